From an optimization exercise on the open Yosys and OpenROAD flow, aimed at small area, a short achievable clock period and few clock cycles; shortcuts taken in it are not production practice.
The RTL was checked by simulation tests, not by an equivalence proof against the original design.
The runs stand in the order in which they began. Some may have run side by side, so a run need not build on the results above it, and the first need not be the original design.
Some runs may be left out. An edit can pass the tests and still lose a function that they never use.
Power and IR drop assume default switching activity.

==> flow/design.v <==
package cpu_pkg;
    typedef enum logic [5:0] {
        OP_ADD  = 6'h01,
        OP_SUB  = 6'h02,
        OP_AND  = 6'h03,
        OP_OR   = 6'h04,
        OP_SLT  = 6'h05,
        OP_ADDI = 6'h08,
        OP_LW   = 6'h10,
        OP_SW   = 6'h11,
        OP_BEQZ = 6'h12,
        OP_BNEZ = 6'h13,
        OP_J    = 6'h14,
        OP_HALT = 6'h3f
    } opcode_e;
    typedef enum logic [2:0] {
        ALU_ADD,
        ALU_SUB,
        ALU_AND,
        ALU_OR,
        ALU_SLT
    } alu_op_e;
    typedef enum logic [1:0] {
        FWD_REG,
        FWD_MEM,
        FWD_WB
    } fwd_sel_e;
endpackage
`timescale 1ns/100ps
module exec_unit #(
    parameter int W = 32
) (
    input  logic [W-1:0] a,
    input  logic [W-1:0] b,
    input  logic         cin,
    output logic [W-1:0] s
);
    localparam int LV = (W > 16) ? 5 : (W > 8) ? 4 : (W > 4) ? 3 : (W > 2) ? 2 : 1;
    logic [W-1:0] p;
    logic [W-1:0] g [0:LV];
    logic [W-1:0] t [0:LV];
    assign p    = a ^ b;
    assign g[0] = (a & b) | {{(W-1){1'b0}}, p[0] & cin};
    assign t[0] = p;
    for (genvar l = 0; l < LV; l++) begin : g_lvl
        localparam int D = 1 << l;
        for (genvar i = 0; i < W; i++) begin : g_bit
            if (i >= D) begin : g_op
                assign g[l+1][i] = g[l][i] | (t[l][i] & g[l][i-D]);
                assign t[l+1][i] = t[l][i] & t[l][i-D];
            end else begin : g_pass
                assign g[l+1][i] = g[l][i];
                assign t[l+1][i] = t[l][i];
            end
        end
    end
    assign s = p ^ {g[LV][W-2:0], cin};
endmodule
module addr_hi (
    input  logic [15:0] base_hi,
    input  logic        sign,
    output logic [15:0] up,
    output logic [15:0] dn
);
    logic [15:0] inc, dec;
    assign inc = base_hi + 16'd1;
    assign dec = base_hi - 16'd1;
    assign up  = sign ? base_hi : inc;
    assign dn  = sign ? dec : base_hi;
endmodule
module add_nc #(
    parameter int W = 16
) (
    input  logic [W-1:0] a,
    input  logic [W-1:0] b,
    output logic [W-1:0] s,
    output logic         co
);
    localparam int LV = (W > 16) ? 5 : (W > 8) ? 4 : (W > 4) ? 3 : (W > 2) ? 2 : 1;
    logic [W-1:0] p;
    logic [W-1:0] g [0:LV];
    logic [W-1:0] t [0:LV];
    assign p    = a ^ b;
    assign g[0] = a & b;
    assign t[0] = p;
    for (genvar l = 0; l < LV; l++) begin : g_lvl
        localparam int D = 1 << l;
        for (genvar i = 0; i < W; i++) begin : g_bit
            if (l == 0 && i == 1) begin : g_b1
                assign g[l+1][i] = (a[1] & b[1]) | (a[1] & a[0] & b[0]) | (b[1] & a[0] & b[0]);
                assign t[l+1][i] = t[l][i] & t[l][i-D];
            end else if (i >= D) begin : g_op
                assign g[l+1][i] = g[l][i] | (t[l][i] & g[l][i-D]);
                assign t[l+1][i] = t[l][i] & t[l][i-D];
            end else begin : g_pass
                assign g[l+1][i] = g[l][i];
                assign t[l+1][i] = t[l][i];
            end
        end
    end
    assign s  = p ^ {g[LV][W-2:0], 1'b0};
    assign co = g[LV][W-1];
endmodule
`timescale 1ns/100ps
module regfile (
    input  logic               clk,
    input  logic               rst_n,
    input  logic [5-1:0] rs1,
    input  logic [5-1:0] rs2,
    output logic [32-1:0]   bus_a,
    output logic [32-1:0]   bus_b,
    output logic               zero_a,
    input  logic [5-1:0] rd,
    input  logic [32-1:0]   wr_data,
    input  logic               wr_zero,
    input  logic               wr_en
);
    localparam int NREGS = 1 << 5;
    logic [32-1:0] wdata;
    logic             wnz;
    logic [32-1:0] q [1:NREGS-1];
    logic             nz [1:NREGS-1];
    logic             nz_a;
    assign wdata = rst_n ? wr_data : '0;
    assign wnz   = rst_n && !wr_zero;
    for (genvar i = 1; i < NREGS; i++) begin : g_reg
        always_ff @(posedge clk) begin
            if (!rst_n || (wr_en && rd == i)) begin
                q[i]  <= wdata;
                nz[i] <= wnz;
            end
        end
    end
    always_comb begin
        bus_a = '0;
        bus_b = '0;
        nz_a  = 1'b0;
        for (int i = 1; i < NREGS; i++) begin
            bus_a = bus_a | (q[i] & {32{rs1 == i}});
            bus_b = bus_b | (q[i] & {32{rs2 == i}});
            nz_a  = nz_a | (nz[i] && rs1 == i);
        end
    end
    assign zero_a = !nz_a;
endmodule
`timescale 1ns/100ps
module cpu_top (
    input  logic             clk,
    input  logic             rst_n,
    input  logic [32-1:0] instr,
    output logic [32-1:0] i_addr,
    input  logic [32-1:0] mem_rd_data,
    output logic [32-1:0] mem_addr,
    output logic [32-1:0] mem_wr_data,
    output logic             mem_wr,
    output logic             halted
);
    localparam int PW = 32 - 2;    
    logic [PW-1:0]      pc;
    logic               e_valid;
    logic               e_wr;
    logic [5-1:0] e_dest;
    logic               e_ld, e_st;
    logic               e_and, e_or, e_slt, e_cin;
    logic [32-1:0]   e_a, e_b;
    logic [15:0]        e_ad_lo, e_ad_up, e_ad_dn;    
    logic               e_ad_c16;
    logic             e_lt;
    logic [32-1:0] e_sum, e_alu, e_res;
    exec_unit #(.W(32)) u_add (.a(e_a), .b(e_b), .cin(e_cin), .s(e_sum));
    assign e_lt = (e_a[32-1] == e_b[32-1]) ? e_a[32-1] : e_sum[32-1];
    always_comb begin
        if (e_and)
            e_alu = e_a & e_b;
        else if (e_or)
            e_alu = e_a | e_b;
        else if (e_slt)
            e_alu = {{(32-1){1'b0}}, e_lt};
        else
            e_alu = e_sum;
    end
    assign e_res = e_ld ? mem_rd_data : e_alu;
    logic [32-1:0] e_p;
    logic             e_sum_zero, e_res_zero;
    assign e_p        = e_a ^ e_b;
    assign e_sum_zero = (e_p[0] == e_cin) && (e_p[32-1:1] == (e_a[32-2:0] | e_b[32-2:0]));
    always_comb begin
        if (e_ld)
            e_res_zero = (mem_rd_data == '0);
        else if (e_and)
            e_res_zero = ((e_a & e_b) == '0);
        else if (e_or)
            e_res_zero = ((e_a | e_b) == '0);
        else if (e_slt)
            e_res_zero = !e_lt;
        else
            e_res_zero = e_sum_zero;
    end
    assign mem_addr    = {e_ad_c16 ? e_ad_up : e_ad_dn, e_ad_lo};
    assign mem_wr_data = e_b;
    assign mem_wr      = e_valid && e_st;
    assign i_addr = {pc, 2'b00};
    logic [5:0]         op;
    logic [5-1:0] rs, rt, f_dest;
    logic [32-1:0]   imm;
    logic               is_r, is_addi, is_lw, is_sw, is_beqz, is_bnez, is_j, is_halt;
    logic               is_sub, is_and, is_or, is_slt, f_wr;
    logic [32-1:0]   rf_a, rf_b, f_a, f_b;
    logic               rf_zero_a;
    assign op  = instr[31:26];
    assign rs  = instr[25:21];
    assign rt  = instr[20:16];
    assign imm = {{(32-16){instr[15]}}, instr[15:0]};
    assign is_r    = (op == 6'h01) || (op == 6'h02) || (op == 6'h03) || (op == 6'h04) || (op == 6'h05);
    assign is_sub  = (op == 6'h02);
    assign is_and  = (op == 6'h03);
    assign is_or   = (op == 6'h04);
    assign is_slt  = (op == 6'h05);
    assign is_addi = (op == 6'h08);
    assign is_lw   = (op == 6'h10);
    assign is_sw   = (op == 6'h11);
    assign is_beqz = (op == 6'h12);
    assign is_bnez = (op == 6'h13);
    assign is_j    = (op == 6'h14);
    assign is_halt = (op == 6'h3f);
    assign f_dest = is_r ? instr[15:11] : rt;
    assign f_wr   = (is_r || is_addi || is_lw) && (f_dest != '0);
    regfile u_regfile (
        .clk(clk), .rst_n(rst_n),
        .rs1(rs), .rs2(rt), .bus_a(rf_a), .bus_b(rf_b), .zero_a(rf_zero_a),
        .rd(e_dest), .wr_data(e_res), .wr_zero(e_res_zero), .wr_en(e_valid && e_wr)
    );
    logic hit_a, hit_b, f_zero;
    assign hit_a  = e_valid && e_wr && e_dest == rs;
    assign hit_b  = e_valid && e_wr && e_dest == rt;
    assign f_a    = hit_a ? e_res : rf_a;
    assign f_b    = hit_b ? e_res : rf_b;
    assign f_zero = hit_a ? e_res_zero : rf_zero_a;
    logic [15:0] ad_lo, ad_up, ad_dn;
    logic        ad_c16, stall;
    add_nc #(.W(16)) u_adlo (.a(rf_a[15:0]), .b(imm[15:0]), .s(ad_lo), .co(ad_c16));
    addr_hi u_adhi (.base_hi(rf_a[31:16]), .sign(imm[15]), .up(ad_up), .dn(ad_dn));
    assign stall = (is_lw || is_sw) && hit_a;
    logic          f_taken;
    logic [PW-1:0] f_seq, f_target;
    assign f_taken = is_j || (is_beqz && f_zero) || (is_bnez && !f_zero);
    assign f_seq   = pc + 1'b1;
    exec_unit #(.W(PW)) u_tgt (.a(pc), .b(imm[PW-1:0]), .cin(1'b1), .s(f_target));
    always_ff @(posedge clk) begin
        if (!rst_n) begin
            pc      <= '0;
            e_valid <= 1'b0;
            halted  <= 1'b0;
        end else if (!halted) begin
            if (!stall && !is_halt)
                pc <= f_taken ? f_target : f_seq;
            e_valid <= !is_halt && !stall;
            halted  <= is_halt;
        end
    end
    always_ff @(posedge clk) begin
        e_wr     <= f_wr;
        e_dest   <= f_dest;
        e_ld     <= is_lw;
        e_st     <= is_sw;
        e_and    <= is_and;
        e_or     <= is_or;
        e_slt    <= is_slt;
        e_cin    <= is_sub || is_slt;
        e_a      <= f_a;
        e_b      <= (is_addi || is_lw) ? imm : ((is_sub || is_slt) ? ~f_b : f_b);
        e_ad_lo  <= ad_lo;
        e_ad_c16 <= ad_c16;
        e_ad_up  <= ad_up;
        e_ad_dn  <= ad_dn;
    end
endmodule
==> flow/run.sh <==
#!/bin/bash
# synth_recipe.tcl (not shown) runs the flow's synth.tcl, then flattens the netlist and writes it again
# the make line also repeats each setting of config.mk as NAME=value (left out here)
make -C /OpenROAD-flow-scripts/flow DESIGN_CONFIG=/design/flow/config.mk WORK_HOME=/design/flow/orfs CLKGATE_MAP_FILE= SYNTH_SCRIPT=/design/flow/synth_recipe.tcl finish
==> flow/config.mk <==
export PLATFORM = sky130hd
export DESIGN_NAME = cpu_top
export DESIGN_NICKNAME = cpu_top
export VERILOG_FILES = /design/flow/design.v
export SDC_FILE = /design/flow/constraint.sdc
export NUM_CORES = 4
export LEC_CHECK = 0
export CAP_MARGIN = 20
export CORE_MARGIN = 2
export CORE_UTILIZATION = 40
export PLACE_DENSITY = 0.6
export SETUP_SLACK_MARGIN = 3.0
export SLEW_MARGIN = 20
export SYNTH_HIERARCHICAL = 1
==> flow/constraint.sdc <==
create_clock -name core_clock -period 7.0 [get_ports {clk}]
set_input_delay 1.4000 -clock core_clock [delete_from_list [all_inputs] [get_ports {clk}]]
set_output_delay 1.4000 -clock core_clock [all_outputs]
set_load 0.01 [all_outputs]
==> flow_summary.toml, run 1 <==
[place]
post-dp-hpwl_um = 178000
dp_cells = 6846
place.gp.congestion = 1.00
io_buffer_count = 161

[setup_path]
slowest_stage = "and2_2"
cp-endpoint = "e_b[25]$_DFF_P_"
r2r-end = "pc[15]$_SDFFE_PN0P_"
worstSetupStartpoint = "instr[20]"
cp_max_fo = 18
crit_type = "in -> reg"
cp_cell_sequence = "clkdlybuf4s50_1 -> buf_12 -> nor2_4 -> and2_2 -> buf_12 -> a22oi_1 -> and4_1 -> nand4_1 -> mux2i_1 -> xnor2_1 -> a21oi_1"
crit_arrival_ns = 4.81
slowest_delay_ns = 0.76
timing.rr.start = "e_b[24]$_DFF_P_"
ff2ff_setup_slack_ns = 2.96
ff2ff_path_depth = 17
worstSetupStartpointType = "input pin"
path_common_cell = "buf_12"
end_kind = "flop"
cp.required_ns = 7.65

[logic_synthesis]
synth_edf_count = 1023
ys_seq_area_share_pct = 56.7
ys_ff_latch = 1180
avgSynthCellArea_sq_um = 12.2
ys.warnings.count = 19
synth_comb_area_leader = "compound AO/OA/AOI/OAI gates"
synth.area.mux_share_pct = 5.88
synthDistinctLibCells = 129
netlist_area_sq_um = 59700
synth_compound_area_share_pct = 16.1
synthFlopType = "edfxtp_1"
synthXorXnorAreaFrac_pct = 2.43
async_flop_share_pct = 0
synthAdderAreaFrac_pct = 3.09
synth-simple-area-share_pct = 12.5
synthCells = 4895

[floorplan]
die_area_sq_um = 152000
die-width_um = 390
core_area_sq_um = 148000
dieHeight_um = 390
initial_core_util_pct = 40.4
io_pins = 164
rows = 141

[cts]
cts_sinks = 1180
cts-buffers-inserted = 134
ctsHoldBuffers = 0
cts-root-buf = "clkbuf_16"
insertion_delay_ns = 0.81
h-tree-depth = 4
cts_tree = "done"
clk_pin_slew_ns = 0.06
cts.path.max_buffers = 3

[routing]
wl_um = 293000
drtIter0Drc = 10400
ant_nets = 0
num_vias = 52800
routed_via_density = 7.25
wire_per_inst_um = 40.2
drcViolationCount = 0
drt_pass1_iterations = 9

[min_path]
worstHoldPathCells = 2
min_from = "halted$_SDFF_PN0_"
hp-class = "reg -> reg"

[final_layout]
multi_input_area_sq_um = 26000
mostFrequentLayoutCells = "edfxtp_1, a22oi_1, buf_4, nand2_1, mux2i_1"
nFillCells = 12800
layout_commonest_cell = "edfxtp_1"
final_util_pct = 49.1
drive_gt1_share_pct = 20.7
layout.nets = 5440
final-instance-count-excl-fill = 7284
regArea_sq_um = 33900
syn_to_final_growth_pct = 21.8

[grt]
grt_use_total_pct = 36.9
grt_pass1_vias = 48900
grt_start_max_net_pins = 65
grt_pass1_wl_um = 391000
gr-total-overflow = 0
antenna_found_initial = 20

[sta]
slew_headroom_pct = 14.3
worst_clock_skew_ns = 0.0394
hold_viol = 0
grt_setup_unrepaired = "true"
holdWs_ns = 0.518
fin_tns_setup_ns = 0
worstMarginPinSlew_ns = 1.28
setup_viol = 0
slew_viol_final = 0
fin_crit_ns = 4.16
max_freq_mhz = 240
fin_crit_sh_pct = 59.5

[status]
outcome = "finished clean"

[pwr]
total_power_mw = 28.7
power_density_nw_per_um2 = 395
ir_drop_mv = 0.296
power.leakage_nw = 27.1

[job]
maxCapViolCount = 0
metrics by stage:
| stage | instance area (sq um) | setup slack (ns) |
|---|---|---|
| after floorplan | 60400 | 2.76 |
| after global placement | 64700 | 1.19 |
| after detailed placement | 64700 | 1.18 |
| after CTS | 71300 | 2.89 |
| after global routing | 72700 | 2.85 |
| final | 72700 | 2.84 |
modules after synthesis, one instance, submodules excluded, excerpt:
module   cells  flops+latches
addr_hi    100              0
regfile   3125           1023
cpu_top   1062            157
power by group:
group / internal [mW] / total [mW] / switching (mW)
Combinational: 3.07 / 8.50 / 5.43
Clock: 4.19 / 7.25 / 3.06
Sequential: 11.2 / 13.0 / 1.79
Total: 18.4 / 28.7 / 10.3
metal layers:
metal  part of all wire (%)  global-route usage [%]  vias to the layer above
li1                       -                       -                    20300
met1                     35                    45.1                    25600
met2                     41                    52.5                     5328
met3                     16                    15.5                     1529
met4                    8.4                    25.1                       26
met5                   0.22                   0.510                        -
Yosys cell counts (16+ instances only):
master,instances,area share (%)
edfxtp_1,1023,51
a22oi_1,455,5.7
nand2_1,219,1.4
mux2i_1,216,3.6
and3_1,212,2.2
clkbuf_1,209,1.3
nor2_1,196,1.2
a21oi_1,177,1.5
dfxtp_1,157,5.3
ha_1,141,3.0
nand4_1,140,1.5
nand3_1,135,1.1
o21ai_0,123,1.0
xnor2_1,120,1.8
mux2_2,100,1.9
inv_1,95,0.60
a22o_1,75,1.1
buf_2,75,0.63
and2_1,70,0.73
nor4_1,60,0.63
a2111oi_0,57,0.84
o22ai_1,56,0.59
nor3_1,53,0.44
xor2_1,46,0.67
a2bb2oi_1,43,0.63
and4_1,42,0.62
o211ai_1,38,0.48
a32oi_1,36,0.53
a21o_1,32,0.40
buf_1,30,0.19
or4_1,28,0.35
a31oi_1,27,0.28
a32o_1,24,0.40
a222oi_1,23,0.39
nor2b_1,22,0.23
or3_1,21,0.22
o221ai_1,20,0.29
buf_4,16,0.20
how the worst min path moves through the flow:
stage / endpoint / slack, ns
2_1_floorplan: e_valid$_SDFFE_PN0N_ / 0.44
3_3_place_gp: e_valid$_SDFFE_PN0N_ / 0.49
3_5_place_dp: e_valid$_SDFFE_PN0N_ / 0.51
4_1_cts: e_valid$_SDFFE_PN0N_ / 0.52
5_1_grt: e_valid$_SDFFE_PN0N_ / 0.55
6_report: e_valid$_SDFFE_PN0N_ / 0.52
timing repair:
item | CTS | global route
pin swaps | 36 | 56
gates resized for setup | 288 | 180
gates cloned | 23 | 6
setup endpoints to repair | 1054 | 848
setup buffers | 84 | 64
flip-flops by register name (all words and copies together), names as in the netlist, 5 cells and up:
signal	count
e_dest	5
e_ad_lo	16
pc	30
u_regfile.nz	31
e_b	32
u_regfile.q	992
e_a	32
e_ad_dn	16
e_ad_up	16
area by class of cell:
type                    count  share of cell area, %
multi-input cells        3283                   35.7
well taps                1930                   3.32
clock buffers             164                   4.87
diodes                     19                 0.0654
repair buffers            534                   7.61
flip-flops and latches   1180                   46.7
inverters                  96                  0.502
clock inverters            78                   1.26
kinds of logic after synthesis:
group,after synthesis
adders and majority gates,145
xor gates and xnor gates,166
AOI/OAI and AO/OA,1307
other,2
DFF,1180
buffers and inverters,448
and+or+nand+nor,1319
muxes,328
worst max-delay path: cells and delay by family:
kind                      cells  cell delay (ns)
AOI/OAI and AO/OA             2             0.21
xor gates and xnor gates      1             0.18
buffers and inverters         3             0.93
muxes                         1             0.17
and+or+nand+nor               4             1.86
Testbench counts, summed over its fixed seeds: cycles 349,410.
==> run 2: changes to the inputs <==
--- a/flow/config.mk
+++ b/flow/config.mk
@@ -10,5 +10,5 @@
 export CORE_UTILIZATION = 40
 export PLACE_DENSITY = 0.6
-export SETUP_SLACK_MARGIN = 3.0
+export SETUP_SLACK_MARGIN = 3.5
 export SLEW_MARGIN = 20
 export SYNTH_HIERARCHICAL = 1
==> run 2 against run 1 <==
Still clean on timing, DRC and antenna; sequential share of layout area shrank 2.0 points; maximum frequency increased by 0.89%; clock skew is 0.020 ns higher; hold slack worse by 0.0035 ns; sequential power about the same; via count is 2.4% higher; synthesized cell count stayed put; utilization rose by 2.2 points; first-iteration DRC count rose by 5.4%; clock power shrank 3.2%; clock-buffer cell count down 5; final area rose by 4.4%; highest routed layer unchanged.
==> flow_summary.toml, run 2 <==
[grt]
grt_pass1_wl_um = 394000
antenna_found_initial = 20
gr-total-overflow = 0
grt_use_total_pct = 37.2
grt_start_max_net_pins = 50
grt_pass1_vias = 49600

[sta]
holdWs_ns = 0.514
worst_clock_skew_ns = 0.0596
fin_crit_ns = 4.13
fin_crit_sh_pct = 59.0
slew_viol_final = 0
grt_setup_unrepaired = "true"
hold_viol = 0
slew_headroom_pct = 22.1
worstMarginPinSlew_ns = 1.17
setup_viol = 0
finalWorstSetupSlack_ns = 2.87
max_freq_mhz = 242
fin_tns_setup_ns = 0

[logic_synthesis]
synthCells = 4895
synth_top_area_share_pct = 51.4
synthDistinctLibCells = 129
post-synth-top-count-cell = "edfxtp_1"
avgSynthCellArea_sq_um = 12.2
synth_common_cells = "edfxtp_1, a22oi_1, nand2_1"
netlist_area_sq_um = 59700
synth_top_cell_by_area = "edfxtp_1"
ys.warnings.count = 19
synth_edf_count = 1023
synth_area_leaders = "edfxtp_1, a22oi_1, dfxtp_1, mux2i_1, ha_1"
ys_ff_latch = 1180
ys_seq_area_share_pct = 56.7
async_flop_share_pct = 0
synthFlopType = "edfxtp_1"

[final_layout]
layout.nets = 5623
largest_reg_flops = 992
syn_to_final_growth_pct = 27.1
layout_commonest_cell = "edfxtp_1"
mostFrequentLayoutCells = "edfxtp_1, a22oi_1, buf_4, nand2_1, mux2i_1"
drive_gt1_share_pct = 25.9
final_util_pct = 51.3
top_regs = "u_regfile.q x992, e_a x32, e_b x32"
final-instance-count-excl-fill = 7463
regMostFlops = "u_regfile.q"
stdcell_area_sq_um = 75900

[floorplan]
io_pins = 164
die_area_sq_um = 152000
core_area_sq_um = 148000
initial_core_util_pct = 40.4
rows = 141
die-width_um = 390
dieHeight_um = 390

[pwr]
power.leakage_nw = 28.6
power_density_nw_per_um2 = 390
ir_drop_mv = 0.268
total_power_mw = 29.6

[place]
placed_cell_area_sq_um = 64800
post-dp-hpwl_um = 173000
io_buffer_count = 161
place.gp.congestion = 1.01
dp_cells = 6837
pre_cts_slack_ns = 1.20

[cts]
cts_sinks = 1180
insertion_delay_ns = 0.83
clk_pin_slew_ns = 0.06
cts_tree = "done"
h-tree-depth = 4
ctsHoldBuffers = 0
cts-buffers-inserted = 133
cts.path.max_buffers = 3
cts-root-buf = "clkbuf_16"

[min_path]
hp-class = "reg -> reg"
worstHoldPathCells = 2

[setup_path]
worstSetupStartpointType = "input pin"
cp.required_ns = 7.69
end_kind = "flop"
crit_arrival_ns = 4.82
ff2ff_path_depth = 17
crit_type = "in -> reg"
cp_max_fo = 13

[routing]
wire_per_inst_um = 39.9
num_vias = 54100
routed_via_density = 7.25
ant_nets = 0
drt_pass1_iterations = 12
drtIter0Drc = 10900
wl_um = 298000
drcViolationCount = 0

[job]
maxCapViolCount = 0

[status]
outcome = "finished clean"
## run 2: cell count changes in the layout (fill, tap and decap cells not counted), moves of 14 or more
cell | before | now
a2111oi_2 | 7 | 21
dlygate4sd2_1 | 0 | 17
buf_6 | 26 | 75
a2111oi_0 | 35 | 20
clkdlybuf4s50_1 | 148 | 130
buf_16 | 11 | 28
buf_4 | 280 | 344
and2_4 | 37 | 80
buf_12 | 44 | 70
## run 2: area by class of cell
cell class | instances | area [sq um]
Fill cell | 12500 | 72100
Sequential cell | 1180 | 33900
Clock buffer | 159 | 3520
Multi-Input combinational cell | 3302 | 27200
Antenna cell | 16 | 40.0
Inverter | 96 | 370
Clock inverter | 81 | 781
Tap cell | 1930 | 2410
Timing Repair Buffer | 699 | 7700
## run 2: worst max-delay path, stage by stage
cell and delay, ns:
buf_16 0.12, buf_4 0.24, mux4_2 0.52, a22oi_1 0.17
o2111ai_1 0.15, nor3_1 0.59, inv_1 0.11, a31o_2 0.30
o31ai_1 0.10, a21oi_2 0.11, mux2i_4 0.26, buf_6 0.19
buf_4 0.14, and3_4 0.13, o31a_1 0.26
## run 2: what timing repair did
item                                    in CTS  in global routing
pin swaps                                  144                142
resized for setup                          591                255
gates cloned                                35                 23
endpoints found under the setup margin    1090                996
setup buffers                              230                 82
hold endpoints to repair                     0                  0
## run 2: per-module statistics from Yosys (local to each module, per instance), excerpt
module	flops+latches	cells
cpu_top	157	1062
addr_hi	0	100
regfile	1023	3125
## run 2: kinds of logic after synthesis
logic type / Yosys count / synth area share, %
fa+ha+maj: 145 / 3.09
xor+xnor: 166 / 2.43
other cells: 2 / 0.0126
compound gates: 1307 / 16.1
buf+inv: 448 / 3.33
mux: 328 / 5.88
simple gates: 1319 / 12.5
flops: 1180 / 56.7
## run 2: layer usage
layer	up-vias	global-route usage [%]	part of all wire [%]
met3	1693	16.4	16
li1	20700	-	-
met5	-	2.55	0.19
met4	14	25.5	9.2
met1	26100	44.9	34
met2	5543	53.1	41
## run 2: power breakdown
group	internal (mW)	total, mW	switching, mW
logic	3.67	9.60	5.93
clock network	3.93	7.02	3.09
registers	11.2	13.0	1.79
total	18.8	29.6	10.8
## run 2: path summary, 6_finish.rpt
path	from	end	slack, ns
worst max-delay path	instr[23]	pc[1]$_SDFFE_PN0P_	2.87
worst max register to register	e_b[25]$_DFF_P_	pc[1]$_SDFFE_PN0P_	2.98
worst min register to register	halted$_SDFF_PN0_	e_valid$_SDFFE_PN0N_	0.51
worst min-delay path	halted$_SDFF_PN0_	e_valid$_SDFFE_PN0N_	0.51
==> run 3: changes to the inputs <==
--- a/flow/design.v
+++ b/flow/design.v
@@ -119,28 +119,87 @@
     logic [32-1:0] wdata;
     logic             wnz;
-    logic [32-1:0] q [1:NREGS-1];
-    logic             nz [1:NREGS-1];
-    logic             nz_a;
+    logic [32:0]   q [NREGS];      
+    logic [NREGS-1:0] sel_a, sel_b;
+    logic [32:0]   rd_a, rd_b;
     assign wdata = rst_n ? wr_data : '0;
     assign wnz   = rst_n && !wr_zero;
+    assign q[0]  = '0;
     for (genvar i = 1; i < NREGS; i++) begin : g_reg
         always_ff @(posedge clk) begin
-            if (!rst_n || (wr_en && rd == i)) begin
-                q[i]  <= wdata;
-                nz[i] <= wnz;
-            end
+            if (!rst_n || (wr_en && rd == i))
+                q[i] <= {wnz, wdata};
         end
     end
     always_comb begin
-        bus_a = '0;
-        bus_b = '0;
-        nz_a  = 1'b0;
-        for (int i = 1; i < NREGS; i++) begin
-            bus_a = bus_a | (q[i] & {32{rs1 == i}});
-            bus_b = bus_b | (q[i] & {32{rs2 == i}});
-            nz_a  = nz_a | (nz[i] && rs1 == i);
+        for (int i = 0; i < NREGS; i++) begin
+            sel_a[i] = (rs1 == i);
+            sel_b[i] = (rs2 == i);
         end
     end
-    assign zero_a = !nz_a;
+    for (genvar j = 0; j <= 32; j++) begin : g_bit
+        logic [NREGS-1:0] col;
+        for (genvar i = 0; i < NREGS; i++) begin : g_col
+            assign col[i] = q[i][j];
+        end
+        rf_read u_ra (.d(col), .sel(sel_a), .y(rd_a[j]));
+        if (j < 32) begin : g_b
+            rf_read u_rb (.d(col), .sel(sel_b), .y(rd_b[j]));
+        end else begin : g_nb
+            assign rd_b[j] = 1'b0;
+        end
+    end
+    assign bus_a  = rd_a[32-1:0];
+    assign bus_b  = rd_b[32-1:0];
+    assign zero_a = !rd_a[32];
+endmodule
+module rf_read (
+    input  logic [31:0] d,
+    input  logic [31:0] sel,
+    output logic        y
+);
+    logic [10:0] t;     
+    logic [2:0]  u;     
+    for (genvar k = 0; k < 10; k++) begin : g_tri
+        rf_aoi222 u_t (
+            .a1(d[3*k+1]), .a2(sel[3*k+1]),
+            .b1(d[3*k+2]), .b2(sel[3*k+2]),
+            .c1(d[3*k+3]), .c2(sel[3*k+3]),
+            .y(t[k]));
+    end
+    rf_nand2 u_t10 (.a(d[31]), .b(sel[31]), .y(t[10]));
+    rf_nand4 u_u0 (.a(t[0]), .b(t[1]), .c(t[2]), .d(t[3]), .y(u[0]));
+    rf_nand4 u_u1 (.a(t[4]), .b(t[5]), .c(t[6]), .d(t[7]), .y(u[1]));
+    rf_nand3 u_u2 (.a(t[8]), .b(t[9]), .c(t[10]), .y(u[2]));
+    rf_or3   u_y  (.a(u[0]), .b(u[1]), .c(u[2]), .y(y));
+endmodule
+module rf_aoi222 (
+    input  logic a1, a2, b1, b2, c1, c2,
+    output logic y
+);
+    assign y = !((a1 && a2) || (b1 && b2) || (c1 && c2));
+endmodule
+module rf_nand4 (
+    input  logic a, b, c, d,
+    output logic y
+);
+    assign y = !(a && b && c && d);
+endmodule
+module rf_nand3 (
+    input  logic a, b, c,
+    output logic y
+);
+    assign y = !(a && b && c);
+endmodule
+module rf_nand2 (
+    input  logic a, b,
+    output logic y
+);
+    assign y = !(a && b);
+endmodule
+module rf_or3 (
+    input  logic a, b, c,
+    output logic y
+);
+    assign y = a || b || c;
 endmodule
 `timescale 1ns/100ps
@@ -185,16 +244,16 @@
     assign e_p        = e_a ^ e_b;
     assign e_sum_zero = (e_p[0] == e_cin) && (e_p[32-1:1] == (e_a[32-2:0] | e_b[32-2:0]));
+    logic e_byp_zero;
     always_comb begin
         if (e_ld)
-            e_res_zero = (mem_rd_data == '0);
+            e_byp_zero = (mem_rd_data == '0);
         else if (e_and)
-            e_res_zero = ((e_a & e_b) == '0);
+            e_byp_zero = ((e_a & e_b) == '0);
         else if (e_or)
-            e_res_zero = ((e_a | e_b) == '0);
-        else if (e_slt)
-            e_res_zero = !e_lt;
+            e_byp_zero = ((e_a | e_b) == '0);
         else
-            e_res_zero = e_sum_zero;
+            e_byp_zero = e_sum_zero;
     end
+    assign e_res_zero = e_slt ? !e_lt : e_byp_zero;
     assign mem_addr    = {e_ad_c16 ? e_ad_up : e_ad_dn, e_ad_lo};
     assign mem_wr_data = e_b;
@@ -236,10 +295,10 @@
     assign f_a    = hit_a ? e_res : rf_a;
     assign f_b    = hit_b ? e_res : rf_b;
-    assign f_zero = hit_a ? e_res_zero : rf_zero_a;
+    assign f_zero = hit_a ? e_byp_zero : rf_zero_a;
     logic [15:0] ad_lo, ad_up, ad_dn;
     logic        ad_c16, stall;
     add_nc #(.W(16)) u_adlo (.a(rf_a[15:0]), .b(imm[15:0]), .s(ad_lo), .co(ad_c16));
     addr_hi u_adhi (.base_hi(rf_a[31:16]), .sign(imm[15]), .up(ad_up), .dn(ad_dn));
-    assign stall = (is_lw || is_sw) && hit_a;
+    assign stall = ((is_lw || is_sw) || ((is_beqz || is_bnez) && e_slt)) && hit_a;
     logic          f_taken;
     logic [PW-1:0] f_seq, f_target;
--- a/flow/config.mk
+++ b/flow/config.mk
@@ -10,5 +10,5 @@
 export CORE_UTILIZATION = 40
 export PLACE_DENSITY = 0.6
-export SETUP_SLACK_MARGIN = 3.5
+export SETUP_SLACK_MARGIN = 3.0
 export SLEW_MARGIN = 20
 export SYNTH_HIERARCHICAL = 1
==> run 3 against run 2 <==
Still clean; via count down 20%; cell count shrank 16%; worst setup slack worse by 0.062 ns; non-clock buffer count fell by 235; utilization is 2.1 points lower; first-iteration DRC count is 12% lower; register-to-register slack better by 0.02 ns; critical path depth increased by 1; power shrank 10%; critical path type unchanged; largest power group unchanged; highest routed layer unchanged.
==> flow_summary.toml, run 3 <==
[cts]
cts_tree = "done"
h-tree-depth = 3
cts.path.max_buffers = 3
cts_sinks = 1180
insertion_delay_ns = 0.78
cts-buffers-inserted = 119
cts-root-buf = "clkbuf_16"
clk_pin_slew_ns = 0.06

[setup_path]
critical_path_buf_inv_count = 5
crit_type = "in -> reg"
cp_max_fo = 10
cp.depth = 16
timing.rr.start = "e_b[0]$_DFF_P_"
cp_cell_sequence = "buf_6 -> nand2b_4 -> buf_12 -> buf_8 -> buf_4 -> nor2_4 -> a222oi_1 -> nand4_1 -> or3_4 -> ha_4 -> and4_4 -> nand3_2 -> o31ai_2 -> a31oi_2 -> buf_4 -> xnor2_4"
slowest_delay_ns = 0.57
cpLargestDelayFamily = "simple AND/OR/NAND/NOR gates"
ff2ff_path_depth = 14
worstSetupStartpoint = "instr[21]"
cp.required_ns = 7.61
worstSetupStartpointType = "input pin"
slowest_stage = "or3_4"
path_common_cell = "buf_4"
end_kind = "flop"
crit_arrival_ns = 4.80

[status]
outcome = "finished clean"

[final_layout]
syn_to_final_growth_pct = 21.7
mostFrequentLayoutCells = "edfxtp_1, a222oi_1, buf_4, nand2_1, nand4_1"
layout_commonest_cell = "edfxtp_1"
top_regs = "u_regfile.q x1023, e_a x32, e_b x32"
layout.nets = 4615
drive_gt1_share_pct = 19.6
largest_reg_flops = 1023
stdcell_area_sq_um = 65900
final_util_pct = 49.2
regMostFlops = "u_regfile.q"

[floorplan]
io_pins = 164
die_area_sq_um = 138000
dieHeight_um = 372
rows = 134
die-width_um = 372
core_area_sq_um = 134000
initial_core_util_pct = 40.4

[routing]
wl_um = 211000
num_vias = 43200
drcViolationCount = 0
ant_nets = 0
drt_pass1_iterations = 14
wire_per_inst_um = 33.7
routed_via_density = 6.89
drtIter0Drc = 9583

[sta]
worstMarginPinSlew_ns = 1.04
fin_crit_sh_pct = 59.9
slew_headroom_pct = 30.8
worst_clock_skew_ns = 0.0543
holdWs_ns = 0.568
fin_tns_setup_ns = 0
setup_viol = 0
slew_viol_final = 0
max_freq_mhz = 239
grt_setup_unrepaired = "true"
hold_viol = 0
fin_crit_ns = 4.19

[pwr]
power_density_nw_per_um2 = 403
total_power_mw = 26.5
power.leakage_nw = 23.6
ir_drop_mv = 0.244

[place]
io_buffer_count = 161
post-dp-hpwl_um = 131000
placed_cell_area_sq_um = 59300
place.gp.congestion = 0.979

[grt]
grt.met2_usage_pct = 45.6
grt_pass1_vias = 40800
gr-total-overflow = 0
antenna_found_initial = 11
grt_use_total_pct = 29.2
grt_pass1_wl_um = 292000
use_met1_pct = 37.7
top_usage_layer = "met2"
met3_usage_pct = 8.73
grt_start_max_net_pins = 67

[min_path]
worstHoldPathCells = 2
min_from = "halted$_SDFF_PN0_"
hp-class = "reg -> reg"

[job]
maxCapViolCount = 0

[logic_synthesis]
avgSynthCellArea_sq_um = 13.8
ys.warnings.count = 18
netlist_area_sq_um = 54100
synthCells = 3933
-- run 3: power by group --
group / switching [mW] / internal [mW] / total (mW)
Sequential: 1.40 / 11.2 / 12.6
Combinational: 4.77 / 2.57 / 7.34
Clock: 2.87 / 3.74 / 6.61
-- run 3: layout make-up --
cell class              count  area [sq um]
multi-input cells        2540         21000
clock inverters            84           910
well taps                1768          2210
repair buffers            464          4350
flip-flops and latches   1180         33900
inverters                  99           374
clock buffers             141          3140
diodes                      1          2.50
fillers                 11400         68100
-- run 3: worst paths after layout --
| path | to | slack, ns |
|---|---|---|
| worst max-delay path | e_ad_lo[12]$_DFF_P_ | 2.81 |
| worst min-delay path | e_valid$_SDFFE_PN0N_ | 0.57 |
| worst max register to register | u_regfile.q[5][30]$_DFFE_PP_ | 3.00 |
| worst min register to register | e_valid$_SDFFE_PN0N_ | 0.57 |
-- run 3: layer usage --
layer	vias up	part of all wire, %
met1	21200	36
li1	18000	-
met3	527	15
met5	-	0.014
met2	3472	45
met4	4	4.3
-- run 3: worst register-to-register path, delay by kind of cell, from the launching register on --
kind                     cells  cell delay (ns)
AND/OR/NAND/NOR              3             0.60
adder cells (fa/ha/maj)      2             0.87
flip-flops                   1             0.37
buffers and inverters        1             0.17
AO/OA/AOI/OAI                8             1.79
-- run 3: timing repair --
item,4_1_cts,5_1_grt
endpoints found under the hold margin,0,0
gates resized for setup,167,150
gates cloned,13,7
setup buffers,75,86
endpoints found under the setup margin,930,664
pin swaps,61,122
hold buffers,0,0
-- run 3: through the flow --
stage               cells  setup WS (ns)
global placement     5868           1.04
floorplan            3934           2.86
finish               6277           2.81
CTS                  6183           2.98
detailed placement   5870           1.00
global route         6277           2.79
Testbench counts for the RTL of run 3, summed over its fixed seeds: cycles 349,546.
==> run 4: changes to the inputs <==
--- a/flow/design.v
+++ b/flow/design.v
@@ -142,5 +142,5 @@
             assign col[i] = q[i][j];
         end
-        rf_read u_ra (.d(col), .sel(sel_a), .y(rd_a[j]));
+        rf_read_fast u_ra (.d(col), .sel(sel_a), .y(rd_a[j]));
         if (j < 32) begin : g_b
             rf_read u_rb (.d(col), .sel(sel_b), .y(rd_b[j]));
@@ -173,4 +173,35 @@
     rf_or3   u_y  (.a(u[0]), .b(u[1]), .c(u[2]), .y(y));
 endmodule
+module rf_read_fast (
+    input  logic [31:0] d,
+    input  logic [31:0] sel,
+    output logic        y
+);
+    logic [15:0] t;     
+    logic [3:0]  u;     
+    logic [1:0]  v;
+    rf_nand2 u_t0 (.a(d[1]), .b(sel[1]), .y(t[0]));
+    for (genvar k = 1; k < 16; k++) begin : g_pair
+        rf_aoi22 u_t (.a1(d[2*k]), .a2(sel[2*k]), .b1(d[2*k+1]), .b2(sel[2*k+1]), .y(t[k]));
+    end
+    for (genvar k = 0; k < 4; k++) begin : g_grp
+        rf_nand4 u_u (.a(t[4*k]), .b(t[4*k+1]), .c(t[4*k+2]), .d(t[4*k+3]), .y(u[k]));
+    end
+    rf_nor2  u_v0 (.a(u[0]), .b(u[1]), .y(v[0]));
+    rf_nor2  u_v1 (.a(u[2]), .b(u[3]), .y(v[1]));
+    rf_nand2 u_y  (.a(v[0]), .b(v[1]), .y(y));
+endmodule
+module rf_aoi22 (
+    input  logic a1, a2, b1, b2,
+    output logic y
+);
+    assign y = !((a1 && a2) || (b1 && b2));
+endmodule
+module rf_nor2 (
+    input  logic a, b,
+    output logic y
+);
+    assign y = !(a || b);
+endmodule
 module rf_aoi222 (
     input  logic a1, a2, b1, b2, c1, c2,
--- a/flow/config.mk
+++ b/flow/config.mk
@@ -10,5 +10,5 @@
 export CORE_UTILIZATION = 40
 export PLACE_DENSITY = 0.6
-export SETUP_SLACK_MARGIN = 3.0
+export SETUP_SLACK_MARGIN = 3.25
 export SLEW_MARGIN = 20
 export SYNTH_HIERARCHICAL = 1
==> run 4 against run 3 <==
Critical path type unchanged; clock skew is 0.010 ns lower; area after synthesis grew 6.1%; sequential share of layout area decreased by 2.5 points; highest routed layer unchanged; global-route usage shrank 1.5 points; synthesized cell count rose by 6.7%; register-to-register slack improved by 0.20 ns.
==> flow_summary.toml, run 4 <==
[setup_path]
cp_max_fo = 7
end_kind = "flop"
cpLargestDelayFamily = "simple AND/OR/NAND/NOR gates"
crit_arrival_ns = 4.45
slowest_delay_ns = 0.68
critical_path_buf_inv_count = 4
cp.required_ns = 7.59
crit_type = "in -> reg"
slowest_stage = "a222oi_1"
cp_cell_sequence = "buf_12 -> nand3b_1 -> buf_6 -> nor2_4 -> buf_12 -> buf_4 -> a222oi_1 -> nand4_1 -> or3_1 -> mux2i_1 -> xnor2_1 -> a21oi_1"
path_common_cell = "buf_12"
worstSetupStartpointType = "input pin"

[grt]
grt_use_total_pct = 27.7
grt_pass1_wl_um = 299000
grt_start_max_net_pins = 67
antenna_found_initial = 13
gr-total-overflow = 0
grt_pass1_vias = 41500

[routing]
wl_um = 213000
drcViolationCount = 0
ant_nets = 0
drt_pass1_iterations = 10
routed_via_density = 6.62
num_vias = 43600
drtIter0Drc = 6775
wire_per_inst_um = 32.3

[logic_synthesis]
netlist_area_sq_um = 57400
ys.warnings.count = 18
avgSynthCellArea_sq_um = 13.7
synthCells = 4197

[final_layout]
mostFrequentLayoutCells = "edfxtp_1, a22oi_2, a222oi_1, nand4_1, nand2_1"
layout_commonest_cell = "edfxtp_1"
syn_to_final_growth_pct = 20.8
final_util_pct = 48.5
top_regs = "u_regfile.q x1023, e_a x32, e_b x32"
drive_gt1_share_pct = 30.1
layout.nets = 4794
regMostFlops = "u_regfile.q"
largest_reg_flops = 1023

[place]
io_buffer_count = 161
place.gp.congestion = 0.952
post-dp-hpwl_um = 141000

[sta]
slew_headroom_pct = 26.7
fin_crit_ns = 3.86
max_freq_mhz = 259
slew_viol_final = 0
worst_clock_skew_ns = 0.0439
worstMarginPinSlew_ns = 1.10
hold_viol = 0
fin_crit_sh_pct = 55.1
grt_setup_unrepaired = "true"
fin_tns_setup_ns = 0
setup_viol = 0

[floorplan]
die_area_sq_um = 147000
initial_core_util_pct = 40.1
io_pins = 164
core_area_sq_um = 143000
rows = 139
dieHeight_um = 383
die-width_um = 383

[cts]
clk_pin_slew_ns = 0.06
cts.path.max_buffers = 3
cts_tree = "done"
cts_sinks = 1180
insertion_delay_ns = 0.76
cts-root-buf = "clkbuf_16"
ctsHoldBuffers = 0
cts-buffers-inserted = 118
h-tree-depth = 3

[pwr]
power.leakage_nw = 23.8
power_density_nw_per_um2 = 392
ir_drop_mv = 0.267

[status]
outcome = "finished clean"

[job]
maxCapViolCount = 0

[min_path]
hp-class = "reg -> reg"
run 4: worst paths after layout:
kind	start	depth (start not counted)	endpoint	slack, ns
max	instr[19]	12	e_b[11]$_DFF_P_	3.14
min reg2reg	halted$_SDFF_PN0_	2	e_valid$_SDFFE_PN0N_	0.55
max reg2reg	e_cin$_DFF_P_	14	u_regfile.q[31][30]$_DFFE_PP_	3.20
min	halted$_SDFF_PN0_	2	e_valid$_SDFFE_PN0N_	0.55
run 4: report_power, final:
part	internal, mW	switching [mW]
logic	2.63	4.92
registers	11.2	1.81
clock network	3.77	2.85
run 4: timing repair:
action / in CTS / in global routing
endpoints found under the setup margin: 1034 / 842
hold endpoints to repair: 0 / 0
pin swaps: 58 / 69
cloned: 9 / 11
gates resized for setup: 300 / 222
setup buffers: 56 / 41
run 4: per-stage QoR:
step           power [mW]  setup WS (ns)  hold slack, ns  cell area (sq um)  std cells
6_report             27.2           3.14           0.549              69400       6592
5_1_grt              28.2           3.15           0.575              69400       6591
4_1_cts              26.7           3.14           0.550              68100       6538
3_5_place_dp         19.8           1.08           0.505              62700       6249
3_3_place_gp         19.7           1.16           0.496              62700       6248
2_1_floorplan        16.7           2.71           0.445              58000       4198
run 4: area by class of cell:
type | count | area, sq um
Fill cell | 12300 | 73800
Sequential cell | 1180 | 33900
Multi-Input combinational cell | 2796 | 24700
Timing Repair Buffer | 388 | 3940
Clock buffer | 147 | 3270
Tap cell | 1903 | 2380
Clock inverter | 77 | 783
Inverter | 99 | 372
Antenna cell | 2 | 5.00
run 4: worst min-delay path, cell delays in order, from the launching register on:
cell and delay (ns):
dfxtp_1 0.34, nand2_1 0.07, a21oi_1 0.06
run 4: per-layer routing:
layer | vias to the layer above | part of all wire [%] | track usage, %
li1 | 18400 | - | -
met4 | 8 | 3.8 | 11.0
met2 | 2790 | 46 | 43.2
met5 | - | 0.021 | 0
met1 | 22000 | 39 | 37.2
met3 | 460 | 12 | 6.61
Testbench counts for the RTL of run 4, summed over its fixed seeds: cycles 349,546.
==> run 5: changes to the inputs <==
--- a/flow/design.v
+++ b/flow/design.v
@@ -142,5 +142,5 @@
             assign col[i] = q[i][j];
         end
-        rf_read_fast u_ra (.d(col), .sel(sel_a), .y(rd_a[j]));
+        rf_read u_ra (.d(col), .sel(sel_a), .y(rd_a[j]));
         if (j < 32) begin : g_b
             rf_read u_rb (.d(col), .sel(sel_b), .y(rd_b[j]));
@@ -173,35 +173,4 @@
     rf_or3   u_y  (.a(u[0]), .b(u[1]), .c(u[2]), .y(y));
 endmodule
-module rf_read_fast (
-    input  logic [31:0] d,
-    input  logic [31:0] sel,
-    output logic        y
-);
-    logic [15:0] t;     
-    logic [3:0]  u;     
-    logic [1:0]  v;
-    rf_nand2 u_t0 (.a(d[1]), .b(sel[1]), .y(t[0]));
-    for (genvar k = 1; k < 16; k++) begin : g_pair
-        rf_aoi22 u_t (.a1(d[2*k]), .a2(sel[2*k]), .b1(d[2*k+1]), .b2(sel[2*k+1]), .y(t[k]));
-    end
-    for (genvar k = 0; k < 4; k++) begin : g_grp
-        rf_nand4 u_u (.a(t[4*k]), .b(t[4*k+1]), .c(t[4*k+2]), .d(t[4*k+3]), .y(u[k]));
-    end
-    rf_nor2  u_v0 (.a(u[0]), .b(u[1]), .y(v[0]));
-    rf_nor2  u_v1 (.a(u[2]), .b(u[3]), .y(v[1]));
-    rf_nand2 u_y  (.a(v[0]), .b(v[1]), .y(y));
-endmodule
-module rf_aoi22 (
-    input  logic a1, a2, b1, b2,
-    output logic y
-);
-    assign y = !((a1 && a2) || (b1 && b2));
-endmodule
-module rf_nor2 (
-    input  logic a, b,
-    output logic y
-);
-    assign y = !(a || b);
-endmodule
 module rf_aoi222 (
     input  logic a1, a2, b1, b2, c1, c2,
--- a/flow/config.mk
+++ b/flow/config.mk
@@ -9,6 +9,8 @@
 export CORE_MARGIN = 2
 export CORE_UTILIZATION = 40
+export CTS_CLUSTER_DIAMETER = 100
+export CTS_CLUSTER_SIZE = 30
 export PLACE_DENSITY = 0.6
-export SETUP_SLACK_MARGIN = 3.25
+export SETUP_SLACK_MARGIN = 3.0
 export SLEW_MARGIN = 20
 export SYNTH_HIERARCHICAL = 1
==> run 5 against run 4 <==
Combinational power shrank 2.9%; worst setup slack lost 0.40 ns; cell count fell by 6.9%; highest routed layer unchanged; still clean; die area shrank 5.7%.
==> flow_summary.toml, run 5 <==
[floorplan]
die_area_sq_um = 138000
core_area_sq_um = 134000
rows = 134
dieHeight_um = 372
initial_core_util_pct = 40.4
io_pins = 164
die-width_um = 372

[routing]
drtIter0Drc = 9419
num_vias = 42800
wire_per_inst_um = 34.4
ant_nets = 0
wl_um = 211000
drcViolationCount = 0
routed_via_density = 6.98
drt_pass1_iterations = 14

[final_layout]
mostFrequentLayoutCells = "edfxtp_1, a222oi_1, buf_4, nand2_1, nand4_1"
syn_to_final_growth_pct = 17.2
regMostFlops = "u_regfile.q"
final_util_pct = 47.4
layout.nets = 4542
largest_reg_flops = 1023
nFillCells = 11700
top_regs = "u_regfile.q x1023, e_a x32, e_b x32"
layout_commonest_cell = "edfxtp_1"
drive_gt1_share_pct = 17.6
stdcell_area_sq_um = 63400

[cts]
cts-buffers-inserted = 49
h-tree-depth = 2
clk_pin_slew_ns = 0.11
cts_sinks = 1180
insertion_delay_ns = 0.74
cts_tree = "done"
cts-root-buf = "clkbuf_16"
cts.path.max_buffers = 3

[sta]
setup_viol = 0
hold_viol = 0
slew_viol_final = 0
grt_setup_unrepaired = "true"
max_freq_mhz = 235
worstMarginPinSlew_ns = 1.14
holdWs_ns = 0.577
slew_headroom_pct = 23.9
fin_crit_sh_pct = 60.8
fin_tns_setup_ns = 0
fin_crit_ns = 4.26
finalWorstSetupSlack_ns = 2.74
worst_clock_skew_ns = 0.0357

[setup_path]
cp_max_fo = 8
crit_arrival_ns = 4.87
crit_type = "in -> reg"
end_kind = "flop"
cp.required_ns = 7.61
slowest_delay_ns = 0.52
worstSetupStartpointType = "input pin"
cp_cell_sequence = "buf_12 -> or3b_4 -> buf_4 -> buf_8 -> nor2_4 -> a222oi_1 -> nand4_1 -> or3_4 -> ha_2 -> a21o_1 -> nand3_1 -> a31oi_4 -> a31oi_1 -> xnor2_1"
slowest_stage = "or3_4"

[grt]
gr-total-overflow = 0
grt_pass1_wl_um = 289000
antenna_found_initial = 12
grt_start_max_net_pins = 67
grt_pass1_vias = 40200
grt_use_total_pct = 29.0

[min_path]
hp-class = "reg -> reg"

[pwr]
comb_power_share_pct = 31.1
p_sw_share_pct = 35.9
ir_drop_mv = 0.224
p_int_mw = 15.1
pwr-share-seq_pct = 53.1
pwr-share-clk_pct = 15.8
power.leakage_nw = 22.4
switching_power_mw = 8.49
power_density_nw_per_um2 = 372

[place]
post-dp-hpwl_um = 131000
pre_cts_slack_ns = 1.00
io_buffer_count = 161
place.gp.congestion = 0.979
placed_cell_area_sq_um = 59300

[logic_synthesis]
ys.warnings.count = 18
synthCells = 3933
avgSynthCellArea_sq_um = 13.8
netlist_area_sq_um = 54100

[status]
outcome = "finished clean"

[job]
maxCapViolCount = 0
-- run 5: worst max-delay path: cells and delay by family --
kind            cells  cell delay (ns)
compound gates      4             0.98
xor+xnor            1             0.27
fa+ha+maj           1             0.41
simple gates        5             1.38
buf+inv             3             0.41
-- run 5: metrics by stage --
| step | cells | total power, mW |
|---|---|---|
| 2_1_floorplan | 3934 | 16.2 |
| 3_3_place_gp | 5868 | 19.1 |
| 3_5_place_dp | 5870 | 19.2 |
| 4_1_cts | 6055 | 23.0 |
| 5_1_grt | 6131 | 24.5 |
| 6_report | 6135 | 23.6 |
-- run 5: timing repair --
| action | in CTS | in global routing |
|---|---|---|
| cloned | 14 | 8 |
| setup buffers | 89 | 67 |
| hold buffers | 0 | 0 |
| resized for setup | 205 | 147 |
| setup endpoints to repair | 937 | 703 |
| pin swaps | 86 | 104 |
-- run 5: per-layer routing --
metal | vias to the layer above | track usage (%) | part of all wire, %
li1 | 17800 | - | -
met1 | 21200 | 37.7 | 36
met2 | 3288 | 45.2 | 45
met3 | 503 | 8.22 | 14
met4 | 10 | 12.5 | 4.6
met5 | - | 0 | 0.036
-- run 5: layout make-up --
type                            count  area, sq um  share of cell area (%)
Clock buffer                       69         1340                    2.12
Tap cell                         1768         2210                    3.49
Clock inverter                     13          195                   0.308
Timing Repair Buffer              460         4380                    6.91
Inverter                           99          374                   0.590
Multi-Input combinational cell   2541        21000                    33.2
Sequential cell                  1180        33900                    53.4
Antenna cell                        5         12.5                  0.0197
-- run 5: worst paths after layout --
path	startpoint	to	slack (ns)	depth (start not counted)
worst max-delay path	instr[23]	e_ad_lo[12]$_DFF_P_	2.74	14
worst min-delay path	halted$_SDFF_PN0_	e_valid$_SDFFE_PN0N_	0.58	2
worst min register to register	halted$_SDFF_PN0_	e_valid$_SDFFE_PN0N_	0.58	2
worst max register to register	e_b[0]$_DFF_P_	u_regfile.q[27][30]$_DFFE_PP_	3.04	14
-- run 5: power by group through the flow --
stage | logic (mW) | registers [mW] | clock network [mW]
floorplan | 4.01 | 12.2 | 0
finish | 7.34 | 12.5 | 3.74
detailed placement | 6.53 | 12.7 | 0
global route | 7.76 | 12.8 | 3.99
global placement | 6.48 | 12.6 | 0
CTS | 6.79 | 12.5 | 3.75
Testbench counts for the RTL of run 5, summed over its fixed seeds: cycles 349,546.
==> run 6: changes to the inputs <==
--- a/flow/config.mk
+++ b/flow/config.mk
@@ -9,6 +9,6 @@
 export CORE_MARGIN = 2
 export CORE_UTILIZATION = 40
-export CTS_CLUSTER_DIAMETER = 100
-export CTS_CLUSTER_SIZE = 30
+export CTS_CLUSTER_DIAMETER = 70
+export CTS_CLUSTER_SIZE = 22
 export PLACE_DENSITY = 0.6
 export SETUP_SLACK_MARGIN = 3.0
==> run 6 against run 5 <==
Sequential share of layout area down 0.66 points; utilization up 0.59 points; hold slack worse by 0.0071 ns; final area up 1.3%; worst setup slack worse by 0.033 ns; flip-flop and latch count unchanged; first-iteration DRC count down 1.7%; die area unchanged; clock-buffer cell count up 14.
==> flow_summary.toml, run 6 <==
[routing]
wl_um = 210000
num_vias = 43100
routed_via_density = 6.99
drtIter0Drc = 9261
wire_per_inst_um = 34.2
ant_nets = 0
drt_pass1_iterations = 14
drcViolationCount = 0

[floorplan]
io_pins = 164
dieHeight_um = 372
initial_core_util_pct = 40.4
core_area_sq_um = 134000
die_area_sq_um = 138000
die-width_um = 372
rows = 134

[setup_path]
slowest_delay_ns = 0.53
slowest_stage = "or3_4"
crit_arrival_ns = 4.84
r2r-end = "u_regfile.q[13][30]$_DFFE_PP_"
ff2ff_path_depth = 14
crit_type = "in -> reg"
cp_cell_sequence = "buf_8 -> nand2b_4 -> buf_12 -> buf_12 -> nor2_4 -> buf_4 -> a222oi_1 -> nand4_1 -> or3_4 -> ha_4 -> and4_4 -> nand3_2 -> o31ai_2 -> a31oi_2 -> xnor2_2"
ff2ff_setup_slack_ns = 3.02
worstSetupStartpointType = "input pin"
cp_max_fo = 11
cp.required_ns = 7.55
cpLargestDelayFamily = "simple AND/OR/NAND/NOR gates"
path_common_cell = "buf_12"
critical_path_buf_inv_count = 4
timing.rr.start = "e_cin$_DFF_P_"
end_kind = "flop"

[final_layout]
top_regs = "u_regfile.q x1023, e_a x32, e_b x32"
final-instance-count-excl-fill = 6159
drive_gt1_share_pct = 18.3
mostFrequentLayoutCells = "edfxtp_1, a222oi_1, buf_4, nand2_1, nand4_1"
largest_reg_flops = 1023
syn_to_final_growth_pct = 18.7
layout.nets = 4546
regMostFlops = "u_regfile.q"
layout_commonest_cell = "edfxtp_1"

[min_path]
min_to = "e_valid$_SDFFE_PN0N_"
hp-class = "reg -> reg"
min_from = "halted$_SDFF_PN0_"
worstHoldPathCells = 2

[pwr]
power_density_nw_per_um2 = 386
p_int_mw = 16.0
switching_power_mw = 8.81
ir_drop_mv = 0.225
pwr-share-seq_pct = 50.6
p_sw_share_pct = 35.6
power.leakage_nw = 22.8
pwr-share-clk_pct = 19.6
comb_power_share_pct = 29.8

[cts]
ctsHoldBuffers = 0
cts_sinks = 1180
cts-root-buf = "clkbuf_16"
cts_tree = "done"
clk_pin_slew_ns = 0.09
insertion_delay_ns = 0.70
cts-buffers-inserted = 77
h-tree-depth = 3
cts.path.max_buffers = 3

[sta]
grt_setup_unrepaired = "true"
worstMarginPinSlew_ns = 1.05
fin_crit_sh_pct = 61.3
setup_viol = 0
fin_crit_ns = 4.29
worst_clock_skew_ns = 0.0403
fin_tns_setup_ns = 0
slew_headroom_pct = 30.1
slew_viol_final = 0
hold_viol = 0
max_freq_mhz = 233

[grt]
grt_use_total_pct = 29.1
grt_pass1_wl_um = 291000
grt_start_max_net_pins = 67
antenna_found_initial = 8
grt_pass1_vias = 40700
gr-total-overflow = 0

[logic_synthesis]
ys.warnings.count = 18
netlist_area_sq_um = 54100
avgSynthCellArea_sq_um = 13.8
synthCells = 3933

[status]
outcome = "finished clean"

[place]
dp_cells = 5870
io_buffer_count = 161
place.gp.congestion = 0.979
post-dp-hpwl_um = 131000

[job]
maxCapViolCount = 0
==> run 6: stage by stage <==
step | power [mW] | setup slack, ns | util (%) | area, sq um | hold WS, ns
global route | 25.7 | 2.76 | 47.9 | 64200 | 0.625
finish | 24.8 | 2.71 | 48.0 | 64200 | 0.570
global placement | 19.1 | 1.04 | 44.2 | 59300 | 0.550
CTS | 24.2 | 3.00 | 47.3 | 63400 | 0.573
detailed placement | 19.2 | 1.00 | 44.3 | 59300 | 0.556
floorplan | 16.2 | 2.86 | - | 54600 | 0.445
==> run 6: worst max path at each step <==
stage | start | to | slack, ns | cells after the start
floorplan | instr[23] | e_ad_lo[14]$_DFF_P_ | 2.86 | 12
global placement | instr[24] | pc[5]$_SDFFE_PN0P_ | 1.04 | 12
detailed placement | instr[24] | pc[24]$_SDFFE_PN0P_ | 1.0 | 12
CTS | instr[24] | e_ad_c16$_DFF_P_ | 3.00 | 15
global route | instr[24] | e_ad_dn[15]$_DFF_P_ | 2.76 | 14
finish | instr[21] | e_ad_lo[12]$_DFF_P_ | 2.71 | 15
==> run 6: repair_timing <==
action,CTS,global route
resized for setup,212,128
endpoints found under the setup margin,942,703
pin swaps,90,92
setup buffers,92,40
cloned,15,7
==> run 6: worst min-delay path, cell delays in order, from the launching register on <==
cell     delay, ns
dfxtp_1       0.38
nand2_1       0.09
a21oi_1       0.06
==> run 6: power groups by stage <==
stage / Combinational (mW) / Clock (mW) / Sequential (mW)
2_1_floorplan: 4.01 / 0 / 12.2
3_3_place_gp: 6.48 / 0 / 12.6
3_5_place_dp: 6.53 / 0 / 12.7
4_1_cts: 6.82 / 4.87 / 12.5
5_1_grt: 7.80 / 5.14 / 12.8
6_report: 7.39 / 4.85 / 12.6
==> run 6: area by class of cell <==
cell class              instances  area (sq um)
flip-flops and latches       1180         33900
multi-input cells            2540         21100
well taps                    1768          2210
repair buffers                437          4190
clock buffers                  83          2000
fillers                     11600         69700
clock inverters                45           500
diodes                          7          17.5
inverters                      99           374
==> run 6: routing by layer <==
metal	GRT usage, %	part of all wire, %	vias to the layer above	wire length [um]
li1	-	-	17800	-
met5	0	0.0071	-	15
met2	45.3	45	3303	94400
met4	12.5	4.4	2	9300
met3	8.74	14	532	30500
met1	37.8	36	21400	76100
==> run 7: changes to the inputs <==
--- a/flow/design.v
+++ b/flow/design.v
@@ -142,5 +142,5 @@
             assign col[i] = q[i][j];
         end
-        rf_read u_ra (.d(col), .sel(sel_a), .y(rd_a[j]));
+        rf_read_fast u_ra (.d(col), .sel(sel_a), .y(rd_a[j]));
         if (j < 32) begin : g_b
             rf_read u_rb (.d(col), .sel(sel_b), .y(rd_b[j]));
@@ -173,4 +173,35 @@
     rf_or3   u_y  (.a(u[0]), .b(u[1]), .c(u[2]), .y(y));
 endmodule
+module rf_read_fast (
+    input  logic [31:0] d,
+    input  logic [31:0] sel,
+    output logic        y
+);
+    logic [15:0] t;     
+    logic [3:0]  u;     
+    logic [1:0]  v;
+    rf_nand2 u_t0 (.a(d[1]), .b(sel[1]), .y(t[0]));
+    for (genvar k = 1; k < 16; k++) begin : g_pair
+        rf_aoi22 u_t (.a1(d[2*k]), .a2(sel[2*k]), .b1(d[2*k+1]), .b2(sel[2*k+1]), .y(t[k]));
+    end
+    for (genvar k = 0; k < 4; k++) begin : g_grp
+        rf_nand4 u_u (.a(t[4*k]), .b(t[4*k+1]), .c(t[4*k+2]), .d(t[4*k+3]), .y(u[k]));
+    end
+    rf_nor2  u_v0 (.a(u[0]), .b(u[1]), .y(v[0]));
+    rf_nor2  u_v1 (.a(u[2]), .b(u[3]), .y(v[1]));
+    rf_nand2 u_y  (.a(v[0]), .b(v[1]), .y(y));
+endmodule
+module rf_aoi22 (
+    input  logic a1, a2, b1, b2,
+    output logic y
+);
+    assign y = !((a1 && a2) || (b1 && b2));
+endmodule
+module rf_nor2 (
+    input  logic a, b,
+    output logic y
+);
+    assign y = !(a || b);
+endmodule
 module rf_aoi222 (
     input  logic a1, a2, b1, b2, c1, c2,
--- a/flow/config.mk
+++ b/flow/config.mk
@@ -12,5 +12,5 @@
 export CTS_CLUSTER_SIZE = 22
 export PLACE_DENSITY = 0.6
-export SETUP_SLACK_MARGIN = 3.0
+export SETUP_SLACK_MARGIN = 3.25
 export SLEW_MARGIN = 20
 export SYNTH_HIERARCHICAL = 1
==> run 7 against run 6 <==
Sequential share of layout area shrank 3.2 points; global-route usage shrank 1.7 points; die area grew 6.0%; wire length grew 1.6%; largest cell class unchanged; power grew 2.4%; combinational power grew 3.2%; synthesized cell count grew 6.7%; register-to-register slack gained 0.17 ns; flip-flop and latch count is the same; non-clock buffer count grew 2; still clean on timing, DRC and antenna.
==> flow_summary.toml, run 7 <==
[routing]
wl_um = 214000
routed_via_density = 6.66
drtIter0Drc = 6875
num_vias = 43500
wire_per_inst_um = 32.7
ant_nets = 0
drcViolationCount = 0
drt_pass1_iterations = 10

[place]
placed_cell_area_sq_um = 62700
dp_cells = 6249
pre_cts_slack_ns = 1.08
place.gp.congestion = 0.952
post-dp-hpwl_um = 141000
io_buffer_count = 161

[cts]
cts_tree = "done"
ctsHoldBuffers = 0
h-tree-depth = 3
cts.path.max_buffers = 3
insertion_delay_ns = 0.71
cts_sinks = 1180
clk_pin_slew_ns = 0.09
cts-buffers-inserted = 73
cts-root-buf = "clkbuf_16"

[final_layout]
top_regs = "u_regfile.q x1023, e_a x32, e_b x32"
regMostFlops = "u_regfile.q"
final-instance-count-excl-fill = 6532
layout.nets = 4798
layout_commonest_cell = "edfxtp_1"
stdcell_area_sq_um = 68500
regArea_sq_um = 33900
antenna_cells = 0
multi_input_area_sq_um = 24800
syn_to_final_growth_pct = 19.3
drive_gt1_share_pct = 29.9
nFillCells = 12400
mostFrequentLayoutCells = "edfxtp_1, a22oi_2, a222oi_1, nand4_1, nand2_1"
largest_reg_flops = 1023

[grt]
grt_pass1_vias = 40800
gr-total-overflow = 0
grt_start_max_net_pins = 67
grt_pass1_wl_um = 295000
antenna_found_initial = 7
grt_use_total_pct = 27.5

[floorplan]
dieHeight_um = 383
core_area_sq_um = 143000
die_area_sq_um = 147000
die-width_um = 383
io_pins = 164
rows = 139
initial_core_util_pct = 40.1

[sta]
finalWorstSetupSlack_ns = 3.14
slew_headroom_pct = 24.0
fin_tns_setup_ns = 0
grt_setup_unrepaired = "true"
setup_viol = 0
slew_viol_final = 0
max_freq_mhz = 259
fin_crit_sh_pct = 55.2
holdWs_ns = 0.520
worst_clock_skew_ns = 0.0332
fin_crit_ns = 3.86
hold_viol = 0
worstMarginPinSlew_ns = 1.14

[min_path]
hp-class = "reg -> reg"

[setup_path]
cp.required_ns = 7.55
crit_type = "in -> reg"
crit_arrival_ns = 4.42
end_kind = "flop"
cp_max_fo = 32
worstSetupStartpointType = "input pin"

[pwr]
power.leakage_nw = 23.3
power_density_nw_per_um2 = 370
ir_drop_mv = 0.243

[logic_synthesis]
avgSynthCellArea_sq_um = 13.7
netlist_area_sq_um = 57400
ys.warnings.count = 18
synthCells = 4197

[job]
maxCapViolCount = 0

[status]
outcome = "finished clean"
## run 7: per-stage QoR
step,power (mW),utilization (%)
detailed placement,19.8,43.8
finish,25.4,47.9
global placement,19.7,43.8
floorplan,16.7,-
global route,26.4,47.9
CTS,24.8,46.5
## run 7: metal layers
metal,up-vias,part of all wire [%],global-route usage [%]
li1,18300,-,-
met1,22000,39,37.3
met2,2808,46,43.0
met3,427,11,6.18
met4,6,3.9,9.92
met5,-,0.017,0
## run 7: final timing paths
kind	depth (start not counted)	endpoint	slack, ns	startpoint
worst max register to register	14	u_regfile.q[14][0]$_DFFE_PP_	3.19	e_a[24]$_DFF_P_
worst max-delay path	11	e_b[31]$_DFF_P_	3.14	instr[17]
worst min register to register	2	e_valid$_SDFFE_PN0N_	0.52	halted$_SDFF_PN0_
worst min-delay path	2	e_valid$_SDFFE_PN0N_	0.52	halted$_SDFF_PN0_
## run 7: area by class of cell
type                            instances  area share [%]
Inverter                               99           0.546
Clock buffer                           86            2.86
Multi-Input combinational cell       2794            36.2
Clock inverter                         31           0.590
Tap cell                             1903            3.48
Sequential cell                      1180            49.5
Timing Repair Buffer                  439            6.81
## run 7: where the power goes
part	total, mW	leakage, nW	switching (mW)	internal [mW]
Clock	4.73	1.15	2.55	2.18
Sequential	13.0	11.8	1.81	11.2
Combinational	7.63	10.4	4.94	2.69
## run 7: timing repair
| action | 4_1_cts | 5_1_grt |
|---|---|---|
| setup buffers | 65 | 73 |
| cloned | 7 | 20 |
| setup endpoints to repair | 1018 | 844 |
| gates resized for setup | 347 | 254 |
| pin swaps | 77 | 97 |
## run 7: critical path: stages
cell and delay, ns:
buf_6 0.12, nand2b_4 0.18, buf_4 0.12, nor2_2 0.03, buf_4 0.28, a222oi_1 0.58
nand4_1 0.50, or3_1 0.71, mux2i_1 0.25, xnor2_1 0.14, a21oi_1 0.08
Testbench counts for the RTL of run 7, summed over its fixed seeds: cycles 349,546.
==> run 8: changes to the inputs <==
--- a/flow/design.v
+++ b/flow/design.v
@@ -40,11 +40,15 @@
     logic [W-1:0] g [0:LV];
     logic [W-1:0] t [0:LV];
+    logic [W-1:0] c;
     assign p    = a ^ b;
-    assign g[0] = (a & b) | {{(W-1){1'b0}}, p[0] & cin};
+    assign g[0] = a & b;
     assign t[0] = p;
     for (genvar l = 0; l < LV; l++) begin : g_lvl
         localparam int D = 1 << l;
         for (genvar i = 0; i < W; i++) begin : g_bit
-            if (i >= D) begin : g_op
+            if (l == 0 && i == 1) begin : g_b1
+                assign g[l+1][i] = (a[1] & b[1]) | (a[1] & a[0] & b[0]) | (b[1] & a[0] & b[0]);
+                assign t[l+1][i] = t[l][i] & t[l][i-D];
+            end else if (i >= D) begin : g_op
                 assign g[l+1][i] = g[l][i] | (t[l][i] & g[l][i-D]);
                 assign t[l+1][i] = t[l][i] & t[l][i-D];
@@ -55,5 +59,6 @@
         end
     end
-    assign s = p ^ {g[LV][W-2:0], cin};
+    assign c = {g[LV][W-2:0] | (t[LV][W-2:0] & {(W-1){cin}}), cin};
+    assign s = p ^ c;
 endmodule
 module addr_hi (
@@ -109,8 +114,8 @@
     input  logic [5-1:0] rs2,
     output logic [32-1:0]   bus_a,
-    output logic [32-1:0]   bus_b,
+    output logic [32-1:0]   bus_b_n,      
     output logic               zero_a,
     input  logic [5-1:0] rd,
-    input  logic [32-1:0]   wr_data,
+    input  logic [32-1:0]   wr_data,      
     input  logic               wr_zero,
     input  logic               wr_en
@@ -121,6 +126,6 @@
     logic [32:0]   q [NREGS];      
     logic [NREGS-1:0] sel_a, sel_b;
-    logic [32:0]   rd_a, rd_b;
-    assign wdata = rst_n ? wr_data : '0;
+    logic [32:0]   rd_a, rd_b;       
+    assign wdata = wr_data;      
     assign wnz   = rst_n && !wr_zero;
     assign q[0]  = '0;
@@ -144,33 +149,13 @@
         rf_read_fast u_ra (.d(col), .sel(sel_a), .y(rd_a[j]));
         if (j < 32) begin : g_b
-            rf_read u_rb (.d(col), .sel(sel_b), .y(rd_b[j]));
+            rf_read_n u_rb (.d(col), .sel(sel_b), .y_n(rd_b[j]));
         end else begin : g_nb
-            assign rd_b[j] = 1'b0;
+            assign rd_b[j] = 1'b1;
         end
     end
     assign bus_a  = rd_a[32-1:0];
-    assign bus_b  = rd_b[32-1:0];
+    assign bus_b_n = rd_b[32-1:0];
     assign zero_a = !rd_a[32];
 endmodule
-module rf_read (
-    input  logic [31:0] d,
-    input  logic [31:0] sel,
-    output logic        y
-);
-    logic [10:0] t;     
-    logic [2:0]  u;     
-    for (genvar k = 0; k < 10; k++) begin : g_tri
-        rf_aoi222 u_t (
-            .a1(d[3*k+1]), .a2(sel[3*k+1]),
-            .b1(d[3*k+2]), .b2(sel[3*k+2]),
-            .c1(d[3*k+3]), .c2(sel[3*k+3]),
-            .y(t[k]));
-    end
-    rf_nand2 u_t10 (.a(d[31]), .b(sel[31]), .y(t[10]));
-    rf_nand4 u_u0 (.a(t[0]), .b(t[1]), .c(t[2]), .d(t[3]), .y(u[0]));
-    rf_nand4 u_u1 (.a(t[4]), .b(t[5]), .c(t[6]), .d(t[7]), .y(u[1]));
-    rf_nand3 u_u2 (.a(t[8]), .b(t[9]), .c(t[10]), .y(u[2]));
-    rf_or3   u_y  (.a(u[0]), .b(u[1]), .c(u[2]), .y(y));
-endmodule
 module rf_read_fast (
     input  logic [31:0] d,
@@ -204,4 +189,30 @@
     assign y = !(a || b);
 endmodule
+module rf_read_n (
+    input  logic [31:0] d,
+    input  logic [31:0] sel,
+    output logic        y_n
+);
+    logic [10:0] t;     
+    logic [2:0]  u;     
+    for (genvar k = 0; k < 10; k++) begin : g_tri
+        rf_aoi222 u_t (
+            .a1(d[3*k+1]), .a2(sel[3*k+1]),
+            .b1(d[3*k+2]), .b2(sel[3*k+2]),
+            .c1(d[3*k+3]), .c2(sel[3*k+3]),
+            .y(t[k]));
+    end
+    rf_nand2 u_t10 (.a(d[31]), .b(sel[31]), .y(t[10]));
+    rf_nand4 u_u0 (.a(t[0]), .b(t[1]), .c(t[2]), .d(t[3]), .y(u[0]));
+    rf_nand4 u_u1 (.a(t[4]), .b(t[5]), .c(t[6]), .d(t[7]), .y(u[1]));
+    rf_nand3 u_u2 (.a(t[8]), .b(t[9]), .c(t[10]), .y(u[2]));
+    rf_nor3  u_y  (.a(u[0]), .b(u[1]), .c(u[2]), .y(y_n));
+endmodule
+module rf_nor3 (
+    input  logic a, b, c,
+    output logic y
+);
+    assign y = !(a || b || c);
+endmodule
 module rf_aoi222 (
     input  logic a1, a2, b1, b2, c1, c2,
@@ -228,10 +239,4 @@
     assign y = !(a && b);
 endmodule
-module rf_or3 (
-    input  logic a, b, c,
-    output logic y
-);
-    assign y = a || b || c;
-endmodule
 `timescale 1ns/100ps
 module cpu_top (
@@ -271,4 +276,13 @@
     end
     assign e_res = e_ld ? mem_rd_data : e_alu;
+    logic [32-1:0] e_wdata;
+    always_comb begin
+        if (!rst_n)
+            e_wdata = '0;
+        else if (e_ld)
+            e_wdata = mem_rd_data;
+        else
+            e_wdata = e_alu;
+    end
     logic [32-1:0] e_p;
     logic             e_sum_zero, e_res_zero;
@@ -296,5 +310,5 @@
     logic               is_r, is_addi, is_lw, is_sw, is_beqz, is_bnez, is_j, is_halt;
     logic               is_sub, is_and, is_or, is_slt, f_wr;
-    logic [32-1:0]   rf_a, rf_b, f_a, f_b;
+    logic [32-1:0]   rf_a, rf_b_n, f_a, f_b;    
     logic               rf_zero_a;
     assign op  = instr[31:26];
@@ -318,6 +332,6 @@
     regfile u_regfile (
         .clk(clk), .rst_n(rst_n),
-        .rs1(rs), .rs2(rt), .bus_a(rf_a), .bus_b(rf_b), .zero_a(rf_zero_a),
-        .rd(e_dest), .wr_data(e_res), .wr_zero(e_res_zero), .wr_en(e_valid && e_wr)
+        .rs1(rs), .rs2(rt), .bus_a(rf_a), .bus_b_n(rf_b_n), .zero_a(rf_zero_a),
+        .rd(e_dest), .wr_data(e_wdata), .wr_zero(e_res_zero), .wr_en(e_valid && e_wr)
     );
     logic hit_a, hit_b, f_zero;
@@ -325,5 +339,5 @@
     assign hit_b  = e_valid && e_wr && e_dest == rt;
     assign f_a    = hit_a ? e_res : rf_a;
-    assign f_b    = hit_b ? e_res : rf_b;
+    assign f_b    = hit_b ? e_res : ~rf_b_n;
     assign f_zero = hit_a ? e_byp_zero : rf_zero_a;
     logic [15:0] ad_lo, ad_up, ad_dn;
==> run 8 against run 7 <==
Still clean on timing, DRC and antenna; area after synthesis rose by 1.3%; clock power barely moved; global-route usage fell by 1.2 points; sequential power barely moved; combinational power rose by 2%; critical endpoint is now u_regfile.q[17][0]$_DFFE_PP_; largest power group unchanged.
==> flow_summary.toml, run 8 <==
[sta]
fin_crit_sh_pct = 56.1
fin_crit_ns = 3.93
worst_clock_skew_ns = 0.0366
hold_viol = 0
max_freq_mhz = 255
slew_viol_final = 0
finalWorstSetupSlack_ns = 3.07
slew_headroom_pct = 26.0
fin_tns_setup_ns = 0
grt_setup_unrepaired = "true"
worstMarginPinSlew_ns = 1.11
setup_viol = 0

[final_layout]
final-instance-count-excl-fill = 6750
layout.nets = 5010
mostFrequentLayoutCells = "edfxtp_1, a22oi_2, a222oi_1, buf_4, nand2_1"
syn_to_final_growth_pct = 20.1
stdcell_area_sq_um = 69900
layout_commonest_cell = "edfxtp_1"
top_regs = "u_regfile.q x1023, e_a x32, e_b x32"
regMostFlops = "u_regfile.q"
largest_reg_flops = 1023
drive_gt1_share_pct = 30.5

[routing]
num_vias = 44200
drtIter0Drc = 6626
wl_um = 204000
ant_nets = 0
routed_via_density = 6.55
drcViolationCount = 0
drt_pass1_iterations = 10
wire_per_inst_um = 30.2

[pwr]
ir_drop_mv = 0.190
pwr-share-seq_pct = 51.0
switching_power_mw = 9.29
power.leakage_nw = 23.6
comb_power_share_pct = 30.5
p_int_mw = 16.3
power_density_nw_per_um2 = 367
p_sw_share_pct = 36.3
pwr-share-clk_pct = 18.4

[setup_path]
crit_type = "reg -> reg"
cpLargestDelayFamily = "compound AO/OA/AOI/OAI gates"
path_common_cell = "mux2i_1"
worstSetupStartpointType = "flop"
slowest_stage = "dfxtp_4"
cp.required_ns = 7.42
cp_max_fo = 8
slowest_delay_ns = 0.38
end_kind = "flop"
crit_arrival_ns = 4.34
cp_cell_sequence = "ha_4 -> nand3_4 -> a211oi_4 -> and2b_2 -> a41oi_4 -> buf_6 -> o2bb2ai_4 -> a21boi_4 -> xnor2_2 -> mux2_4 -> mux2i_1 -> mux2i_1 -> mux2i_2 -> o21ai_4 -> and2_4"
critical_path_buf_inv_count = 1

[grt]
grt_pass1_wl_um = 289000
grt_pass1_vias = 41000
grt_use_total_pct = 26.3
grt_start_max_net_pins = 78
antenna_found_initial = 5
gr-total-overflow = 0

[logic_synthesis]
synthCells = 4365
ys.warnings.count = 18
netlist_area_sq_um = 58200
avgSynthCellArea_sq_um = 13.3

[place]
post-dp-hpwl_um = 141000
place.gp.congestion = 0.952
io_buffer_count = 161
pre_cts_slack_ns = 0.695
placed_cell_area_sq_um = 63400
dp_cells = 6394

[floorplan]
initial_core_util_pct = 40.4
core_area_sq_um = 144000
rows = 139
die-width_um = 385
die_area_sq_um = 149000
dieHeight_um = 385
io_pins = 164

[cts]
cts_tree = "done"
insertion_delay_ns = 0.72
cts_sinks = 1180
cts-root-buf = "clkbuf_16"
h-tree-depth = 3
cts-buffers-inserted = 74
clk_pin_slew_ns = 0.07
cts.path.max_buffers = 3

[job]
maxCapViolCount = 0

[status]
outcome = "finished clean"

[min_path]
hp-class = "reg -> reg"
[run 8: area by class of cell]
type	instances	area [sq um]
clock inverters	42	482
clock buffers	79	1920
repair buffers	495	4970
well taps	1903	2380
diodes	3	7.51
fillers	12400	74100
flip-flops and latches	1180	33900
inverters	108	405
multi-input cells	2940	25800
[run 8: tightest hold or removal path: stages, from the launching register on]
cell	delay (ns)
dfxtp_1	0.33
nand2_1	0.07
a21oi_1	0.06
[run 8: final timing paths]
check | to | cells past startpoint | from | slack [ns]
worst max register to register | u_regfile.q[17][0]$_DFFE_PP_ | 15 | e_b[1]$_DFF_P_ | 3.07
worst min register to register | e_valid$_SDFFE_PN0N_ | 2 | halted$_SDFF_PN0_ | 0.51
worst min-delay path | e_valid$_SDFFE_PN0N_ | 2 | halted$_SDFF_PN0_ | 0.51
worst max-delay path | u_regfile.q[17][0]$_DFFE_PP_ | 15 | e_b[1]$_DFF_P_ | 3.07
[run 8: metal layers]
layer,vias to the layer above,part of all wire (%),track usage [%]
li1,19000,-,-
met3,268,10,4.44
met4,2,3.2,8.70
met1,22400,41,36.8
met2,2511,46,41.4
met5,-,0.0059,0
[run 8: power groups by stage]
stage	Clock (mW)	Combinational, mW	Sequential, mW
after floorplan	0	4.02	12.6
final	4.72	7.82	13.1
after global routing	5.03	8.36	13.3
after global placement	0	6.48	13.1
after CTS	4.79	7.00	13.0
after detailed placement	0	6.53	13.2
[run 8: through the flow]
step                power (mW)  hold WS (ns)  utilization (%)
global placement          19.6         0.478             44.0
global route              26.7         0.530             48.5
detailed placement        19.7         0.485             44.0
finish                    25.6         0.505             48.5
CTS                       24.8         0.496             47.3
floorplan                 16.7         0.445                -
[run 8: timing repair]
item                       4_1_cts  5_1_grt
resized for setup              297      234
setup endpoints to repair      934      782
pin swaps                      100       94
setup buffers                  139       68
hold buffers                     0        0
cloned                          14        9
Testbench counts for the RTL of run 8, summed over its fixed seeds: cycles 349,546.
==> run 9: changes to the inputs <==
==> flow/design.v: back to that of run 4 <==
--- a/flow/config.mk
+++ b/flow/config.mk
@@ -11,5 +11,5 @@
 export CTS_CLUSTER_DIAMETER = 70
 export CTS_CLUSTER_SIZE = 22
-export PLACE_DENSITY = 0.6
+export PLACE_DENSITY = 0.72
 export SETUP_SLACK_MARGIN = 3.25
 export SLEW_MARGIN = 20
==> run 9 against run 8 <==
Register-to-register slack better by 0.08 ns; clock power shrank 8.5%; combinational power is 4.2% lower; sequential power barely moved; clock-buffer cell count grew 4; final area down 3.4%; maximum frequency grew 1.5%; hold slack gained 0.023 ns; flip-flop and latch count stayed put; cell count shrank 3.9%; sequential share of layout area rose by 1.7 points; area after synthesis down 1.3%; critical path type is now in -> reg; highest routed layer unchanged.
==> flow_summary.toml, run 9 <==
[status]
outcome = "finished clean"

[cts]
cts-root-buf = "clkbuf_16"
cts_sinks = 1180
insertion_delay_ns = 0.70
h-tree-depth = 3
cts.path.max_buffers = 3
cts-buffers-inserted = 68
cts_tree = "done"
ctsHoldBuffers = 0
clk_pin_slew_ns = 0.09

[grt]
grt_pass1_wl_um = 274000
antenna_found_initial = 7
grt_pass1_vias = 40600
gr-total-overflow = 0
grt_start_max_net_pins = 51
grt_use_total_pct = 24.6

[logic_synthesis]
synthCells = 4197
avgSynthCellArea_sq_um = 13.7
netlist_area_sq_um = 57400
ys.warnings.count = 18

[sta]
hold_viol = 0
fin_tns_setup_ns = 0
slew_headroom_pct = 29.5
slew_viol_final = 0
worst_clock_skew_ns = 0.0467
fin_crit_ns = 3.87
fin_crit_sh_pct = 55.3
holdWs_ns = 0.529
grt_setup_unrepaired = "true"
setup_viol = 0
worstMarginPinSlew_ns = 1.06
max_freq_mhz = 258

[setup_path]
end_kind = "flop"
crit_type = "in -> reg"
cp.required_ns = 7.54
timing.rr.start = "e_b[0]$_DFF_P_"
ff2ff_path_depth = 15
crit_arrival_ns = 4.41
r2r-end = "e_b[30]$_DFF_P_"
ff2ff_setup_slack_ns = 3.15
cp_max_fo = 32
worstSetupStartpointType = "input pin"

[final_layout]
final_util_pct = 47.2
layout_commonest_cell = "edfxtp_1"
top_regs = "u_regfile.q x1023, e_a x32, e_b x32"
layout.nets = 4763
syn_to_final_growth_pct = 17.5
drive_gt1_share_pct = 28.6
final-instance-count-excl-fill = 6486
mostFrequentLayoutCells = "edfxtp_1, a22oi_2, a222oi_1, nand4_1, nand2_1"
regMostFlops = "u_regfile.q"
largest_reg_flops = 1023

[routing]
drt_pass1_iterations = 13
drcViolationCount = 0
num_vias = 42500
wire_per_inst_um = 29.2
drtIter0Drc = 6336
routed_via_density = 6.56
wl_um = 189000
ant_nets = 0

[floorplan]
initial_core_util_pct = 40.1
dieHeight_um = 383
die-width_um = 383
core_area_sq_um = 143000
rows = 139
io_pins = 164
die_area_sq_um = 147000

[pwr]
ir_drop_mv = 0.172
power.leakage_nw = 22.9
power_density_nw_per_um2 = 368

[min_path]
hp-class = "reg -> reg"
min_to = "e_valid$_SDFFE_PN0N_"
min_from = "halted$_SDFF_PN0_"
worstHoldPathCells = 2

[place]
dp_cells = 6249
place.gp.congestion = 0.982
io_buffer_count = 161
post-dp-hpwl_um = 133000

[job]
maxCapViolCount = 0
==> run 9: per-layer routing <==
metal | part of all wire, % | track usage, %
met2 | 47 | 40.3
met3 | 11 | 3.59
met5 | 0.024 | 0
met4 | 3.9 | 9.07
met1 | 38 | 33.2
==> run 9: final cells by class <==
| class | instances | area [sq um] |
|---|---|---|
| sequential | 1180 | 33900 |
| clock buffer | 83 | 1840 |
| timing repair buffer | 402 | 4130 |
| clock inverter | 16 | 216 |
| fill | 12300 | 75600 |
| inverter | 99 | 372 |
| antenna | 2 | 5.00 |
| tap | 1903 | 2380 |
| multi-input combinational | 2801 | 24600 |
==> run 9: worst max path at each step <==
stage                         start                   to  slack (ns)  depth (start not counted)
floorplan                 instr[24]  pc[18]$_SDFFE_PN0P_        2.71                         13
global placement          instr[21]  pc[23]$_SDFFE_PN0P_        1.09                         13
detailed placement        instr[24]  pc[12]$_SDFFE_PN0P_        0.97                         12
CTS                 e_b[12]$_DFF_P_      e_b[30]$_DFF_P_        3.11                         14
global route         e_b[0]$_DFF_P_      e_b[30]$_DFF_P_        3.02                         15
finish                    instr[18]      e_b[30]$_DFF_P_        3.13                         10
==> run 9: where the power goes <==
group | total [mW] | internal (mW) | switching [mW] | leakage, nW
logic | 7.49 | 2.68 | 4.81 | 10.1
registers | 13.0 | 11.2 | 1.79 | 11.8
clock network | 4.32 | 1.96 | 2.36 | 1.00
==> run 9: metrics by stage <==
stage | worst slack [ns] | cell area (sq um) | power (mW)
3_3_place_gp | 1.09 | 62600 | 19.5
3_5_place_dp | 0.973 | 62700 | 19.7
5_1_grt | 3.02 | 67500 | 25.7
6_report | 3.13 | 67500 | 24.8
4_1_cts | 3.11 | 66100 | 24.3
2_1_floorplan | 2.71 | 58000 | 16.7
==> run 9: critical path: stages <==
cell and delay (ns):
clkdlybuf4s18_2 0.43, or3_1 0.24, nor2_2 0.05, buf_4 0.26
a222oi_1 0.58, nand4_1 0.33, or3_1 0.56, mux2i_1 0.24
xnor2_1 0.20, a21oi_1 0.11
==> run 9: what timing repair did <==
action,4_1_cts,5_1_grt
gates cloned,14,5
gates resized for setup,299,217
pin swaps,63,86
setup buffers,61,50
endpoints found under the setup margin,952,873
Testbench counts for the RTL of run 9, summed over its fixed seeds: cycles 349,546.
==> run 10: changes to the inputs <==
--- a/flow/config.mk
+++ b/flow/config.mk
@@ -11,6 +11,6 @@
 export CTS_CLUSTER_DIAMETER = 70
 export CTS_CLUSTER_SIZE = 22
-export PLACE_DENSITY = 0.72
-export SETUP_SLACK_MARGIN = 3.25
+export PLACE_DENSITY = 0.6
+export SETUP_SLACK_MARGIN = 3.5
 export SLEW_MARGIN = 20
 export SYNTH_HIERARCHICAL = 1
==> run 10 against run 9 <==
Synthesized cell count stayed put; global-route usage is 3.3 points higher; power is 7.0% higher; hold slack worse by 0.026 ns; register-to-register slack better by 0.08 ns; wire length is 16% higher.
==> flow_summary.toml, run 10 <==
[routing]
num_vias = 44500
drt_pass1_iterations = 11
wl_um = 220000
drcViolationCount = 0
ant_nets = 0
routed_via_density = 6.60
drtIter0Drc = 6672
wire_per_inst_um = 32.6

[floorplan]
io_pins = 164
die-width_um = 383
die_area_sq_um = 147000
initial_core_util_pct = 40.1
rows = 139
dieHeight_um = 383
core_area_sq_um = 143000

[setup_path]
slowest_delay_ns = 0.36
timing.rr.start = "e_a[0]$_DFF_P_"
cp.required_ns = 7.63
cp_max_fo = 2
critical_path_buf_inv_count = 1
cpLargestDelayFamily = "compound AO/OA/AOI/OAI gates"
slowest_stage = "fa_2"
crit_type = "in -> reg"
worstSetupStartpointType = "input pin"
ff2ff_setup_slack_ns = 3.23
cp_cell_sequence = "buf_12 -> fa_2 -> fa_2 -> a211o_1 -> a21oi_4 -> o211ai_4 -> o31ai_4 -> a31oi_4 -> a21oi_4 -> a311oi_4 -> a221oi_2 -> xnor2_1 -> nor2_1 -> mux2i_1 -> o211a_1"
worstSetupStartpoint = "instr[0]"
end_kind = "flop"
crit_arrival_ns = 4.43

[place]
place.gp.congestion = 0.944
io_buffer_count = 161
post-dp-hpwl_um = 141000
placed_cell_area_sq_um = 62800

[logic_synthesis]
ys.warnings.count = 18
synthCells = 4197
netlist_area_sq_um = 57400
avgSynthCellArea_sq_um = 13.7

[final_layout]
antenna_cells = 0
syn_to_final_growth_pct = 24.9
layout.nets = 5005
regArea_sq_um = 34000
stdcell_area_sq_um = 71800
drive_gt1_share_pct = 34.9
nFillCells = 12000
regMostFlops = "u_regfile.q"
mostFrequentLayoutCells = "edfxtp_1, a22oi_2, a222oi_1, buf_4, nand4_1"
layout_commonest_cell = "edfxtp_1"
largest_reg_flops = 1023
top_regs = "u_regfile.q x1023, e_a x32, e_b x32"
multi_input_area_sq_um = 25800

[cts]
ctsHoldBuffers = 0
clk_pin_slew_ns = 0.08
cts_sinks = 1180
cts_tree = "done"
insertion_delay_ns = 0.72
cts-root-buf = "clkbuf_16"
cts-buffers-inserted = 72
h-tree-depth = 3
cts.path.max_buffers = 3

[job]
maxCapViolCount = 0

[pwr]
ir_drop_mv = 0.254
power.leakage_nw = 24.7
power_density_nw_per_um2 = 370

[sta]
worst_clock_skew_ns = 0.0440
fin_tns_setup_ns = 0
setup_viol = 0
max_freq_mhz = 263
fin_crit_ns = 3.80
holdWs_ns = 0.503
fin_crit_sh_pct = 54.3
worstMarginPinSlew_ns = 1.06
slew_headroom_pct = 28.9
hold_viol = 0
grt_setup_unrepaired = "true"
slew_viol_final = 0

[min_path]
hp-class = "reg -> reg"
min_from = "halted$_SDFF_PN0_"

[grt]
gr-total-overflow = 0
grt_start_max_net_pins = 54
antenna_found_initial = 13
grt_pass1_wl_um = 301000
grt_use_total_pct = 27.9
grt_pass1_vias = 42000

[status]
outcome = "finished clean"
## run 10: metrics by stage
step                      cells  worst slack, ns  total power, mW  utilization [%]
after global placement     6260             1.13             19.6             43.9
after global routing       6741             3.08             27.5             50.1
final                      6741             3.20             26.6             50.1
after detailed placement   6262             1.08             19.8             43.9
after floorplan            4198             2.71             16.7                -
after CTS                  6599             3.25             25.2             48.3
## run 10: per-layer routing
| layer | vias to the layer above | share of wire, % | global-route usage (%) |
|---|---|---|---|
| met4 | 10 | 4.6 | 11.1 |
| met1 | 22500 | 38 | 36.4 |
| li1 | 18700 | - | - |
| met3 | 432 | 11 | 6.24 |
| met2 | 2783 | 46 | 45.0 |
| met5 | - | 0.030 | 0 |
## run 10: layout make-up
class,count,share of cell area (%)
flip-flops and latches,1180,47.3
multi-input cells,2823,35.9
repair buffers,618,9.78
well taps,1903,3.32
clock buffers,83,2.60
inverters,99,0.534
clock inverters,35,0.525
## run 10: worst paths after layout
path	end	cells past startpoint
hold reg to reg	e_valid$_SDFFE_PN0N_	2
setup / recovery	pc[26]$_SDFFE_PN0P_	15
hold / removal	e_valid$_SDFFE_PN0N_	2
setup reg to reg	u_regfile.q[29][30]$_DFFE_PP_	16
## run 10: where the power goes
group | internal, mW | leakage (nW) | switching [mW]
clock network | 2.02 | 1.08 | 2.52
registers | 11.2 | 11.8 | 1.79
logic | 3.42 | 11.8 | 5.59
## run 10: what timing repair did
| action | in CTS | in global routing |
|---|---|---|
| endpoints found under the setup margin | 1059 | 964 |
| resized for setup | 638 | 287 |
| setup buffers | 189 | 109 |
| gates cloned | 30 | 32 |
| pin swaps | 169 | 152 |
## run 10: tightest hold or removal path, stage by stage, from the launching register on
cell	delay (ns)
dfxtp_1	0.34
nand2_1	0.07
a21oi_1	0.06
==> run 11: changes to the inputs <==
--- a/flow/config.mk
+++ b/flow/config.mk
@@ -11,6 +11,6 @@
 export CTS_CLUSTER_DIAMETER = 70
 export CTS_CLUSTER_SIZE = 22
-export PLACE_DENSITY = 0.6
-export SETUP_SLACK_MARGIN = 3.5
+export PLACE_DENSITY = 0.8
+export SETUP_SLACK_MARGIN = 3.25
 export SLEW_MARGIN = 20
 export SYNTH_HIERARCHICAL = 1
==> run 11 against run 10 <==
Wire length down 12%; largest cell class unchanged; sequential power about the same; hold slack better by 0.0043 ns; utilization decreased by 2.8 points; flip-flop and latch count did not move; clock-buffer cell count unchanged; clock skew shrank 0.012 ns.
==> flow_summary.toml, run 11 <==
[sta]
worstMarginPinSlew_ns = 1.10
hold_viol = 0
max_freq_mhz = 258
fin_crit_ns = 3.87
setup_viol = 0
fin_crit_sh_pct = 55.3
worst_clock_skew_ns = 0.0318
holdWs_ns = 0.507
slew_viol_final = 0
grt_setup_unrepaired = "true"
slew_headroom_pct = 26.7
fin_tns_setup_ns = 0

[routing]
drcViolationCount = 0
wl_um = 193000
wire_per_inst_um = 29.6
drtIter0Drc = 8398
num_vias = 43800
routed_via_density = 6.73
drt_pass1_iterations = 13
ant_nets = 0

[pwr]
power_density_nw_per_um2 = 368
ir_drop_mv = 0.233
power.leakage_nw = 23.0
total_power_mw = 24.9

[grt]
grt_use_total_pct = 24.7
grt_start_max_net_pins = 67
gr-total-overflow = 0
grt_pass1_wl_um = 275000
grt_pass1_vias = 41300
antenna_found_initial = 12

[setup_path]
timing.rr.start = "e_a[0]$_DFF_P_"
critical_path_buf_inv_count = 6
crit_type = "in -> reg"
ff2ff_path_depth = 15
slowest_delay_ns = 0.44
ff2ff_setup_slack_ns = 3.16
worstSetupStartpointType = "input pin"
slowest_stage = "a211oi_2"
end_kind = "flop"
cp_max_fo = 9
r2r-end = "u_regfile.q[4][30]$_DFFE_PP_"
cpLargestDelayFamily = "simple AND/OR/NAND/NOR gates"
path_common_cell = "buf_4"
crit_arrival_ns = 4.46
cp.required_ns = 7.59
cp_cell_sequence = "buf_4 -> or3b_4 -> buf_4 -> nor2_4 -> a22oi_2 -> nand4_1 -> nor2_1 -> nand2_2 -> inv_2 -> a211oi_2 -> a221oi_4 -> buf_4 -> buf_4 -> buf_4 -> or3_1 -> o2111a_1"

[min_path]
worstHoldPathCells = 2
min_from = "halted$_SDFF_PN0_"
hp-class = "reg -> reg"
min_to = "e_valid$_SDFFE_PN0N_"

[floorplan]
die-width_um = 383
initial_core_util_pct = 40.1
dieHeight_um = 383
die_area_sq_um = 147000
rows = 139
io_pins = 164
core_area_sq_um = 143000

[cts]
cts_tree = "done"
cts-buffers-inserted = 66
cts.path.max_buffers = 3
insertion_delay_ns = 0.70
cts_sinks = 1180
h-tree-depth = 3
ctsHoldBuffers = 0
clk_pin_slew_ns = 0.09
cts-root-buf = "clkbuf_16"

[logic_synthesis]
synthCells = 4197
ys.warnings.count = 18
avgSynthCellArea_sq_um = 13.7
netlist_area_sq_um = 57400

[final_layout]
final-instance-count-excl-fill = 6515
layout_commonest_cell = "edfxtp_1"
top_regs = "u_regfile.q x1023, e_a x32, e_b x32"
nFillCells = 12000
largest_reg_flops = 1023
syn_to_final_growth_pct = 17.9
regArea_sq_um = 33900
multi_input_area_sq_um = 24700
mostFrequentLayoutCells = "edfxtp_1, a22oi_2, a222oi_1, nand4_1, nand2_1"
layout.nets = 4787
regMostFlops = "u_regfile.q"
drive_gt1_share_pct = 29.4

[place]
place.gp.congestion = 0.960
post-dp-hpwl_um = 132000
dp_cells = 6242
io_buffer_count = 161

[status]
outcome = "finished clean"

[job]
maxCapViolCount = 0
-- run 11: layout make-up --
class                      instances  area share (%)
tap                             1903            3.52
timing repair buffer             428            6.41
clock inverter                    16           0.272
sequential                      1180            50.1
antenna                            5          0.0185
multi-input combinational       2801            36.5
clock buffer                      83            2.60
inverter                          99           0.549
-- run 11: worst max path at each step --
stage	slack, ns	end	cells past startpoint	from
floorplan	2.71	pc[18]$_SDFFE_PN0P_	13	instr[24]
CTS	3.08	pc[26]$_SDFFE_PN0P_	15	instr[0]
finish	3.13	pc[20]$_SDFFE_PN0P_	16	instr[25]
global placement	0.97	pc[29]$_SDFFE_PN0P_	13	instr[21]
global route	3.08	u_regfile.q[9][27]$_DFFE_PP_	13	e_b[6]$_DFF_P_
detailed placement	0.95	pc[29]$_SDFFE_PN0P_	13	instr[21]
-- run 11: worst min-delay path, stage by stage (launching register included) --
cell and delay (ns):
dfxtp_1 0.34, nand2_1 0.07, a21oi_1 0.06
-- run 11: power by group --
group,internal (mW),switching [mW]
registers,11.2,1.84
logic,2.76,4.91
clock network,1.85,2.32
-- run 11: through the flow --
| step | instance area [sq um] | util [%] | setup WS [ns] |
|---|---|---|---|
| after detailed placement | 62600 | 43.8 | 0.949 |
| after floorplan | 58000 | - | 2.71 |
| after global placement | 62500 | 43.6 | 0.973 |
| after global routing | 67700 | 47.3 | 3.08 |
| final | 67700 | 47.3 | 3.13 |
| after CTS | 66100 | 46.2 | 3.08 |
-- run 11: what timing repair did --
action | CTS | global route
setup buffers | 84 | 62
pin swaps | 86 | 105
endpoints found under the setup margin | 1027 | 942
cloned | 12 | 8
resized for setup | 296 | 222
-- run 11: per-layer routing --
| metal | vias up | global-route usage (%) | wire (um) |
|---|---|---|---|
| met5 | - | 0 | 33 |
| li1 | 18300 | - | - |
| met2 | 3337 | 40.2 | 90500 |
| met4 | 4 | 9.63 | 8370 |
| met3 | 439 | 4.83 | 24600 |
| met1 | 21800 | 32.5 | 69600 |
==> run 12: changes to the inputs <==
--- a/flow/config.mk
+++ b/flow/config.mk
@@ -8,8 +8,8 @@
 export CAP_MARGIN = 20
 export CORE_MARGIN = 2
-export CORE_UTILIZATION = 40
+export CORE_UTILIZATION = 50
 export CTS_CLUSTER_DIAMETER = 70
 export CTS_CLUSTER_SIZE = 22
-export PLACE_DENSITY = 0.8
+export PLACE_DENSITY = 0.72
 export SETUP_SLACK_MARGIN = 3.25
 export SLEW_MARGIN = 20
==> run 12 against run 11 <==
Still clean on timing, DRC and antenna; register-to-register slack got worse by 0.09 ns; flip-flop and latch count did not move; hold slack got worse by 0.0055 ns; die area fell by 20%; largest cell class unchanged; highest routed layer unchanged.
==> flow_summary.toml, run 12 <==
[status]
outcome = "finished clean"

[setup_path]
crit_arrival_ns = 4.47
end_kind = "flop"
timing.rr.start = "e_a[0]$_DFF_P_"
cp_cell_sequence = "fa_2 -> buf_6 -> fa_2 -> a21oi_4 -> o211ai_1 -> a21oi_2 -> a211oi_4 -> a41o_1 -> nor3_4 -> a21oi_2 -> a21oi_2 -> nor2_2 -> o31ai_4 -> buf_12 -> and2_4 -> clkbuf_16"
cp_max_fo = 8
worstSetupStartpoint = "e_a[0]$_DFF_P_"
ff2ff_path_depth = 16
cp.required_ns = 7.54
ff2ff_setup_slack_ns = 3.07
crit_type = "reg -> reg"
slowest_stage = "fa_2"
slowest_delay_ns = 0.42
r2r-end = "u_regfile.q[7][30]$_DFFE_PP_"
path_common_cell = "a21oi_2"
worstSetupStartpointType = "flop"

[floorplan]
die-width_um = 343
initial_core_util_pct = 50.3
io_pins = 164
die_area_sq_um = 118000
rows = 124
core_area_sq_um = 114000
dieHeight_um = 343

[routing]
wl_um = 199000
num_vias = 43900
drt_pass1_iterations = 13
routed_via_density = 7.10
drcViolationCount = 0
ant_nets = 0
drtIter0Drc = 7646
wire_per_inst_um = 32.1

[grt]
top_usage_layer = "met2"
grt_pass1_vias = 41200
grt_pass1_wl_um = 283000
met3_usage_pct = 9.19
gr-total-overflow = 0
grt.met2_usage_pct = 49.8
use_met1_pct = 43.8
antenna_found_initial = 9
grt_start_max_net_pins = 67
grt_use_total_pct = 32.5

[final_layout]
drive_gt1_share_pct = 30.4
mostFrequentLayoutCells = "edfxtp_1, a22oi_2, a222oi_1, nand4_1, nand2_1"
layout.nets = 4833
largest_reg_flops = 1023
syn_to_final_growth_pct = 18.8
layout_commonest_cell = "edfxtp_1"
regMostFlops = "u_regfile.q"
top_regs = "u_regfile.q x1023, e_a x32, e_b x32"

[pwr]
power_density_nw_per_um2 = 373
ir_drop_mv = 0.206
switching_power_mw = 9.36
comb_power_share_pct = 31.2
pwr-share-clk_pct = 17.6
p_sw_share_pct = 36.7
power.leakage_nw = 23.4
pwr-share-seq_pct = 51.2
p_int_mw = 16.1

[sta]
grt_setup_unrepaired = "true"
worst_clock_skew_ns = 0.0462
worstMarginPinSlew_ns = 1.18
slew_headroom_pct = 21.3
slew_viol_final = 0
finalWorstSetupSlack_ns = 3.07
fin_crit_sh_pct = 56.2
fin_tns_setup_ns = 0
hold_viol = 0
max_freq_mhz = 254
setup_viol = 0
fin_crit_ns = 3.93

[place]
place.gp.congestion = 0.955
io_buffer_count = 161
pre_cts_slack_ns = 0.902
post-dp-hpwl_um = 131000

[min_path]
min_from = "halted$_SDFF_PN0_"
min_to = "e_valid$_SDFFE_PN0N_"
hp-class = "reg -> reg"
worstHoldPathCells = 2

[logic_synthesis]
synthCells = 4197
netlist_area_sq_um = 57400
ys.warnings.count = 18
avgSynthCellArea_sq_um = 13.7

[cts]
clk_pin_slew_ns = 0.08
cts_sinks = 1180
cts-root-buf = "clkbuf_16"
cts.path.max_buffers = 3
h-tree-depth = 3
ctsHoldBuffers = 0
cts_tree = "done"
insertion_delay_ns = 0.69
cts-buffers-inserted = 72

[job]
maxCapViolCount = 0
## run 12: worst max-delay path: cells and delay by family, from the launching register on
family,cells,cell delay [ns]
flip-flops,1,0.34
AO/OA/AOI/OAI,8,1.51
buffers and inverters,3,0.52
adder cells (fa/ha/maj),2,0.83
AND/OR/NAND/NOR,3,0.62
## run 12: routing by layer
layer / part of all wire [%] / up-vias
met5: 0.024 / -
met1: 37 / 21700
met3: 14 / 472
li1: - / 18400
met4: 4.2 / 6
met2: 45 / 3267
## run 12: layout make-up
cell class                      count  area, sq um
Fill cell                        8643        45900
Sequential cell                  1180        33900
Multi-Input combinational cell   2811        25000
Timing Repair Buffer              458         4820
Clock buffer                       84         1910
Tap cell                         1512         1890
Inverter                           99          374
Clock inverter                     31          327
Antenna cell                        6         15.0
## run 12: power by group through the flow
stage	Combinational, mW	Clock [mW]	Sequential (mW)
global placement	6.49	0	13.0
CTS	7.20	4.50	12.9
detailed placement	6.56	0	13.1
finish	7.95	4.49	13.0
global route	8.37	4.74	13.2
floorplan	4.08	0	12.6
## run 12: what timing repair did
action	4_1_cts	5_1_grt
gates cloned	31	4
resized for setup	395	177
setup buffers	123	53
endpoints found under the setup margin	1011	942
pin swaps	124	88
## run 12: stage by stage
step	hold slack (ns)	total power, mW	instance area [sq um]	instances	utilization [%]
detailed placement	0.486	19.7	62100	5844	54.4
CTS	0.501	24.6	67000	6113	58.6
finish	0.502	25.5	68300	6181	59.8
floorplan	0.445	16.7	58000	4198	-
global route	0.553	26.3	68200	6178	59.8
global placement	0.483	19.5	62000	5842	54.3
## run 12: worst max-delay path by stage
stage	endpoint	slack, ns	depth (start not counted)
4_1_cts	u_regfile.q[20][0]$_DFFE_PP_	3.14	14
6_report	u_regfile.q[7][30]$_DFFE_PP_	3.07	16
3_5_place_dp	pc[27]$_SDFFE_PN0P_	0.90	12
5_1_grt	u_regfile.q[7][30]$_DFFE_PP_	3.06	16
3_3_place_gp	pc[29]$_SDFFE_PN0P_	1.04	12
2_1_floorplan	pc[18]$_SDFFE_PN0P_	2.71	13

[separate check: timing with driven ports]
In the flow no input, the clock included, has a driving cell. The finished layouts below were timed again as built, in two steps.
Step 1 assumes that a clkbuf_16 drives the clock port and a buf_2 every other input.
Step 2, shift: input delay + t, output delay - t, t = (earliest + latest rising clock arrival at the registers) / 2. This alone moves slack from input paths to output paths.
a / b / c = ideal ports / drivers / drivers and shift; a / b = the first two.
run	t (ns)	slack for setup (ns)	hold slack, ns	worst data-port slew with drivers (ns)
run 1	0.877	2.835 / 2.808 / 1.931	0.518 / 0.518 / 0.518	0.32
run 2	0.880	2.872 / 2.636 / 1.756	0.514 / 0.514 / 0.514	0.43
run 3	0.832	2.810 / 2.693 / 1.862	0.568 / 0.568 / 0.568	0.22
run 4	0.816	3.140 / 3.026 / 2.210	0.549 / 0.549 / 0.549	0.20
run 5	0.793	2.744 / 2.701 / 1.908	0.577 / 0.577 / 0.577	0.16
run 6	0.764	2.711 / 2.649 / 1.885	0.570 / 0.570 / 0.570	0.17
run 7	0.778	3.138 / 3.030 / 2.252	0.520 / 0.520 / 0.520	0.22
run 8	0.777	3.071 / 3.071 / 2.400	0.505 / 0.505 / 0.505	0.17
run 9	0.756	3.130 / 3.151 / 2.421	0.529 / 0.529 / 0.529	0.15
run 10	0.784	3.200 / 3.229 / 2.444	0.503 / 0.503 / 0.503	0.15
run 11	0.759	3.126 / 3.065 / 2.306	0.507 / 0.507 / 0.507	0.18
run 12	0.748	3.067 / 3.067 / 2.410	0.502 / 0.502 / 0.502	0.13
After both steps setup and hold are still met in every run listed. The setup slack of run 2, which loses most, moves by -0.236 ns with the drivers and by -1.116 ns with both steps.
